This design comes from an exercise in tuning for small area and a short achievable clock period on the open sky130 flow, not from production work.
Where RTL was checked, it was by simulation tests only, not by an equivalence proof against the original.
Order is by start time. A run may have started before the one above it ended, and the first run may already hold edits.
Some runs may be left out. An edit can pass the tests and still lose a function that they never use.
The RTL of runs 2 and 3 was laid out without a check of its function.
Power and IR drop assume default switching activity.

==> design.v <==
module execute (
  input  logic         clk,
  input  logic         rst,
  input  logic         VCSub,
  input  logic         SelWriteData,
  input  logic         Rs1_sel,
  input  logic         Rs2_sel,
  input  logic [1:0]   SelectorOpA,
  input  logic [1:0]   SelectorOpB,
  input  logic [2:0]   ALUop,
  input  logic [31:0]  OpA,
  input  logic [31:0]  OpB,
  input  logic [31:0]  Imm,
  input  logic [255:0] OpAV,
  input  logic [255:0] OpBV,
  output logic         Zero,
  output logic         Carry,
  output logic         OverFlow,
  output logic         Negative,
  output logic         eq,
  output logic         bgt,
  output logic [31:0]  ALUresult,
  output logic [31:0]  WriteData,
  output logic [255:0] VALUresult
);
  logic [31:0]  w_a, w_b, w_res;
  logic [32:0]  w_sum, w_diff;
  logic         w_carry, w_ovf;
  logic [255:0] w_va, w_vb, w_vres;
  logic [2:0]   w_vop;
  logic [7:0]   w_la, w_lb;
  logic         r_zero, r_carry, r_ovf, r_neg, r_eq, r_bgt;
  logic [31:0]  r_res, r_wd;
  logic [255:0] r_vres;
  always_comb begin
    w_a = OpA;
    case (SelectorOpA)
      2'd0: w_a = OpA;
      2'd1: w_a = Imm;
      2'd2: w_a = 32'd0;
      2'd3: w_a = OpB;
      default: w_a = OpA;
    endcase
    w_b = OpB;
    case (SelectorOpB)
      2'd0: w_b = OpB;
      2'd1: w_b = Imm;
      2'd2: w_b = 32'd0;
      2'd3: w_b = OpA;
      default: w_b = OpB;
    endcase
  end
  assign w_sum  = {1'b0, w_a} + {1'b0, w_b};
  assign w_diff = {1'b0, w_a} + {1'b0, ~w_b} + 33'd1;
  always_comb begin
    w_res   = 32'd0;
    w_carry = 1'b0;
    w_ovf   = 1'b0;
    case (ALUop)
      3'd0: begin
        w_res   = w_sum[31:0];
        w_carry = w_sum[32];
        w_ovf   = (w_a[31] == w_b[31]) && (w_sum[31] != w_a[31]);
      end
      3'd1: begin
        w_res   = w_diff[31:0];
        w_carry = w_diff[32];
        w_ovf   = (w_a[31] != w_b[31]) && (w_diff[31] != w_a[31]);
      end
      3'd2: w_res = w_a & w_b;
      3'd3: w_res = w_a | w_b;
      3'd4: w_res = w_a ^ w_b;
      3'd5: w_res = w_a << w_b[4:0];
      3'd6: w_res = w_a >> w_b[4:0];
      3'd7: w_res = w_a * w_b;
      default: w_res = 32'd0;
    endcase
  end
  assign w_va  = Rs1_sel ? OpAV : {32{w_a[7:0]}};
  assign w_vb  = Rs2_sel ? OpBV : {32{w_b[7:0]}};
  assign w_vop = VCSub ? 3'd1 : ALUop;
  always_comb begin
    w_vres = '0;
    w_la   = 8'd0;
    w_lb   = 8'd0;
    for (int i = 0; i < 32; i++) begin
      w_la = w_va[8*i +: 8];
      w_lb = w_vb[8*i +: 8];
      case (w_vop)
        3'd0: w_vres[8*i +: 8] = w_la + w_lb;
        3'd1: w_vres[8*i +: 8] = w_la - w_lb;
        3'd2: w_vres[8*i +: 8] = w_la & w_lb;
        3'd3: w_vres[8*i +: 8] = w_la | w_lb;
        3'd4: w_vres[8*i +: 8] = w_la ^ w_lb;
        3'd5: w_vres[8*i +: 8] = w_la << w_lb[2:0];
        3'd6: w_vres[8*i +: 8] = w_la >> w_lb[2:0];
        3'd7: w_vres[8*i +: 8] = w_la * w_lb;
        default: w_vres[8*i +: 8] = 8'd0;
      endcase
    end
  end
  always_ff @(posedge clk or posedge rst) begin
    if (rst) begin
      r_zero  <= 1'b0;
      r_carry <= 1'b0;
      r_ovf   <= 1'b0;
      r_neg   <= 1'b0;
      r_eq    <= 1'b0;
      r_bgt   <= 1'b0;
      r_res   <= 32'd0;
      r_wd    <= 32'd0;
      r_vres  <= '0;
    end else begin
      r_zero  <= (w_res == 32'd0);
      r_carry <= w_carry;
      r_ovf   <= w_ovf;
      r_neg   <= w_res[31];
      r_eq    <= (w_a == w_b);
      r_bgt   <= ($signed(w_a) > $signed(w_b));
      r_res   <= w_res;
      r_wd    <= SelWriteData ? Imm : OpB;
      r_vres  <= w_vres;
    end
  end
  assign Zero       = r_zero;
  assign Carry      = r_carry;
  assign OverFlow   = r_ovf;
  assign Negative   = r_neg;
  assign eq         = r_eq;
  assign bgt        = r_bgt;
  assign ALUresult  = r_res;
  assign WriteData  = r_wd;
  assign VALUresult = r_vres;
endmodule
==> run.sh <==
#!/bin/bash
# synth_recipe.tcl (not shown) runs the flow's synth.tcl, then flattens the netlist and writes it again
# the make line also repeats each setting of config.mk as NAME=value (left out here)
make -C /OpenROAD-flow-scripts/flow DESIGN_CONFIG=/design/flow/config.mk WORK_HOME=/design/flow/orfs CLKGATE_MAP_FILE= SYNTH_SCRIPT=/design/flow/synth_recipe.tcl finish
==> config.mk <==
export PLATFORM = sky130hd
export DESIGN_NAME = execute
export DESIGN_NICKNAME = execute
export VERILOG_FILES = /design/flow/design.v
export SDC_FILE = /design/flow/constraint.sdc
export NUM_CORES = 4
export LEC_CHECK = 0
export CAP_MARGIN = 20
export CORE_MARGIN = 2
export CORE_UTILIZATION = 35
export SLEW_MARGIN = 20
==> constraint.sdc <==
create_clock -name core_clock -period 11.0 [get_ports {clk}]
set_input_delay 2.2000 -clock core_clock [delete_from_list [all_inputs] [get_ports {clk}]]
set_output_delay 2.2000 -clock core_clock [all_outputs]
set_load 0.01 [all_outputs]
==> results of run 1 <==
[flip-flops by register name (all words and copies together) (netlist names)]
register	cells
r_bgt	1
r_carry	1
r_eq	1
r_neg	1
r_ovf	1
r_res	31
r_vres	256
r_wd	32
r_zero	1
[kinds of logic after synthesis]
family / Yosys count / synth area share (%)
AOI/OAI and AO/OA: 3745 / 23.1
adders and majority gates: 2359 / 35.1
and+or+nand+nor: 3281 / 13.1
muxes: 256 / 2.83
DFF: 325 / 7.99
buffers and inverters: 2408 / 9.07
xor gates and xnor gates: 1028 / 8.86
[Yosys cell counts, types with 138 or more instances]
library cell	n
inv_1	1569
dfrtp_1	325
nand3_1	138
o21ai_1	343
o21ai_0	848
nor2_1	1840
nor3_1	154
ha_1	1532
mux2i_1	195
clkbuf_1	638
a221oi_1	240
nand2_1	935
fa_1	826
o211ai_1	141
a31oi_1	173
a21o_1	139
xnor2_1	896
a21oi_1	1004
[worst min-delay path by stage]
stage               slack (ps)  depth (start not counted)  startpoint                    end
floorplan                 2350                          1      OpB[0]      r_wd[0]$_DFF_PP0_
global placement          2710                          3         rst    r_res[11]$_DFF_PP0_
detailed placement        2720                          3         rst    r_res[18]$_DFF_PP0_
CTS                       1850                          3         rst  r_vres[115]$_DFF_PP0_
finish                    1870                          3         rst  r_vres[115]$_DFF_PP0_
global route              1900                          3         rst  r_vres[115]$_DFF_PP0_
[metrics by stage]
stage,worst slack [ps],area (um2),hold WS [ps],power (mW)
after floorplan,-132,102000,2350,14.3
after detailed placement,-559,118000,2720,22.1
final,426,120000,1870,24.5
after global placement,-558,118000,2710,22.0
after CTS,244,120000,1850,24.1
after global routing,112,120000,1900,26.4
[layout make-up]
class / instances / area [um2]
Multi-Input combinational cell: 10669 / 84900
Clock buffer: 62 / 1410
Fill cell: 29581 / 169000
Antenna cell: 115 / 288
Timing Repair Buffer: 1484 / 13800
Inverter: 1638 / 6180
Sequential cell: 325 / 8130
Clock inverter: 35 / 395
Tap cell: 3880 / 4850
[repair_timing]
action,in CTS,in global routing
resized for setup,0,2
endpoints found under the setup margin,0,1
hold endpoints to repair,0,0
hold buffers,0,0
[critical path, delay by kind of cell]
kind                     cells  cell delay [ps]
AND/OR/NAND/NOR              9             2540
adder cells (fa/ha/maj)      9             3950
buffers and inverters        7             1280
AO/OA/AOI/OAI                5             1000
multiplexers                 1              300
[where the power goes]
group	switching (mW)	internal, mW	leakage (nW)	total (mW)
Sequential	0.246	1.56	3.87	1.80
Clock	0.861	1.00	0.858	1.86
Combinational	12.0	8.84	50.2	20.9
[metal layers]
metal  vias up  part of all wire [%]  wire length [um]  GRT usage [%]
met4        40                   8.0             42800           24.0
met2      7204                    41            222000           51.2
met1     52618                    39            207000           44.4
li1      47399                     -                 -              -
met3      1671                    12             64000           10.5
met5         -                 0.080               430              0
==> notes.md, run 1 <==
- CP max stage delay: 560 ps
- Clock Sinks: between 300 and 400
- GPL Wtd Cong: 1.09
- Initial antenna violation count: 117
- Synth async-reset ratio: 100%
- YS warnings: 1
- Hpwl dp: just over 400000 um
- Period utilization: between 90% and 100%
- Required time of the critical path: 11720 ps
- Power Density: 204 nW/um2
- Die Wd: 543 um
- Worst min path class: input pin to asynchronous set/reset pin
- Total negative setup slack: 0 ps
- Clock Tree Buf Depth: 3
- Commonest non-fill, non-tap cell in the layout: nor2_1
- DR iter-0 viols: 13.6k
- Ratio of cells with drive above 1 in the final layout: slightly above 6%
- Synth area leaders: ha_1, fa_1, dfrtp_1
- Most frequent cells in the layout: nor2_1, inv_1, ha_1, a21oi_1, clkdlybuf4s50_1
- Worst Setup SP: Imm[2]
- Initial Utilization: between 30% and 40%
- H-tree Lvls: 2
- Top FF cell, synth: dfrtp_1
- FF+latch count, synth: 325
- Top-area cell type share of the netlist area: 18.8%
- CTS tree: done
- CTS root buf: clkbuf_16
- All-Layer GR Usage: 35.2%
- Cell Area, Synth: roughly 100000 um2
- Max transition margin: 13.0%
- Post-synthesis area per instance: 7.59 um2
- Total grt overflow: 0
- CP max-delay cell: fa_1
- VDD IR max: between 0.7 and 0.8 mV
- Row cnt: 197
- Yosys top cell by area: ha_1
- MaxCap Viol Count: 0
- Via count: 109k
- Core area: 289000 um2
- Critical Path Sink: r_zero$_DFF_PP0_
- # DRC: 0
- Syn Inst Count: 13.4k
- Number of global-route vias before repair: 105k
- Setup Buffers After CTS: 0
- WP data arrival: 11290 ps
- Hold Violations, Final: 0
- Status: no timing/DRC/antenna violations
- Final setup violation count: 0
- Worst setup EP type: flip-flop
- Area Growth Syn to Fin: 17.9%
- Slew @ Worst Pin: 1300 ps
- CP most frequent cell: fa_1
- Fmax: 94.6 MHz
- Inserted Clock Buffers: 52
- Distinct cells, synth: 100
- Largest net degree at the start of global routing: 123
- PortBufs: ~950
- Startpoint Class: input pin
- Drt via density: 5.98
- Placed Cells: 18.0k
- Die area: 295000 um2
- Minimum clock period: 10570 ps
- Post-Route WL: around 540000 um
- Post-synth EDFFs: 0
- Sequential area share after synthesis: 7.99%
- Worst-path clk slew: roughly 70 ps
- Pre-Repair DR Iteration Count: 10
- Crit Path Category: input pin to flip-flop
- First-pass GRT wire length: ~760000 um
- Nets: 17.1k
- Post-route ant nets: 0
- LEAKAGE: 54.9 nW
- RSZ-0062 raised after global routing: false
- Non-Filler Instances: approximately 18k
- Routed WL per cell: 29.5 um
- Boundary pin count: between 900 and 1k
- Crit Path Max Fanout: 14
- Chip height: 543 um
- Max-slew violation count: 0
- Core Util, Final: about two fifths
--- run 2: outline of the changes from run 1 ---
design.v: 134 -> 6912 lines; modules unchanged: 0
  execute: edited, 134 -> 6912 lines, shown in part
==> module execute, changes in run 2, first 56 of 6901 lines <==
@@ -25,13 +25,4 @@
 );
-  logic [31:0]  w_a, w_b, w_res;
-  logic [32:0]  w_sum, w_diff;
-  logic         w_carry, w_ovf;
-  logic [255:0] w_va, w_vb, w_vres;
-  logic [2:0]   w_vop;
-  logic [7:0]   w_la, w_lb;
-  logic         r_zero, r_carry, r_ovf, r_neg, r_eq, r_bgt;
-  logic [31:0]  r_res, r_wd;
-  logic [255:0] r_vres;
+  logic [31:0] w_a, w_b;
   always_comb begin
-    w_a = OpA;
     case (SelectorOpA)
@@ -40,6 +31,4 @@
       2'd2: w_a = 32'd0;
-      2'd3: w_a = OpB;
-      default: w_a = OpA;
+      default: w_a = OpB;
     endcase
-    w_b = OpB;
     case (SelectorOpB)
@@ -48,8 +37,1364 @@
       2'd2: w_b = 32'd0;
-      2'd3: w_b = OpA;
-      default: w_b = OpB;
+      default: w_b = OpA;
     endcase
   end
-  assign w_sum  = {1'b0, w_a} + {1'b0, w_b};
-  assign w_diff = {1'b0, w_a} + {1'b0, ~w_b} + 33'd1;
+  logic        s_sub;
+  logic [31:0] w_bx;
+  logic [32:0] w_as;
+  assign s_sub = (ALUop == 3'd1);
+  assign w_bx  = w_b ^ {32{s_sub}};
+  assign w_as  = {1'b0, w_a} + {1'b0, w_bx} + {32'd0, s_sub};
+  logic [31:0] w_mul;
+  logic bo0_1, bo0_2, bo0_n;
+  assign bo0_1 = w_b[0] ^ 1'b0;
+  assign bo0_2 = (w_b[1] & ~w_b[0] & ~1'b0) | (~w_b[1] & w_b[0] & 1'b0);
+  assign bo0_n = w_b[1];
+  logic bp_0_0;
+  assign bp_0_0 = ((bo0_1 & w_a[0]) | (bo0_2 & 1'b0)) ^ bo0_n;
+  logic bp_0_1;
+  assign bp_0_1 = ((bo0_1 & w_a[1]) | (bo0_2 & w_a[0])) ^ bo0_n;
+  logic bp_0_2;
+  assign bp_0_2 = ((bo0_1 & w_a[2]) | (bo0_2 & w_a[1])) ^ bo0_n;
+  logic bp_0_3;
+  assign bp_0_3 = ((bo0_1 & w_a[3]) | (bo0_2 & w_a[2])) ^ bo0_n;
+  logic bp_0_4;
+  assign bp_0_4 = ((bo0_1 & w_a[4]) | (bo0_2 & w_a[3])) ^ bo0_n;
+  logic bp_0_5;
+  assign bp_0_5 = ((bo0_1 & w_a[5]) | (bo0_2 & w_a[4])) ^ bo0_n;
+  logic bp_0_6;
==> run 2 against run 1 <==
Total power shrank 14%. Die area shrank 16%. Utilization grew 0.14 points. Global-route usage grew 1.9 points.
==> notes.md, run 2 <==
- Status: no timing/DRC/antenna violations
- Delay-heaviest family, CP: adder cells
- GPL Wtd Cong: 1.06 (-2.8%)
- Fmax: 96.1 MHz (+1.6%)
- Final setup violation count: 0 (unchanged)
- Required time of the critical path: 11590 ps (-130 ps)
- FF+latch count, synth: 325 (unchanged)
- Initial antenna violation count: 129 (+10%)
- Crit Path Category: input pin to flip-flop
- VDD IR max: 0.552 mV (-24%)
- Top FF cell, synth: dfrtp_1
- Total grt overflow: 0 (unchanged)
- Post-Route WL: 482000 um (-10%)
- Max-slew violation count: 0 (unchanged)
- CTS root buf: clkbuf_16
- WP buf/inv: 8 (+1)
- Crit path depth: 30 (-3.2%)
- Fillers: 25.3k (-14%)
- Core area: 243000 um2 (-16%)
- Top reg by flops: r_vres
- Final setup margin: 591 ps (+166 ps)
- Pre-Repair DR Iteration Count: 9 (-1)
- Initial Utilization: 35.2% (-0.065 points)
- Hpwl dp: 366000 um (-11%)
- Period utilization: 94.6% (-1.5 points)
- Startpoint Class: input pin
- Post-synthesis area per instance: 7.41 um2 (-2.4%)
- Chip height: 499 um (-8.2%)
- # DRC: 0 (unchanged)
- Largest register FFs: 256 (unchanged)
- Sequential area share after synthesis: 9.50% (+1.5 points)
- Drt via density: 6.23 (+4.2%)
- Commonest non-fill, non-tap cell in the layout: nand2_1
- Post-CTS Hold Buffers: 0 (unchanged)
- LEAKAGE: 41.5 nW (-24%)
- Die Wd: 499 um (-8.2%)
- First-pass GRT wire length: 672000 um (-12%)
- Ratio of cells with drive above 1 in the final layout: 6.21% (+0.088 points)
- Clock Sinks: 325 (unchanged)
- Most frequent cells in the layout: nand2_1, inv_1, clkdlybuf4s50_1, a21oi_1, xnor2_1
- Boundary pin count: 947 (unchanged)
- Post-CTS sizing: 0 (unchanged)
- DR iter-0 viols: 13.9k (+2.4%)
- Routed WL per cell: 31.3 um (+6.1%)
- Most frequent cells after synthesis: nand2_1, inv_1, a21oi_1
- Minimum clock period: 10410 ps (-166 ps)
- Setup Buffers After CTS: 0 (unchanged)
- Via count: 96.1k (-12%)
- Area Growth Syn to Fin: 18.6%
- Synth async-reset ratio: 100% (unchanged)
- PortBufs: 946 (unchanged)
- Slew @ Worst Pin: 1200 ps (-94.3 ps)
- RSZ-0062 raised after global routing: false
- Worst-path clk slew: 60 ps (about the same)
- Row cnt: 181 (-8.1%)
- Clock Tree Buf Depth: 3 (unchanged)
- CP max stage delay: 690 ps (+130 ps)
- Die area: 249000 um2 (-16%)
- Largest net degree at the start of global routing: 172 (+40%)
- Largest registers: r_vres x256, r_wd x32, r_res x31
- Crit Path Max Fanout: 23 (+9)
- Power Density: 209 nW/um2 (+2.0%)
- CP max-delay cell: a21oi_1
- Dominant cell by count in the synthesized netlist: nand2_1
- All-Layer GR Usage: 37.1% (+1.9 points)
- Nets: 14.0k (-18%)
- Worst setup EP type: flip-flop
- Hold Violations, Final: 0 (unchanged)
- Post-route ant nets: 0 (unchanged)
- Max transition margin: 19.0% (+6.0 points)
- WP data arrival: 11000 ps (-290 ps)
- Number of global-route vias before repair: 88.2k (-16%)
- Top-area cell type share of the netlist area: 15.7% (-3.2 points)
- Distinct cells, synth: 93 (-7.0%)
- MaxCap Viol Count: 0 (unchanged)
- Total negative setup slack: 0 ps (unchanged)
- CTS tree: done
- YS warnings: 1 (unchanged)
- Cell Area, Synth: 85600 um2 (-16%)
- Worst min path class: input pin to asynchronous set/reset pin
- CP most frequent cell: fa_1
- Place WS: 144 ps (+703 ps)
- Inserted Clock Buffers: 50 (-3.8%)
- Synth area leaders: fa_1, dfrtp_1, ha_1
- H-tree Lvls: 2 (unchanged)
- Yosys top cell by area: fa_1
- Syn Inst Count: 11.5k (-14%)
- Post-synth EDFFs: 0 (unchanged)
run 2: changes by cell type after synthesis, moves of 193 or more:
| cell | delta |
|---|---|
| nor2_1 | -1155 |
| nor2b_1 | +193 |
| inv_1 | -469 |
| ha_1 | -901 |
| o21ai_1 | -301 |
| nand2_1 | +690 |
| o221ai_1 | +200 |
run 2: final cells by class:
| class | instances | area (um2) | share of cell area (%) |
|---|---|---|---|
| antenna | 94 | 235 | 0.232 |
| clock buffer | 61 | 1380 | 1.36 |
| clock inverter | 31 | 395 | 0.390 |
| inverter | 1136 | 4280 | 4.22 |
| multi-input combinational | 9207 | 70200 | 69.2 |
| sequential | 325 | 8130 | 8.01 |
| tap | 3202 | 4010 | 3.95 |
| timing repair buffer | 1352 | 12800 | 12.6 |
run 2: kinds of logic after synthesis:
family          count (synthesis)  share of synthesized area, %
compound gates               3609                          27.7
xor+xnor                     1055                          10.8
fa+ha+maj                    1301                          24.9
buf+inv                      2014                          9.13
flops                         325                          9.50
mux                           257                          3.08
simple gates                 2985                          14.9
run 2: per-stage QoR:
| stage | hold slack (ps) | cells | utilization [%] | instance area, um2 | power [mW] |
|---|---|---|---|---|---|
| 2_1_floorplan | 2320 | 11546 | - | 85600 | 11.9 |
| 3_3_place_gp | 2780 | 15221 | 40.9 | 99400 | 18.7 |
| 3_5_place_dp | 2770 | 15221 | 40.9 | 99400 | 18.6 |
| 4_1_cts | 2020 | 15313 | 41.6 | 101000 | 20.5 |
| 5_1_grt | 2100 | 15385 | 41.7 | 101000 | 22.2 |
| 6_report | 2000 | 15408 | 41.7 | 101000 | 21.2 |
run 2: worst paths after layout:
check / start / endpoint / slack, ps
worst max-delay path: OpB[1] / r_zero$_DFF_PP0_ / 590
worst min-delay path: rst / r_wd[31]$_DFF_PP0_ / 2000
max in group asynchronous: rst / r_wd[29]$_DFF_PP0_ / 6990
min in group core_clock: Imm[0] / r_wd[0]$_DFF_PP0_ / 2130
run 2: layer usage:
| layer | vias to the layer above | wire [um] | GRT usage, % |
|---|---|---|---|
| li1 | 41224 | - | - |
| met1 | 46195 | 189000 | 49.6 |
| met2 | 7204 | 191000 | 51.5 |
| met3 | 1389 | 64000 | 11.1 |
| met4 | 48 | 37000 | 23.6 |
| met5 | - | 314 | 0 |
run 2: report_power, final:
group / internal [mW] / switching (mW)
clock network: 1.04 / 0.788
logic: 6.61 / 10.8
registers: 1.62 / 0.287
total: 9.27 / 11.9
## Run 3: large edit since run 2, in outline
design.v: 6912 -> 7718 lines; modules unchanged: 0
  execute: edited, 6912 -> 7718 lines, shown in part
==> module execute, changes in run 3, first 43 of 5824 lines <==
@@ -1397,2 +1397,4 @@
   assign w_mul = smra451 + smrb452;
+  logic w_mul_zero;
+  assign w_mul_zero = ((smra451 ^ smrb452) == {(smra451[30:0] | smrb452[30:0]), 1'b0});
   logic [31:0] w_res;
@@ -1414,5 +1416,9 @@
       3'd6: w_res = w_a >> w_b[4:0];
-      default: w_res = w_mul;
+      default: w_res = 32'd0;
     endcase
   end
+  logic [31:0] w_resf;
+  logic        w_zero;
+  assign w_resf = (ALUop == 3'd7) ? w_mul : w_res;
+  assign w_zero = (ALUop == 3'd7) ? w_mul_zero : (w_res == 32'd0);
   logic [2:0] v_op;
@@ -1436,5 +1442,4 @@
   logic [255:0] w_vres;
-  logic [7:0] l0_a, l0_am, l0_b, l0_m, l0_T, l0_bx, l0_p, l0_g, l0_r;
+  logic [7:0] l0_am, l0_b, l0_m, l0_T, l0_bx, l0_p, l0_g, l0_r;
   logic [8:0] l0_k;
-  assign l0_a  = Rs1_sel ? OpAV[7:0] : v_ba;
   assign l0_am = Rs1_sel ? (v_shr ? {OpAV[0], OpAV[1], OpAV[2], OpAV[3], OpAV[4], OpAV[5], OpAV[6], OpAV[7]} : OpAV[7:0]) : v_bar;
@@ -1522,75 +1527,101 @@
   logic l0_s453, l0_c454;
-  assign l0_s453 = l0_pp06 ^ l0_pp15;
-  assign l0_c454 = l0_pp06 & l0_pp15;
+  assign l0_s453 = l0_pp01 ^ l0_pp10;
+  assign l0_c454 = l0_pp01 & l0_pp10;
   logic l0_s455, l0_c456;
-  assign l0_s455 = l0_pp04 ^ l0_pp13;
-  assign l0_c456 = l0_pp04 & l0_pp13;
+  assign l0_s455 = l0_pp02 ^ l0_pp11 ^ l0_pp20;
+  assign l0_c456 = (l0_pp02 & l0_pp11) | (l0_pp02 & l0_pp20) | (l0_pp11 & l0_pp20);
   logic l0_s457, l0_c458;
-  assign l0_s457 = l0_pp05 ^ l0_pp14 ^ l0_pp23;
-  assign l0_c458 = (l0_pp05 & l0_pp14) | (l0_pp05 & l0_pp23) | (l0_pp14 & l0_pp23);
+  assign l0_s457 = l0_c454 ^ l0_s455;
+  assign l0_c458 = l0_c454 & l0_s455;
   logic l0_s459, l0_c460;
-  assign l0_s459 = l0_pp32 ^ l0_pp41;
-  assign l0_c460 = l0_pp32 & l0_pp41;
+  assign l0_s459 = l0_pp03 ^ l0_pp12 ^ l0_pp21;
removed: run.sh
==> flow/run.sh (new file) <==
#!/bin/bash
# Standard layout, except that the port buffers that buffer_ports inserts are the
# smallest plain buffer (buf_1) instead of the tool's default pick (a delay buffer).
set -euo pipefail
cd "$(dirname "$0")/.."
export BUFFER_PORTS_ARGS="-buffer_cell sky130_fd_sc_hd__buf_1"
bash standard.sh > flow_standard.log 2>&1
==> standard.sh (new file) <==
#!/bin/bash
# synth_recipe.tcl (not shown) runs the flow's synth.tcl, then flattens the netlist and writes it again
# the make line also repeats each setting of config.mk as NAME=value (left out here)
make -C /OpenROAD-flow-scripts/flow DESIGN_CONFIG=/design/flow/config.mk WORK_HOME=/design/flow/orfs CLKGATE_MAP_FILE= SYNTH_SCRIPT=/design/flow/synth_recipe.tcl "${@:-finish}"
==> run 3 against run 2 <==
Still clean. Wire length fell by 0.84%. Final cell count down 0.62%. Sequential power up 5%. Global-route usage shrank 0.30 points. Clock power about the same. Critical path type unchanged. Highest routed layer unchanged.
==> notes.md, run 3 <==
- Clock share of power: 7.8% (-0.8 points)
- Worst min path class: input pin to asynchronous set/reset pin
- Sequential area share after synthesis: 9.47% (-0.032 points)
- Drt via density: 6.29 (+0.81%)
- Top reg by flops: r_vres
- Hold Violations, Final: 0 (unchanged)
- Inserted Clock Buffers: 49 (-2.0%)
- RSZ-0062 raised after global routing: false
- Total negative setup slack: 0 ps (unchanged)
- Non-Filler Instances: 15.3k (-0.62%)
- Setup Buffers After CTS: 0 (unchanged)
- Pre-Repair DR Iteration Count: 10 (+1)
- Initial Utilization: 35.3% (+0.053 points)
- DR iter-0 viols: 14.0k (+0.82%)
- Area Growth Syn to Fin: 10.5%
- Final setup margin: 1450 ps (+854 ps)
- PortBufs: 946 (unchanged)
- Worst-path clk slew: 60 ps (about the same)
- Sw Share: 58.0% (+1.8 points)
- Cell area after layout: 94900 um2 (-6.4%)
- Number of global-route vias before repair: 89.6k (+1.6%)
- WP data arrival: 10130 ps (-870 ps)
- Die area: 249000 um2 (+0.33%)
- Routed WL per cell: 31.2 um (-0.22%)
- Int Pwr: 9.81 mW (+5.8%)
- Ratio of cells with drive above 1 in the final layout: 5.83% (-0.38 points)
- Post-CTS sizing: 0 (unchanged)
- FF+latch count, synth: 325 (unchanged)
- Placed Cells: 15.1k (-0.55%)
- First-pass GRT wire length: 669000 um (-0.36%)
- MaxCap Viol Count: 0 (unchanged)
- Yosys top cell by area: fa_1
- Syn Inst Count: 11.6k (+0.42%)
- All-Layer GR Usage: 36.8% (-0.30 points)
- Dominant cell by count in the synthesized netlist: nand2_1
- # DRC: 0 (unchanged)
- Minimum clock period: 9550 ps (-854 ps)
- GPL Wtd Cong: 1.06 (+0.80%)
- CTS root buf: clkbuf_16
- GR Util met1: 45.3% (-4.3 points)
- Top-area cell type share of the netlist area: 15.6% (-0.052 points)
- Period utilization: 86.9% (-7.8 points)
- Max transition margin: 14.8% (-4.2 points)
- Startpoint Class: input pin
- Largest registers: r_vres x256, r_wd x32, r_res x31
- Top FF cell, synth: dfrtp_1
- Post-Route WL: 478000 um (-0.84%)
- Placed cell area: 93000 um2 (-6.5%)
- Final setup violation count: 0 (unchanged)
- Logic gate share of total power: 83.6% (+1.3 points)
- Grt met3 use: 9.65% (-1.5 points)
- YS warnings: 1 (unchanged)
- Total power: 23.3 mW (+10%)
- Fillers: 25.9k (+2.3%)
- Boundary pin count: 947 (unchanged)
- Clock Sinks: 325 (unchanged)
- Total grt overflow: 0 (unchanged)
- Hpwl dp: 361000 um (-1.5%)
- Synth async-reset ratio: 100% (unchanged)
- Post-CTS Hold Buffers: 0 (unchanged)
- Slew @ Worst Pin: 1250 ps (+43.6 ps)
- Largest net degree at the start of global routing: 156 (-9.3%)
- Power Density: 246 nW/um2 (+18%)
- Required time of the critical path: 11570 ps (-20 ps)
- Commonest non-fill, non-tap cell in the layout: nand2_1
- Core area: 244000 um2 (+0.19%)
- Die Wd: 499 um (+0.17%)
- Crit Path Category: input pin to flip-flop
- Crit Path Max Fanout: 32 (+39%)
- Most frequent cells after synthesis: nand2_1, nor2_1, xnor2_1
- VDD IR max: 1.46 mV (+160%)
- GR peak layer: met2
- GRT met2 Usage: 53.6% (+2.0 points)
- CTS tree: done
- H-tree Lvls: 2 (unchanged)
- Status: no timing/DRC/antenna violations
- Post-route ant nets: 0 (unchanged)
- P_sw: 13.5 mW (+14%)
- Reg power frac: 8.6% (-0.4 points)
- Fmax: 105 MHz (+8.9%)
- Clock Tree Buf Depth: 3 (unchanged)
- Largest register FFs: 256 (unchanged)
- Post-synth EDFFs: 0 (unchanged)
- Place WS: 970 ps (+826 ps)
- Distinct cells, synth: 94 (+1.1%)
- LEAKAGE: 37.4 nW (-9.8%)
- Synth area leaders: fa_1, xnor2_1, ha_1
- Most frequent cells in the layout: nand2_1, nor2_1, xnor2_1, buf_1, o21ai_0
- Worst setup EP type: flip-flop
- Chip height: 499 um (+0.17%)
- Nets: 13.9k (-0.41%)
- Initial antenna violation count: 107 (-17%)
- Max-slew violation count: 0 (unchanged)
- Post-synthesis area per instance: 7.41 um2 (about the same)
- Cell Area, Synth: 85900 um2 (+0.34%)
- Row cnt: 181 (unchanged)
- Via count: 96.2k (+0.19%)
[run 3: kinds of logic after synthesis]
logic type	count (synthesis)	synth area share (%)
xor gates and xnor gates	1072	11.0
DFF	325	9.47
adders and majority gates	1327	25.2
and+or+nand+nor	3258	16.0
muxes	247	3.39
AOI/OAI and AO/OA	3608	26.9
buffers and inverters	1758	8.04
[run 3: area by class of cell]
type	instances	area, um2	share of cell area (%)
tap	3202	4010	4.22
clock buffer	61	1310	1.38
clock inverter	31	439	0.463
multi-input combinational	9512	71500	75.3
antenna	82	205	0.216
timing repair buffer	1234	6110	6.43
inverter	866	3280	3.45
sequential	325	8130	8.57
[run 3: path summary, 6_finish.rpt]
kind	end	slack [ps]	depth (start not counted)	startpoint
setup / recovery	r_zero$_DFF_PP0_	1450	28	SelectorOpB[0]
min in group core_clock	r_wd[26]$_DFF_PP0_	1810	2	Imm[26]
hold / removal	r_vres[228]$_DFF_PP0_	1510	2	rst
max in group asynchronous	r_vres[70]$_DFF_PP0_	7540	4	rst
[run 3: layer usage]
layer | wire length [um] | vias to the layer above
met2 | 199000 | 6858
met5 | 276 | -
met1 | 177000 | 46529
met4 | 46400 | 44
li1 | - | 41202
met3 | 55400 | 1612
[run 3: critical path, stage by stage]
cell,delay (ps)
clkbuf_2,320
and2_4,430
a21o_2,440
inv_2,500
nor2_1,110
buf_4,210
a21oi_1,110
o21ai_0,90
a222oi_1,600
fa_1,540
fa_1,520
inv_1,50
fa_1,520
inv_1,50
fa_1,410
fa_1,490
fa_1,430
xnor2_1,150
xnor2_1,190
xnor2_1,160
xnor2_1,160
xnor2_1,150
xnor2_1,160
xnor2_1,140
xnor2_1,480
buf_4,260
xnor2_1,120
o21ai_0,110
[run 3: power groups by stage]
| stage | clock [mW] | combinational (mW) | sequential, mW |
|---|---|---|---|
| 2_1_floorplan | 0 | 12.1 | 2.01 |
| 4_1_cts | 1.85 | 19.2 | 1.99 |
| 6_report | 1.82 | 19.5 | 2.00 |
| 3_5_place_dp | 0 | 19.0 | 2.00 |
| 3_3_place_gp | 0 | 19.2 | 2.01 |
| 5_1_grt | 1.89 | 20.9 | 2.00 |
[run 3: through the flow]
step / hold slack (ps) / util [%]
after floorplan: 2350 / -
after global placement: 2230 / 38.1
after detailed placement: 2230 / 38.1
after CTS: 1480 / 38.9
after global routing: 1490 / 38.9
final: 1510 / 39.0
## Run 4: large edit since run 3, in outline
design.v: 7718 -> 7300 lines; modules unchanged: 0
  execute: edited, 7718 -> 7300 lines, shown in part
==> module execute, changes in run 4, first 43 of 7112 lines <==
@@ -656,4 +656,4 @@
   logic sms1, smc2;
-  assign sms1 = bp_0_24 ^ bp_1_22;
-  assign smc2 = bp_0_24 & bp_1_22;
+  assign sms1 = bo12_n ^ bp_0_24;
+  assign smc2 = bo12_n & bp_0_24;
   logic sms3, smc4;
@@ -662,7 +662,7 @@
   logic sms5, smc6;
-  assign sms5 = bp_0_26 ^ bp_1_24 ^ bp_2_22;
-  assign smc6 = (bp_0_26 & bp_1_24) | (bp_0_26 & bp_2_22) | (bp_1_24 & bp_2_22);
+  assign sms5 = bo13_n ^ bp_0_26 ^ bp_1_24;
+  assign smc6 = (bo13_n & bp_0_26) | (bo13_n & bp_1_24) | (bp_0_26 & bp_1_24);
   logic sms7, smc8;
-  assign sms7 = bp_3_20 ^ bp_4_18;
-  assign smc8 = bp_3_20 & bp_4_18;
+  assign sms7 = bp_2_22 ^ bp_3_20;
+  assign smc8 = bp_2_22 & bp_3_20;
   logic sms9, smc10;
@@ -674,10 +674,10 @@
   logic sms13, smc14;
-  assign sms13 = bp_0_28 ^ bp_1_26 ^ bp_2_24;
-  assign smc14 = (bp_0_28 & bp_1_26) | (bp_0_28 & bp_2_24) | (bp_1_26 & bp_2_24);
+  assign sms13 = bo14_n ^ bp_0_28 ^ bp_1_26;
+  assign smc14 = (bo14_n & bp_0_28) | (bo14_n & bp_1_26) | (bp_0_28 & bp_1_26);
   logic sms15, smc16;
-  assign sms15 = bp_3_22 ^ bp_4_20 ^ bp_5_18;
-  assign smc16 = (bp_3_22 & bp_4_20) | (bp_3_22 & bp_5_18) | (bp_4_20 & bp_5_18);
+  assign sms15 = bp_2_24 ^ bp_3_22 ^ bp_4_20;
+  assign smc16 = (bp_2_24 & bp_3_22) | (bp_2_24 & bp_4_20) | (bp_3_22 & bp_4_20);
   logic sms17, smc18;
-  assign sms17 = bp_6_16 ^ bp_7_14;
-  assign smc18 = bp_6_16 & bp_7_14;
+  assign sms17 = bp_5_18 ^ bp_6_16;
+  assign smc18 = bp_5_18 & bp_6_16;
   logic sms19, smc20;
@@ -692,139 +692,141 @@
   logic sms25, smc26;
-  assign sms25 = bp_0_30 ^ bp_1_28 ^ bp_2_26;
-  assign smc26 = (bp_0_30 & bp_1_28) | (bp_0_30 & bp_2_26) | (bp_1_28 & bp_2_26);
+  assign sms25 = bo15_n ^ bp_0_30 ^ bp_1_28;
+  assign smc26 = (bo15_n & bp_0_30) | (bo15_n & bp_1_28) | (bp_0_30 & bp_1_28);
   logic sms27, smc28;
--- a/config.mk
+++ b/config.mk
@@ -10,2 +10,3 @@
 export CORE_UTILIZATION = 35
+export SETUP_SLACK_MARGIN = 3
 export SLEW_MARGIN = 20
==> run 4 against run 3 <==
First-iteration DRC count increased by 13%. Sequential power about the same. Non-clock buffer count increased by 215. Final area increased by 4.6%. Critical endpoint unchanged. Combinational power increased by 11%. Largest power group unchanged. Still clean. Sequential share of layout area decreased by 0.38 points. Via count increased by 3.2%. Total power increased by 9.0%. Synthesized cell count increased by 0.32%. Clock power about the same. Critical path type unchanged. Flip-flop and latch count unchanged.
==> notes.md, run 4 <==
- Initial antenna violation count: 131 (+22%)
- Worst-path clk slew: 80 ps (+20 ps)
- Worst Setup SP: SelectorOpB[1]
- CP max stage delay: 880 ps (+280 ps)
- Ratio of cells with drive above 1 in the final layout: 9.76% (+3.9 points)
- Total grt overflow: 0 (unchanged)
- Routed WL per cell: 32.2 um (+3.3%)
- Dominant cell by count in the synthesized netlist: nand2_1
- Largest registers: r_vres x256, r_wd x32, r_res x31
- Clock Sinks: 325 (unchanged)
- Boundary pin count: 947 (unchanged)
- Minimum clock period: 8080 ps (-1480 ps)
- Post-synth EDFFs: 0 (unchanged)
- Period utilization: 73.4% (-13 points)
- Worst setup EP type: flip-flop
- WP data arrival: 8700 ps (-1430 ps)
- Largest register FFs: 256 (unchanged)
- Logic gate share of total power: 84.9% (+1.3 points)
- Place WS: 1130 ps (+163 ps)
- RSZ-0062 raised after global routing: true
- Initial Utilization: 35.2% (-0.099 points)
- Core Util, Final: 40.9% (+1.9 points)
- VDD IR max: 0.992 mV (-32%)
- Synth area leaders: fa_1, ha_1, dfrtp_1
- Placed cell area: 92800 um2 (-0.17%)
- Area Growth Syn to Fin: 16.2%
- YS warnings: 1 (unchanged)
- Required time of the critical path: 11620 ps (+50 ps)
- FF+latch count, synth: 325 (unchanged)
- Reg power frac: 7.8% (-0.8 points)
- Top FF cell, synth: dfrtp_1
- Fillers: 25.6k (-1.1%)
- Clock share of power: 7.3% (-0.5 points)
- Most frequent cells in the layout: nand2_1, nor2_1, buf_1, xnor2_1, inv_1
- Commonest non-fill, non-tap cell in the layout: nand2_1
- Slew @ Worst Pin: 1190 ps (-60.4 ps)
- All-Layer GR Usage: 38.0% (+1.2 points)
- CP max-delay cell: a222oi_1
- Synth async-reset ratio: 100% (unchanged)
- First-pass GRT wire length: 686000 um (+2.4%)
- Drt via density: 6.36 (+1.2%)
- Yosys top cell by area: fa_1
- Most frequent cells after synthesis: nand2_1, nor2_1, xnor2_1
- Via count: 99.3k (+3.2%)
- Power Density: 256 nW/um2 (+4.2%)
- CTS root buf: clkbuf_16
- Number of global-route vias before repair: 90.8k (+1.4%)
- Max-slew violation count: 0 (unchanged)
- Max transition margin: 20.5% (+5.7 points)
- Top reg by flops: r_vres
- Top-area cell type share of the netlist area: 15.8% (+0.18 points)
- Int Pwr: 10.7 mW (+9.2%)
- Pre-Repair DR Iteration Count: 10 (unchanged)
- Worst min path class: input pin to asynchronous set/reset pin
- GPL Wtd Cong: 1.04 (-1.9%)
- Crit Path Max Fanout: 8 (-75%)
- MaxCap Viol Count: 0 (unchanged)
- Sw Share: 57.9% (-0.083 points)
- Hold Violations, Final: 0 (unchanged)
- Status: no timing/DRC/antenna violations
- Fmax: 124 MHz (+18%)
- Clock Tree Buf Depth: 3 (unchanged)
- Nets: 14.2k (+2.1%)
- Cell area after layout: 99300 um2 (+4.6%)
- Largest net degree at the start of global routing: 123 (-21%)
- Die Wd: 498 um (-0.28%)
- Post-CTS Hold Buffers: 0 (unchanged)
- CP most frequent cell: fa_1
- PortBufs: 946 (unchanged)
- Chip height: 498 um (-0.28%)
- Total negative setup slack: 0 ps (unchanged)
- Post-Route WL: 504000 um (+5.4%)
- Startpoint Class: input pin
- H-tree Lvls: 2 (unchanged)
- Final setup violation count: 0 (unchanged)
- Syn Inst Count: 11.6k (+0.32%)
- Core area: 243000 um2 (-0.28%)
- Sequential area share after synthesis: 9.52% (+0.053 points)
- Hpwl dp: 365000 um (+1.2%)
- Critical Path Sink: r_zero$_DFF_PP0_
- Die area: 248000 um2 (-0.55%)
- Final setup margin: 2920 ps (+1480 ps)
- Distinct cells, synth: 91 (-3.2%)
- CTS tree: done
- Cell Area, Synth: 85400 um2 (-0.56%)
- DR iter-0 viols: 15.9k (+13%)
- P_sw: 14.7 mW (+8.8%)
- Row cnt: 181 (unchanged)
- Crit Path Category: input pin to flip-flop
- # DRC: 0 (unchanged)
- Post-synthesis area per instance: 7.34 um2 (-0.87%)
- Inserted Clock Buffers: 50 (+2.0%)
- Sequence of cells on the critical path: clkbuf_8 -> and2_4 -> buf_4 -> a21oi_4 -> clkinv_4 -> xnor2_4 -> and2_2 -> a222oi_1 -> fa_1 -> fa_1 -> inv_1 -> fa_1 -> fa_2 -> fa_1 -> ha_4 -> xor2_1 -> nand4_1 -> nor4_1 -> nand4_1 -> o21ai_1
- Post-route ant nets: 0 (unchanged)
- LEAKAGE: 39.5 nW (+5.7%)
## run 4: changes by cell type in the layout (fill, tap and decap cells not counted), moves of 70 or more
cell      previous run  this run
o21ai_0            894       747
o32ai_1             26       103
a22oi_1            266       115
a21oi_1            873       803
o221ai_1            81       224
nand2_1           1330      1768
buf_4              259       360
nand2b_1           152        62
nor2_1            1196       958
## run 4: final cells by class
cell class | count | area (um2) | area share, %
Sequential cell | 325 | 8130 | 8.19
Clock inverter | 36 | 484 | 0.488
Tap cell | 3202 | 4010 | 4.03
Inverter | 954 | 3770 | 3.80
Multi-Input combinational cell | 9496 | 72300 | 72.8
Timing Repair inverter | 5 | 40.0 | 0.0403
Antenna cell | 99 | 248 | 0.249
Clock buffer | 55 | 1290 | 1.30
Timing Repair Buffer | 1449 | 9010 | 9.07
## run 4: through the flow
stage | std cells | power (mW) | hold slack, ps
final | 15621 | 25.4 | 1500
after global routing | 15591 | 26.8 | 1610
after CTS | 15371 | 23.9 | 1630
after detailed placement | 15185 | 21.6 | 2460
after global placement | 15185 | 21.7 | 2460
after floorplan | 11632 | 14.5 | 2350
## run 4: cell families after synthesis
| logic type | after synthesis | share of synthesized area (%) |
|---|---|---|
| and+or+nand+nor | 3317 | 15.9 |
| buffers and inverters | 1821 | 8.16 |
| DFF | 325 | 9.52 |
| adders and majority gates | 1332 | 25.4 |
| xor gates and xnor gates | 1074 | 11.0 |
| muxes | 252 | 3.13 |
| AOI/OAI and AO/OA | 3511 | 26.8 |
## run 4: how the worst min path moves through the flow
stage | slack, ps | startpoint | to | cells past startpoint
finish | 1500 | rst | r_vres[75]$_DFF_PP0_ | 3
floorplan | 2350 | OpB[26] | r_wd[26]$_DFF_PP0_ | 1
global route | 1610 | rst | r_vres[75]$_DFF_PP0_ | 3
CTS | 1630 | rst | r_vres[55]$_DFF_PP0_ | 3
detailed placement | 2460 | rst | r_vres[68]$_DFF_PP0_ | 3
global placement | 2460 | rst | r_vres[65]$_DFF_PP0_ | 3
## run 4: routing by layer
| metal | up-vias | wire, um | track usage (%) |
|---|---|---|---|
| met2 | 8059 | 202000 | 53.5 |
| met1 | 47517 | 185000 | 47.9 |
| met5 | - | 272 | 0 |
| met3 | 1836 | 71800 | 12.9 |
| li1 | 41861 | - | - |
| met4 | 46 | 44600 | 27.8 |
## run 4: power by group through the flow
stage | Sequential [mW] | Combinational, mW | Clock [mW]
floorplan | 2.01 | 12.5 | 0
global placement | 1.98 | 19.8 | 0
detailed placement | 1.98 | 19.7 | 0
CTS | 1.96 | 20.1 | 1.88
global route | 1.98 | 22.8 | 1.92
finish | 1.98 | 21.6 | 1.85
## run 4: repair_timing
item                                    4_1_cts  5_1_grt
gates cloned                                 13       30
setup buffers                                82      121
pin swaps                                    22       59
endpoints found under the setup margin       92       79
gates resized for setup                     195      268
## run 4: worst max-delay path, delay by kind of cell
family	cells	cell delay, ps
adder cells (fa/ha/maj)	6	3110
AO/OA/AOI/OAI	3	1310
AND/OR/NAND/NOR	5	1110
buffers and inverters	4	560
XOR/XNOR	2	390
==> inputs of run 5 (changes only) <==
--- a/design.v
+++ b/design.v
@@ -704,9 +704,9 @@
   logic smx33;
-  assign smx33 = bp_0_31 ^ bp_1_29 ^ bp_2_27;
+  execute_xor3 u_smx33 (.a(bp_0_31), .b(bp_1_29), .c(bp_2_27), .y(smx33));
   logic smx34;
-  assign smx34 = bp_3_25 ^ bp_4_23 ^ bp_5_21;
+  execute_xor3 u_smx34 (.a(bp_3_25), .b(bp_4_23), .c(bp_5_21), .y(smx34));
   logic smx35;
-  assign smx35 = bp_6_19 ^ bp_7_17 ^ bp_8_15;
+  execute_xor3 u_smx35 (.a(bp_6_19), .b(bp_7_17), .c(bp_8_15), .y(smx35));
   logic smx36;
-  assign smx36 = bp_9_13 ^ bp_10_11;
+  execute_xor2 u_smx36 (.a(bp_9_13), .b(bp_10_11), .y(smx36));
   logic sms37, smc38;
@@ -856,9 +856,9 @@
   logic smx133;
-  assign smx133 = bp_11_9 ^ bp_12_7 ^ bp_13_5;
+  execute_xor3 u_smx133 (.a(bp_11_9), .b(bp_12_7), .c(bp_13_5), .y(smx133));
   logic smx134;
-  assign smx134 = bp_14_3 ^ bp_15_1 ^ smx36;
+  execute_xor3 u_smx134 (.a(bp_14_3), .b(bp_15_1), .c(smx36), .y(smx134));
   logic smx135;
-  assign smx135 = smc32 ^ smx33 ^ smx34;
+  execute_xor3 u_smx135 (.a(smc32), .b(smx33), .c(smx34), .y(smx135));
   logic smx136;
-  assign smx136 = smx35 ^ smc26 ^ smc28;
+  execute_xor3 u_smx136 (.a(smx35), .b(smc26), .c(smc28), .y(smx136));
   logic sms137, smc138;
@@ -1035,7 +1035,7 @@
   logic smx251;
-  assign smx251 = smx133 ^ smc126 ^ smc128;
+  execute_xor3 u_smx251 (.a(smx133), .b(smc126), .c(smc128), .y(smx251));
   logic smx252;
-  assign smx252 = smc30 ^ smx134 ^ smx135;
+  execute_xor3 u_smx252 (.a(smc30), .b(smx134), .c(smx135), .y(smx252));
   logic smx253;
-  assign smx253 = smx136 ^ smc130 ^ smc132;
+  execute_xor3 u_smx253 (.a(smx136), .b(smc130), .c(smc132), .y(smx253));
   logic sms254, smc255;
@@ -1185,5 +1185,5 @@
   logic smx350;
-  assign smx350 = smx251 ^ smc246 ^ smx252;
+  execute_xor3 u_smx350 (.a(smx251), .b(smc246), .c(smx252), .y(smx350));
   logic smx351;
-  assign smx351 = smc248 ^ smx253 ^ smc250;
+  execute_xor3 u_smx351 (.a(smc248), .b(smx253), .c(smc250), .y(smx351));
   logic sms352, smc353;
@@ -1270,3 +1270,3 @@
   logic smx406;
-  assign smx406 = smx350 ^ smc347 ^ smx351;
+  execute_xor3 u_smx406 (.a(smx350), .b(smc347), .c(smx351), .y(smx406));
   logic sms407, smc408;
@@ -1359,3 +1359,3 @@
   logic smx465;
-  assign smx465 = smc349 ^ smx406 ^ smc405;
+  execute_xor3 u_smx465 (.a(smc349), .b(smx406), .c(smc405), .y(smx465));
   logic [31:0] smra466;
@@ -1472,3 +1472,3 @@
   logic [255:0] w_vres;
-  logic [7:0] l0_am, l0_b, l0_m, l0_T, l0_bx, l0_p, l0_g, l0_r;
+  logic [7:0] l0_ra, l0_rb, l0_am, l0_b, l0_m, l0_T, l0_bx, l0_p, l0_g, l0_r;
   logic [8:0] l0_k;
@@ -1653,3 +1653,3 @@
   assign w_vres[7:0] = ({8{v_selT}} & l0_T) | ({8{v_selR}} & {l0_T[0], l0_T[1], l0_T[2], l0_T[3], l0_T[4], l0_T[5], l0_T[6], l0_T[7]}) | ({8{v_selA}} & l0_r);
-  logic [7:0] l1_am, l1_b, l1_m, l1_T, l1_bx, l1_p, l1_g, l1_r;
+  logic [7:0] l1_ra, l1_rb, l1_am, l1_b, l1_m, l1_T, l1_bx, l1_p, l1_g, l1_r;
   logic [8:0] l1_k;
@@ -1834,3 +1834,3 @@
   assign w_vres[15:8] = ({8{v_selT}} & l1_T) | ({8{v_selR}} & {l1_T[0], l1_T[1], l1_T[2], l1_T[3], l1_T[4], l1_T[5], l1_T[6], l1_T[7]}) | ({8{v_selA}} & l1_r);
-  logic [7:0] l2_am, l2_b, l2_m, l2_T, l2_bx, l2_p, l2_g, l2_r;
+  logic [7:0] l2_ra, l2_rb, l2_am, l2_b, l2_m, l2_T, l2_bx, l2_p, l2_g, l2_r;
   logic [8:0] l2_k;
@@ -2015,3 +2015,3 @@
   assign w_vres[23:16] = ({8{v_selT}} & l2_T) | ({8{v_selR}} & {l2_T[0], l2_T[1], l2_T[2], l2_T[3], l2_T[4], l2_T[5], l2_T[6], l2_T[7]}) | ({8{v_selA}} & l2_r);
-  logic [7:0] l3_am, l3_b, l3_m, l3_T, l3_bx, l3_p, l3_g, l3_r;
+  logic [7:0] l3_ra, l3_rb, l3_am, l3_b, l3_m, l3_T, l3_bx, l3_p, l3_g, l3_r;
   logic [8:0] l3_k;
@@ -2196,3 +2196,3 @@
   assign w_vres[31:24] = ({8{v_selT}} & l3_T) | ({8{v_selR}} & {l3_T[0], l3_T[1], l3_T[2], l3_T[3], l3_T[4], l3_T[5], l3_T[6], l3_T[7]}) | ({8{v_selA}} & l3_r);
-  logic [7:0] l4_am, l4_b, l4_m, l4_T, l4_bx, l4_p, l4_g, l4_r;
+  logic [7:0] l4_ra, l4_rb, l4_am, l4_b, l4_m, l4_T, l4_bx, l4_p, l4_g, l4_r;
   logic [8:0] l4_k;
@@ -2377,3 +2377,3 @@
   assign w_vres[39:32] = ({8{v_selT}} & l4_T) | ({8{v_selR}} & {l4_T[0], l4_T[1], l4_T[2], l4_T[3], l4_T[4], l4_T[5], l4_T[6], l4_T[7]}) | ({8{v_selA}} & l4_r);
-  logic [7:0] l5_am, l5_b, l5_m, l5_T, l5_bx, l5_p, l5_g, l5_r;
+  logic [7:0] l5_ra, l5_rb, l5_am, l5_b, l5_m, l5_T, l5_bx, l5_p, l5_g, l5_r;
   logic [8:0] l5_k;
@@ -2558,3 +2558,3 @@
   assign w_vres[47:40] = ({8{v_selT}} & l5_T) | ({8{v_selR}} & {l5_T[0], l5_T[1], l5_T[2], l5_T[3], l5_T[4], l5_T[5], l5_T[6], l5_T[7]}) | ({8{v_selA}} & l5_r);
-  logic [7:0] l6_am, l6_b, l6_m, l6_T, l6_bx, l6_p, l6_g, l6_r;
+  logic [7:0] l6_ra, l6_rb, l6_am, l6_b, l6_m, l6_T, l6_bx, l6_p, l6_g, l6_r;
   logic [8:0] l6_k;
@@ -2739,3 +2739,3 @@
   assign w_vres[55:48] = ({8{v_selT}} & l6_T) | ({8{v_selR}} & {l6_T[0], l6_T[1], l6_T[2], l6_T[3], l6_T[4], l6_T[5], l6_T[6], l6_T[7]}) | ({8{v_selA}} & l6_r);
-  logic [7:0] l7_am, l7_b, l7_m, l7_T, l7_bx, l7_p, l7_g, l7_r;
+  logic [7:0] l7_ra, l7_rb, l7_am, l7_b, l7_m, l7_T, l7_bx, l7_p, l7_g, l7_r;
   logic [8:0] l7_k;
@@ -2920,3 +2920,3 @@
   assign w_vres[63:56] = ({8{v_selT}} & l7_T) | ({8{v_selR}} & {l7_T[0], l7_T[1], l7_T[2], l7_T[3], l7_T[4], l7_T[5], l7_T[6], l7_T[7]}) | ({8{v_selA}} & l7_r);
-  logic [7:0] l8_am, l8_b, l8_m, l8_T, l8_bx, l8_p, l8_g, l8_r;
+  logic [7:0] l8_ra, l8_rb, l8_am, l8_b, l8_m, l8_T, l8_bx, l8_p, l8_g, l8_r;
   logic [8:0] l8_k;
@@ -3101,3 +3101,3 @@
   assign w_vres[71:64] = ({8{v_selT}} & l8_T) | ({8{v_selR}} & {l8_T[0], l8_T[1], l8_T[2], l8_T[3], l8_T[4], l8_T[5], l8_T[6], l8_T[7]}) | ({8{v_selA}} & l8_r);
-  logic [7:0] l9_am, l9_b, l9_m, l9_T, l9_bx, l9_p, l9_g, l9_r;
+  logic [7:0] l9_ra, l9_rb, l9_am, l9_b, l9_m, l9_T, l9_bx, l9_p, l9_g, l9_r;
   logic [8:0] l9_k;
@@ -3282,3 +3282,3 @@
   assign w_vres[79:72] = ({8{v_selT}} & l9_T) | ({8{v_selR}} & {l9_T[0], l9_T[1], l9_T[2], l9_T[3], l9_T[4], l9_T[5], l9_T[6], l9_T[7]}) | ({8{v_selA}} & l9_r);
-  logic [7:0] l10_am, l10_b, l10_m, l10_T, l10_bx, l10_p, l10_g, l10_r;
+  logic [7:0] l10_ra, l10_rb, l10_am, l10_b, l10_m, l10_T, l10_bx, l10_p, l10_g, l10_r;
   logic [8:0] l10_k;
@@ -3463,3 +3463,3 @@
   assign w_vres[87:80] = ({8{v_selT}} & l10_T) | ({8{v_selR}} & {l10_T[0], l10_T[1], l10_T[2], l10_T[3], l10_T[4], l10_T[5], l10_T[6], l10_T[7]}) | ({8{v_selA}} & l10_r);
-  logic [7:0] l11_am, l11_b, l11_m, l11_T, l11_bx, l11_p, l11_g, l11_r;
+  logic [7:0] l11_ra, l11_rb, l11_am, l11_b, l11_m, l11_T, l11_bx, l11_p, l11_g, l11_r;
   logic [8:0] l11_k;
@@ -3644,3 +3644,3 @@
   assign w_vres[95:88] = ({8{v_selT}} & l11_T) | ({8{v_selR}} & {l11_T[0], l11_T[1], l11_T[2], l11_T[3], l11_T[4], l11_T[5], l11_T[6], l11_T[7]}) | ({8{v_selA}} & l11_r);
-  logic [7:0] l12_am, l12_b, l12_m, l12_T, l12_bx, l12_p, l12_g, l12_r;
+  logic [7:0] l12_ra, l12_rb, l12_am, l12_b, l12_m, l12_T, l12_bx, l12_p, l12_g, l12_r;
   logic [8:0] l12_k;
@@ -3825,3 +3825,3 @@
   assign w_vres[103:96] = ({8{v_selT}} & l12_T) | ({8{v_selR}} & {l12_T[0], l12_T[1], l12_T[2], l12_T[3], l12_T[4], l12_T[5], l12_T[6], l12_T[7]}) | ({8{v_selA}} & l12_r);
-  logic [7:0] l13_am, l13_b, l13_m, l13_T, l13_bx, l13_p, l13_g, l13_r;
+  logic [7:0] l13_ra, l13_rb, l13_am, l13_b, l13_m, l13_T, l13_bx, l13_p, l13_g, l13_r;
   logic [8:0] l13_k;
@@ -4006,3 +4006,3 @@
   assign w_vres[111:104] = ({8{v_selT}} & l13_T) | ({8{v_selR}} & {l13_T[0], l13_T[1], l13_T[2], l13_T[3], l13_T[4], l13_T[5], l13_T[6], l13_T[7]}) | ({8{v_selA}} & l13_r);
-  logic [7:0] l14_am, l14_b, l14_m, l14_T, l14_bx, l14_p, l14_g, l14_r;
+  logic [7:0] l14_ra, l14_rb, l14_am, l14_b, l14_m, l14_T, l14_bx, l14_p, l14_g, l14_r;
   logic [8:0] l14_k;
@@ -4187,3 +4187,3 @@
   assign w_vres[119:112] = ({8{v_selT}} & l14_T) | ({8{v_selR}} & {l14_T[0], l14_T[1], l14_T[2], l14_T[3], l14_T[4], l14_T[5], l14_T[6], l14_T[7]}) | ({8{v_selA}} & l14_r);
-  logic [7:0] l15_am, l15_b, l15_m, l15_T, l15_bx, l15_p, l15_g, l15_r;
+  logic [7:0] l15_ra, l15_rb, l15_am, l15_b, l15_m, l15_T, l15_bx, l15_p, l15_g, l15_r;
   logic [8:0] l15_k;
@@ -4368,3 +4368,3 @@
   assign w_vres[127:120] = ({8{v_selT}} & l15_T) | ({8{v_selR}} & {l15_T[0], l15_T[1], l15_T[2], l15_T[3], l15_T[4], l15_T[5], l15_T[6], l15_T[7]}) | ({8{v_selA}} & l15_r);
-  logic [7:0] l16_am, l16_b, l16_m, l16_T, l16_bx, l16_p, l16_g, l16_r;
+  logic [7:0] l16_ra, l16_rb, l16_am, l16_b, l16_m, l16_T, l16_bx, l16_p, l16_g, l16_r;
   logic [8:0] l16_k;
@@ -4549,3 +4549,3 @@
   assign w_vres[135:128] = ({8{v_selT}} & l16_T) | ({8{v_selR}} & {l16_T[0], l16_T[1], l16_T[2], l16_T[3], l16_T[4], l16_T[5], l16_T[6], l16_T[7]}) | ({8{v_selA}} & l16_r);
-  logic [7:0] l17_am, l17_b, l17_m, l17_T, l17_bx, l17_p, l17_g, l17_r;
+  logic [7:0] l17_ra, l17_rb, l17_am, l17_b, l17_m, l17_T, l17_bx, l17_p, l17_g, l17_r;
   logic [8:0] l17_k;
@@ -4730,3 +4730,3 @@
   assign w_vres[143:136] = ({8{v_selT}} & l17_T) | ({8{v_selR}} & {l17_T[0], l17_T[1], l17_T[2], l17_T[3], l17_T[4], l17_T[5], l17_T[6], l17_T[7]}) | ({8{v_selA}} & l17_r);
-  logic [7:0] l18_am, l18_b, l18_m, l18_T, l18_bx, l18_p, l18_g, l18_r;
+  logic [7:0] l18_ra, l18_rb, l18_am, l18_b, l18_m, l18_T, l18_bx, l18_p, l18_g, l18_r;
   logic [8:0] l18_k;
@@ -4911,3 +4911,3 @@
   assign w_vres[151:144] = ({8{v_selT}} & l18_T) | ({8{v_selR}} & {l18_T[0], l18_T[1], l18_T[2], l18_T[3], l18_T[4], l18_T[5], l18_T[6], l18_T[7]}) | ({8{v_selA}} & l18_r);
-  logic [7:0] l19_am, l19_b, l19_m, l19_T, l19_bx, l19_p, l19_g, l19_r;
+  logic [7:0] l19_ra, l19_rb, l19_am, l19_b, l19_m, l19_T, l19_bx, l19_p, l19_g, l19_r;
   logic [8:0] l19_k;
@@ -5092,3 +5092,3 @@
   assign w_vres[159:152] = ({8{v_selT}} & l19_T) | ({8{v_selR}} & {l19_T[0], l19_T[1], l19_T[2], l19_T[3], l19_T[4], l19_T[5], l19_T[6], l19_T[7]}) | ({8{v_selA}} & l19_r);
-  logic [7:0] l20_am, l20_b, l20_m, l20_T, l20_bx, l20_p, l20_g, l20_r;
+  logic [7:0] l20_ra, l20_rb, l20_am, l20_b, l20_m, l20_T, l20_bx, l20_p, l20_g, l20_r;
   logic [8:0] l20_k;
@@ -5273,3 +5273,3 @@
   assign w_vres[167:160] = ({8{v_selT}} & l20_T) | ({8{v_selR}} & {l20_T[0], l20_T[1], l20_T[2], l20_T[3], l20_T[4], l20_T[5], l20_T[6], l20_T[7]}) | ({8{v_selA}} & l20_r);
-  logic [7:0] l21_am, l21_b, l21_m, l21_T, l21_bx, l21_p, l21_g, l21_r;
+  logic [7:0] l21_ra, l21_rb, l21_am, l21_b, l21_m, l21_T, l21_bx, l21_p, l21_g, l21_r;
   logic [8:0] l21_k;
@@ -5454,3 +5454,3 @@
   assign w_vres[175:168] = ({8{v_selT}} & l21_T) | ({8{v_selR}} & {l21_T[0], l21_T[1], l21_T[2], l21_T[3], l21_T[4], l21_T[5], l21_T[6], l21_T[7]}) | ({8{v_selA}} & l21_r);
-  logic [7:0] l22_am, l22_b, l22_m, l22_T, l22_bx, l22_p, l22_g, l22_r;
+  logic [7:0] l22_ra, l22_rb, l22_am, l22_b, l22_m, l22_T, l22_bx, l22_p, l22_g, l22_r;
   logic [8:0] l22_k;
@@ -5635,3 +5635,3 @@
   assign w_vres[183:176] = ({8{v_selT}} & l22_T) | ({8{v_selR}} & {l22_T[0], l22_T[1], l22_T[2], l22_T[3], l22_T[4], l22_T[5], l22_T[6], l22_T[7]}) | ({8{v_selA}} & l22_r);
-  logic [7:0] l23_am, l23_b, l23_m, l23_T, l23_bx, l23_p, l23_g, l23_r;
+  logic [7:0] l23_ra, l23_rb, l23_am, l23_b, l23_m, l23_T, l23_bx, l23_p, l23_g, l23_r;
   logic [8:0] l23_k;
@@ -5816,3 +5816,3 @@
   assign w_vres[191:184] = ({8{v_selT}} & l23_T) | ({8{v_selR}} & {l23_T[0], l23_T[1], l23_T[2], l23_T[3], l23_T[4], l23_T[5], l23_T[6], l23_T[7]}) | ({8{v_selA}} & l23_r);
-  logic [7:0] l24_am, l24_b, l24_m, l24_T, l24_bx, l24_p, l24_g, l24_r;
+  logic [7:0] l24_ra, l24_rb, l24_am, l24_b, l24_m, l24_T, l24_bx, l24_p, l24_g, l24_r;
   logic [8:0] l24_k;
@@ -5997,3 +5997,3 @@
   assign w_vres[199:192] = ({8{v_selT}} & l24_T) | ({8{v_selR}} & {l24_T[0], l24_T[1], l24_T[2], l24_T[3], l24_T[4], l24_T[5], l24_T[6], l24_T[7]}) | ({8{v_selA}} & l24_r);
-  logic [7:0] l25_am, l25_b, l25_m, l25_T, l25_bx, l25_p, l25_g, l25_r;
+  logic [7:0] l25_ra, l25_rb, l25_am, l25_b, l25_m, l25_T, l25_bx, l25_p, l25_g, l25_r;
   logic [8:0] l25_k;
@@ -6178,3 +6178,3 @@
   assign w_vres[207:200] = ({8{v_selT}} & l25_T) | ({8{v_selR}} & {l25_T[0], l25_T[1], l25_T[2], l25_T[3], l25_T[4], l25_T[5], l25_T[6], l25_T[7]}) | ({8{v_selA}} & l25_r);
-  logic [7:0] l26_am, l26_b, l26_m, l26_T, l26_bx, l26_p, l26_g, l26_r;
+  logic [7:0] l26_ra, l26_rb, l26_am, l26_b, l26_m, l26_T, l26_bx, l26_p, l26_g, l26_r;
   logic [8:0] l26_k;
@@ -6359,3 +6359,3 @@
   assign w_vres[215:208] = ({8{v_selT}} & l26_T) | ({8{v_selR}} & {l26_T[0], l26_T[1], l26_T[2], l26_T[3], l26_T[4], l26_T[5], l26_T[6], l26_T[7]}) | ({8{v_selA}} & l26_r);
-  logic [7:0] l27_am, l27_b, l27_m, l27_T, l27_bx, l27_p, l27_g, l27_r;
+  logic [7:0] l27_ra, l27_rb, l27_am, l27_b, l27_m, l27_T, l27_bx, l27_p, l27_g, l27_r;
   logic [8:0] l27_k;
@@ -6540,3 +6540,3 @@
   assign w_vres[223:216] = ({8{v_selT}} & l27_T) | ({8{v_selR}} & {l27_T[0], l27_T[1], l27_T[2], l27_T[3], l27_T[4], l27_T[5], l27_T[6], l27_T[7]}) | ({8{v_selA}} & l27_r);
-  logic [7:0] l28_am, l28_b, l28_m, l28_T, l28_bx, l28_p, l28_g, l28_r;
+  logic [7:0] l28_ra, l28_rb, l28_am, l28_b, l28_m, l28_T, l28_bx, l28_p, l28_g, l28_r;
   logic [8:0] l28_k;
@@ -6721,3 +6721,3 @@
   assign w_vres[231:224] = ({8{v_selT}} & l28_T) | ({8{v_selR}} & {l28_T[0], l28_T[1], l28_T[2], l28_T[3], l28_T[4], l28_T[5], l28_T[6], l28_T[7]}) | ({8{v_selA}} & l28_r);
-  logic [7:0] l29_am, l29_b, l29_m, l29_T, l29_bx, l29_p, l29_g, l29_r;
+  logic [7:0] l29_ra, l29_rb, l29_am, l29_b, l29_m, l29_T, l29_bx, l29_p, l29_g, l29_r;
   logic [8:0] l29_k;
@@ -6902,3 +6902,3 @@
   assign w_vres[239:232] = ({8{v_selT}} & l29_T) | ({8{v_selR}} & {l29_T[0], l29_T[1], l29_T[2], l29_T[3], l29_T[4], l29_T[5], l29_T[6], l29_T[7]}) | ({8{v_selA}} & l29_r);
-  logic [7:0] l30_am, l30_b, l30_m, l30_T, l30_bx, l30_p, l30_g, l30_r;
+  logic [7:0] l30_ra, l30_rb, l30_am, l30_b, l30_m, l30_T, l30_bx, l30_p, l30_g, l30_r;
   logic [8:0] l30_k;
@@ -7083,3 +7083,3 @@
   assign w_vres[247:240] = ({8{v_selT}} & l30_T) | ({8{v_selR}} & {l30_T[0], l30_T[1], l30_T[2], l30_T[3], l30_T[4], l30_T[5], l30_T[6], l30_T[7]}) | ({8{v_selA}} & l30_r);
-  logic [7:0] l31_am, l31_b, l31_m, l31_T, l31_bx, l31_p, l31_g, l31_r;
+  logic [7:0] l31_ra, l31_rb, l31_am, l31_b, l31_m, l31_T, l31_bx, l31_p, l31_g, l31_r;
   logic [8:0] l31_k;
@@ -7300 +7300,11 @@
 endmodule
+module execute_xor2 (input logic a, input logic b, output logic y);
+  assign y = a ^ b;
+endmodule
+module execute_xor3 (input logic a, input logic b, input logic c, output logic y);
+  assign y = a ^ b ^ c;
+endmodule
+module execute_fadd (input logic [31:0] a, input logic [31:0] b, output logic [31:0] s, output logic z);
+  assign s = a + b;
+  assign z = ((a ^ b) == {(a[30:0] | b[30:0]), 1'b0});
+endmodule
--- a/config.mk
+++ b/config.mk
@@ -9,4 +9,8 @@
 export CORE_MARGIN = 2
-export CORE_UTILIZATION = 35
-export SETUP_SLACK_MARGIN = 3
+export CORE_UTILIZATION = 50
+export CTS_BUF_LIST = sky130_fd_sc_hd__clkbuf_8
+export PLACE_DENSITY = 0.65
+export SETUP_SLACK_MARGIN = 3.2
 export SLEW_MARGIN = 20
+export SYNTH_HIERARCHICAL = 1
+export SYNTH_MINIMUM_KEEP_SIZE = 0
==> run 5 against run 4 <==
Still clean on timing, DRC and antenna. Die area shrank 30%. Synthesized cell count shrank 2.5%. Sequential power about the same. Via count up 0.42%.
==> notes.md, run 5 <==
- Status: no timing/DRC/antenna violations
- Minimum clock period: 7950 ps (-126 ps)
- Total grt overflow: 0 (unchanged)
- Top FF cell, synth: dfrtp_1
- Area Growth Syn to Fin: 13.8%
- Int Pwr: 10.9 mW (+1.7%)
- Worst Hold Margin: 1490 ps (-10.9 ps)
- Die area: 173000 um2 (-30%)
- Cell Area, Synth: 84900 um2 (-0.66%)
- Hold Violations, Final: 0 (unchanged)
- Final setup violation count: 0 (unchanged)
- Power Density: 257 nW/um2 (+0.36%)
- YS warnings: 7 (+6)
- PortBufs: 946 (unchanged)
- First-pass GRT wire length: 671000 um (-2.2%)
- Max transition margin: 8.51% (-12 points)
- Reg area: 8130 um2 (unchanged)
- Fmax: 126 MHz (+1.6%)
- All-Layer GR Usage: 53.4% (+15 points)
- Row cnt: 151 (-17%)
- Inserted Clock Buffers: 74 (+48%)
- Post-synth EDFFs: 0 (unchanged)
- RSZ-0062 raised after global routing: true
- Sequential area share after synthesis: 9.58% (+0.063 points)
- LEAKAGE: 38.9 nW (-1.5%)
- Worst Setup SP: VCSub
- Distinct cells, synth: 88 (-3.3%)
- CTS tree: done
- P_sw: 13.9 mW (-5.3%)
- Met2 wire length: 192000 um (-4.7%)
- Period utilization: 72.3% (-1.1 points)
- Top-area cell type share of the netlist area: 15.9% (+0.10 points)
- Clock share of power: 7.0% (-0.3 points)
- Routed WL per cell: 34.0 um (+5.4%)
- Largest registers: r_vres x256, r_wd x32, r_res x31
- Reg power frac: 8.0% (+0.2 points)
- Total negative setup slack: 0 ps (unchanged)
- VDD IR max: 1.10 mV (+11%)
- Post-synthesis area per instance: 7.48 um2 (+1.8%)
- Drt via density: 6.97 (+9.6%)
- Largest register FFs: 256 (unchanged)
- Number of global-route vias before repair: 92.5k (+1.8%)
- GPL Wtd Cong: 1.15 (+9.8%)
- Chip height: 416 um (-16%)
- Max-slew violation count: 0 (unchanged)
- Top reg by flops: r_vres
- Clock Tree Buf Depth: 3 (unchanged)
- MaxCap Viol Count: 0 (unchanged)
- WP data arrival: 8550 ps (-150 ps)
- Worst setup EP type: flip-flop
- Dominant cell by count in the synthesized netlist: nand2_1
- M1 WL: 165000 um (-11%)
- Pre-Repair DR Iteration Count: 13 (+3)
- Synth async-reset ratio: 100% (unchanged)
- Top Layer Used: met5
- Ratio of cells with drive above 1 in the final layout: 10.3% (+0.55 points)
- Core area: 169000 um2 (-30%)
- Hpwl dp: 354000 um (-3.0%)
- Critical Path Sink: r_vres[71]$_DFF_PP0_
- FF+latch count, synth: 325 (unchanged)
- Sw Share: 56.1% (-1.7 points)
- Worst min path class: input pin to asynchronous set/reset pin
- Crit Path Max Fanout: 26 (+18)
- Startpoint Class: input pin
- WL met3: 73000 um (+1.7%)
- Initial antenna violation count: 133 (+1.5%)
- Cell area after layout: 96600 um2 (-2.7%)
- Commonest non-fill, non-tap cell in the layout: nand2_1
- Largest net degree at the start of global routing: 164 (+33%)
- Yosys top cell by area: fa_1
- Post-route ant nets: 0 (unchanged)
- Most frequent cells in the layout: nand2_1, buf_1, nor2_1, xnor2_1, inv_1
- Worst-path clk slew: 60 ps (-20 ps)
- CTS root buf: clkbuf_8
- Initial Utilization: 50.2% (+15 points)
- Area of the multi-input gates: 72200 um2 (-0.15%)
- Most frequent cells after synthesis: nand2_1, nor2_1, xnor2_1
- DR iter-0 viols: 16.2k (+2.1%)
- Required time of the critical path: 11600 ps (-20 ps)
- Fillers: 16.1k (-37%)
- Boundary pin count: 947 (unchanged)
- Placed cell area: 91000 um2 (-2.0%)
- Die Wd: 416 um (-16%)
- # DRC: 0 (unchanged)
- Via count: 99.7k (+0.42%)
- Clock Sinks: 325 (unchanged)
- Nets: 13.9k (-2.5%)
- Crit Path Category: input pin to flip-flop
- Synth area leaders: fa_1, ha_1, dfrtp_1
- Post-Route WL: 486000 um (-3.4%)
- Slew @ Worst Pin: 1370 ps (+187 ps)
- Syn Inst Count: 11.3k (-2.5%)
- H-tree Lvls: 3 (+1)
- Logic gate share of total power: 85.0% (about the same)
[run 5: how the worst min path moves through the flow]
stage	start	endpoint	slack, ps	cells after the start
6_report	rst	r_vres[106]$_DFF_PP0_	1490	3
5_1_grt	rst	r_vres[107]$_DFF_PP0_	1570	3
4_1_cts	rst	r_vres[118]$_DFF_PP0_	1480	3
3_5_place_dp	rst	r_vres[107]$_DFF_PP0_	2430	3
3_3_place_gp	rst	r_vres[107]$_DFF_PP0_	2430	3
2_1_floorplan	OpB[26]	r_wd[26]$_DFF_PP0_	2350	1
[run 5: per-stage QoR]
| step | setup WS (ps) | total power [mW] | utilization [%] | std cells |
|---|---|---|---|---|
| floorplan | 2910 | 15.4 | - | 11346 |
| global placement | 1360 | 21.3 | 53.8 | 13899 |
| detailed placement | 1280 | 21.3 | 53.8 | 13899 |
| CTS | 3150 | 23.3 | 55.6 | 14079 |
| global route | 3070 | 26.0 | 57.1 | 14270 |
| finish | 3050 | 24.8 | 57.2 | 14314 |
[run 5: routing by layer]
layer  global-route usage (%)  vias up
met1                     62.9    47753
met2                     74.4     8749
met5                     1.17        -
met3                     21.2     2523
li1                         -    40658
met4                     47.6       52
[run 5: power groups by stage]
| stage | clock, mW | sequential, mW | combinational, mW |
|---|---|---|---|
| after floorplan | 0 | 2.01 | 13.4 |
| after global routing | 1.78 | 1.97 | 22.2 |
| final | 1.74 | 1.98 | 21.1 |
| after CTS | 1.73 | 1.93 | 19.7 |
| after global placement | 0 | 1.95 | 19.4 |
| after detailed placement | 0 | 1.94 | 19.4 |
[run 5: worst max-delay path, cell delays in order]
cell and delay [ps]:
buf_2 100, buf_4 230, and2b_4 430, o21ai_4 70
buf_4 330, a21oi_4 330, buf_4 340, nand2_1 210
o32a_1 400, nor2_1 150, ha_1 140, inv_1 50
fa_1 520, inv_1 50, fa_1 530, inv_1 50
fa_1 440, fa_1 460, xor2_1 170, xnor2_1 310
xnor2_1 190, xnor2_1 170, xnor2_1 110, nand2_1 80
o221ai_1 430
[run 5: repair_timing]
action                                 in CTS  in global routing
hold buffers                                0                  0
pin swaps                                  17                 34
cloned                                     11                 14
setup buffers                              39                102
setup endpoints to repair                  84                 78
resized for setup                         173                292
endpoints found under the hold margin       0                  0
[run 5: final cells by class]
cell class,count,share of cell area (%)
repair inverters,7,0.0505
clock buffers,94,1.34
multi-input cells,9240,74.8
inverters,924,3.81
diodes,119,0.308
well taps,2218,2.87
clock inverters,36,0.416
flip-flops and latches,325,8.42
repair buffers,1351,8.03
[run 5: cells by family after synthesis]
group,Yosys count,share of synthesized area (%)
muxes,299,3.97
AOI/OAI and AO/OA,3310,25.6
xor gates and xnor gates,1059,11.2
DFF,325,9.58
buffers and inverters,1792,8.19
and+or+nand+nor,3227,15.8
adders and majority gates,1334,25.6
[run 5: modules after synthesis (local to each module, per instance)]
module	copies in the design	flip-flops and latches	cells	area (um2)
execute_xor3	14	0	1	23.8
execute	1	325	11331	84500
execute_xor2	1	0	1	8.76
## Run 6: large edit since run 5, in outline
design.v: 7310 -> 8795 lines; modules unchanged: 3
  execute: edited, 7300 -> 8785 lines, shown in part
==> module execute as of run 6, first 68 of 8785 lines <==
module execute (
  input  logic         clk,
  input  logic         rst,
  input  logic         VCSub,
  input  logic         SelWriteData,
  input  logic         Rs1_sel,
  input  logic         Rs2_sel,
  input  logic [1:0]   SelectorOpA,
  input  logic [1:0]   SelectorOpB,
  input  logic [2:0]   ALUop,
  input  logic [31:0]  OpA,
  input  logic [31:0]  OpB,
  input  logic [31:0]  Imm,
  input  logic [255:0] OpAV,
  input  logic [255:0] OpBV,
  output logic         Zero,
  output logic         Carry,
  output logic         OverFlow,
  output logic         Negative,
  output logic         eq,
  output logic         bgt,
  output logic [31:0]  ALUresult,
  output logic [31:0]  WriteData,
  output logic [255:0] VALUresult
);
  logic [31:0] w_a, w_b;
  always_comb begin
    case (SelectorOpA)
      2'd0: w_a = OpA;
      2'd1: w_a = Imm;
      2'd2: w_a = 32'd0;
      default: w_a = OpB;
    endcase
    case (SelectorOpB)
      2'd0: w_b = OpB;
      2'd1: w_b = Imm;
      2'd2: w_b = 32'd0;
      default: w_b = OpA;
    endcase
  end
  logic        s_sub;
  logic [31:0] w_bx;
  logic [32:0] w_as;
  assign s_sub = (ALUop == 3'd1);
  assign w_bx  = w_b ^ {32{s_sub}};
  assign w_as  = {1'b0, w_a} + {1'b0, w_bx} + {32'd0, s_sub};
  logic [31:0] w_mul;
  logic pp_0_0;
  assign pp_0_0 = w_a[0] & w_b[0];
  logic pp_0_1;
  assign pp_0_1 = w_a[1] & w_b[0];
  logic pp_0_2;
  assign pp_0_2 = w_a[2] & w_b[0];
  logic pp_0_3;
  assign pp_0_3 = w_a[3] & w_b[0];
  logic pp_0_4;
  assign pp_0_4 = w_a[4] & w_b[0];
  logic pp_0_5;
  assign pp_0_5 = w_a[5] & w_b[0];
  logic pp_0_6;
  assign pp_0_6 = w_a[6] & w_b[0];
  logic pp_0_7;
  assign pp_0_7 = w_a[7] & w_b[0];
  logic pp_0_8;
  assign pp_0_8 = w_a[8] & w_b[0];
  logic pp_0_9;
  assign pp_0_9 = w_a[9] & w_b[0];
  logic pp_0_10;
==> flow/run.sh (replaced) <==
#!/bin/bash
# Standard layout (standard.sh), with two changes:
#  - the port buffers that buffer_ports inserts are the smallest plain buffer (buf_1)
#    instead of the tool's default pick (a delay buffer);
#  - Yosys's synth runs with -noabc, so that its quick ABC pass does not remap the
#    adder-tree logic before the full adders are extracted (the final ABC mapping still runs).
set -euo pipefail
cd "$(dirname "$0")/.."
export BUFFER_PORTS_ARGS="-buffer_cell sky130_fd_sc_hd__buf_1"
export SYNTH_ARGS="-noabc"
bash standard.sh > flow_standard.log 2>&1
==> run 6 against run 5 <==
Die area shrank 5.4%. Critical path depth shrank 6. Synthesized cell count shrank 9.2%. Largest cell class unchanged.
==> notes.md, run 6 <==
- Boundary pin count: 947 (unchanged)
- PortBufs: 946 (unchanged)
- Max-slew violation count: 0 (unchanged)
- Period utilization: 73.4% (+1.1 points)
- Number of global-route vias before repair: 84.2k (-8.9%)
- LEAKAGE: 45.6 nW (+17%)
- Clock Tree Buf Depth: 3 (unchanged)
- DR iter-0 viols: 12.1k (-25%)
- Largest registers: r_vres x256, r_wd x32, r_res x31
- Sequential area share after synthesis: 10.1% (+0.55 points)
- CTS tree: done
- Synth area leaders: fa_1, ha_1, dfrtp_1
- Post-Route WL: 419000 um (-14%)
- VDD IR max: 0.875 mV (-21%)
- Drt via density: 6.68 (-4.1%)
- Post-synth EDFFs: 0 (unchanged)
- Post-route ant nets: 0 (unchanged)
- CTS root buf: clkbuf_8
- Minimum clock period: 8070 ps (+121 ps)
- Top reg by flops: r_vres
- Syn Inst Count: 10.3k (-9.2%)
- Max transition margin: 11.3% (+2.8 points)
- Ratio of cells with drive above 1 in the final layout: 9.30% (-1.0 points)
- Routed WL per cell: 31.6 um (-7.1%)
- Via count: 88.6k (-11%)
- Largest net degree at the start of global routing: 162 (-1.2%)
- Total negative setup slack: 0 ps (unchanged)
- Total power: 25.1 mW (+0.95%)
- Final setup violation count: 0 (unchanged)
- Crit Path Max Fanout: 30 (+15%)
- RSZ-0062 raised after global routing: true
- MaxCap Viol Count: 0 (unchanged)
- Initial Utilization: 50.5% (+0.23 points)
- CP max stage delay: 710 ps (+180 ps)
- Synth async-reset ratio: 100% (unchanged)
- Fmax: 124 MHz (-1.5%)
- H-tree Lvls: 3 (unchanged)
- All-Layer GR Usage: 49.1% (-4.3 points)
- Worst-path clk slew: 80 ps (+20 ps)
- Reg area: 8130 um2 (unchanged)
- Most frequent cells after synthesis: nor2_1, nand2_1, a21oi_1
- Distinct cells, synth: 92 (+4.5%)
- First-pass GRT wire length: 583000 um (-13%)
- CP max-delay cell: o41ai_1
- Yosys top cell by area: fa_1
- Worst setup EP type: flip-flop
- Worst min path class: input pin to asynchronous set/reset pin
- Delay-heaviest family, CP: compound AO/OA/AOI/OAI gates
- Top-area cell type share of the netlist area: 22.2% (+6.3 points)
- Nets: 13.3k (-4.3%)
- WP data arrival: 8820 ps (+270 ps)
- Area Growth Syn to Fin: 14.8%
- Most frequent cells in the layout: nor2_1, nand2_1, buf_1, a21oi_1, fa_1
- Power Density: 272 nW/um2 (+5.9%)
- Clock Sinks: 325 (unchanged)
- # DRC: 0 (unchanged)
- GPL Wtd Cong: 1.09 (-5.2%)
- Commonest non-fill, non-tap cell in the layout: nor2_1
- Die Wd: 405 um (-2.7%)
- Post-synthesis area per instance: 7.79 um2 (+4.1%)
- Hold Violations, Final: 0 (unchanged)
- Area of the multi-input gates: 70000 um2 (-3.0%)
- Chip height: 405 um (-2.7%)
- Required time of the critical path: 11750 ps (+150 ps)
- Hpwl dp: 304000 um (-14%)
- Post-CTS Hold Buffers: 0 (unchanged)
- Crit Path Category: input pin to flip-flop
- Core area: 159000 um2 (-5.9%)
- FF+latch count, synth: 325 (unchanged)
- Die area: 164000 um2 (-5.4%)
- Fillers: 14.8k (-7.7%)
- Dominant cell by count in the synthesized netlist: nor2_1
- Pre-Repair DR Iteration Count: 8 (-5)
- Initial antenna violation count: 86 (-35%)
- Slew @ Worst Pin: 1320 ps (-53.3 ps)
- Startpoint Class: input pin
- Status: no timing/DRC/antenna violations
- Inserted Clock Buffers: 73 (-1.4%)
- Cell Area, Synth: 80200 um2 (-5.5%)
- Sequence of cells on the critical path: buf_4 -> ha_4 -> buf_12 -> a221o_1 -> nand2_8 -> buf_6 -> xnor2_1 -> fa_1 -> a211oi_1 -> o21bai_1 -> a311oi_2 -> nor4_1 -> o41ai_1 -> a21oi_1 -> a221o_1 -> xnor2_1 -> o221ai_1 -> nor4_1 -> a22o_1
- Top FF cell, synth: dfrtp_1
- Row cnt: 146 (-3.3%)
- Total grt overflow: 0 (unchanged)
- YS warnings: 7 (unchanged)
- WP buf/inv: 3 (-4)
- Largest register FFs: 256 (unchanged)
==> run 6: cell count changes in the layout (fill, tap and decap cells not counted), sizes merged, moves of 133 or more <==
cell and change:
o22ai -252, fa +215, xnor2 -298, a21oi +187, nor2 +977, a22oi +133
xor2 +316, nand2 -399, o21ai -413, o221ai -300, inv -498
==> run 6: final cells by class <==
type                       count  area share [%]
multi-input combinational   8918            76.0
sequential                   325            8.83
timing repair buffer        1391            8.77
tap                         2072            2.82
inverter                     392            1.63
clock buffer                  87            1.30
clock inverter                43           0.486
antenna                       42           0.114
==> run 6: kinds of logic after synthesis <==
| group | synth area share, % |
|---|---|
| adders and majority gates | 32.7 |
| other | 0.00467 |
| and+or+nand+nor | 18.2 |
| buffers and inverters | 5.25 |
| AOI/OAI and AO/OA | 20.0 |
| DFF | 10.1 |
| xor gates and xnor gates | 11.6 |
| muxes | 2.14 |
==> run 6: final timing paths <==
kind / start / endpoint / slack, ps / cells past startpoint
setup / recovery: SelectorOpB[1] / r_zero$_DFF_PP0_ / 2930 / 19
hold / removal: rst / r_vres[244]$_DFF_PP0_ / 1330 / 2
max in group asynchronous: rst / r_vres[31]$_DFF_PP0_ / 7710 / 4
min in group core_clock: OpB[19] / r_wd[19]$_DFF_PP0_ / 1700 / 2
==> run 6: power by group <==
part	total, mW	internal [mW]	switching [mW]
clock	1.69	0.931	0.756
combinational	21.4	8.54	12.8
sequential	1.99	1.63	0.369
==> run 6: through the flow <==
step / cell area (um2) / instances / hold slack, ps / worst slack [ps] / utilization (%)
global route: 92000 / 13248 / 1390 / 2820 / 57.9
global placement: 86300 / 12879 / 2260 / 1100 / 54.3
detailed placement: 86300 / 12879 / 2260 / 1060 / 54.3
floorplan: 80800 / 10301 / 2350 / 2590 / -
CTS: 90600 / 13159 / 1300 / 3100 / 57.0
finish: 92100 / 13270 / 1330 / 2930 / 57.9
==> run 6: layer usage <==
metal  vias to the layer above  track usage, %  wire (um)
met4                        88            36.8      38700
met3                      1897            21.7      64500
met1                     42907            59.7     148000
li1                      36558               -          -
met5                         -               0        620
met2                      7178            67.9     167000
==> run 6: what timing repair did <==
action | in CTS | in global routing
cloned | 14 | 5
setup buffers | 136 | 62
pin swaps | 86 | 80
setup endpoints to repair | 197 | 87
resized for setup | 242 | 173
==> run 6: Yosys stat by module, one instance, submodules excluded <==
module / cell area [um2] / copies in the design
execute_xor2: 8.76 / 411
execute: 73800 / 1
execute_fadd: 2860 / 1
==> inputs of run 7 (changes only) <==
--- a/config.mk
+++ b/config.mk
@@ -12,3 +12,3 @@
 export PLACE_DENSITY = 0.65
-export SETUP_SLACK_MARGIN = 3.2
+export SETUP_SLACK_MARGIN = 3.4
 export SLEW_MARGIN = 20
==> run 7 against run 6 <==
Die area unchanged. Sequential power about the same. Flip-flop and latch count unchanged. Critical path type unchanged. Critical path depth up 7. Maximum frequency rose by 1.3%. Hold slack better by 250 ps. Sequential share of layout area down 0.26 points. Still clean on timing, DRC and antenna.
==> notes.md, run 7 <==
- Status: no timing/DRC/antenna violations
- Syn Inst Count: 10.3k (unchanged)
- Fillers: 14.5k (-2.3%)
- Slew @ Worst Pin: 1320 ps (+4.50 ps)
- Initial Utilization: 50.5% (unchanged)
- Core area: 159000 um2 (unchanged)
- Most frequent cells in the layout: nor2_1, nand2_1, buf_1, fa_1, a21oi_1
- CP max-delay cell: fa_2
- Worst-path clk slew: 60 ps (-20 ps)
- Worst setup EP type: flip-flop
- CP most frequent cell: fa_1
- Most frequent cells after synthesis: nor2_1, nand2_1, a21oi_1
- Top-area cell type share of the netlist area: 22.2% (unchanged)
- Drt via density: 6.67 (-0.21%)
- Required time of the critical path: 11710 ps (-40 ps)
- Nets: 13.4k (+1.0%)
- Total grt overflow: 0 (unchanged)
- Largest registers: r_vres x256, r_wd x32, r_res x31
- Largest net degree at the start of global routing: 157 (-3.1%)
- CP max stage delay: 710 ps (about the same)
- GPL Wtd Cong: 1.05 (-3.0%)
- Reg area: 8130 um2 (unchanged)
- RSZ-0062 raised after global routing: true
- Final setup violation count: 0 (unchanged)
- Max-slew violation count: 0 (unchanged)
- Yosys top cell by area: fa_1
- Fmax: 125 MHz (+1.3%)
- Commonest non-fill, non-tap cell in the layout: nor2_1
- Post-CTS Hold Buffers: 0 (unchanged)
- Hold Violations, Final: 0 (unchanged)
- YS warnings: 7 (unchanged)
- Die Wd: 405 um (unchanged)
- Area Growth Syn to Fin: 18.2%
- Cell Area, Synth: 80200 um2 (unchanged)
- All-Layer GR Usage: 50.2% (+1.1 points)
- WP data arrival: 8680 ps (-140 ps)
- Boundary pin count: 947 (unchanged)
- Post-Route WL: 429000 um (+2.4%)
- Worst min path class: input pin to asynchronous set/reset pin
- Crit Path Max Fanout: 7 (-77%)
- PortBufs: 946 (unchanged)
- CTS tree: done
- Total negative setup slack: 0 ps (unchanged)
- Hpwl dp: 310000 um (+2.0%)
- Delay-heaviest family, CP: adder cells
- Sequential area share after synthesis: 10.1% (unchanged)
- # DRC: 0 (unchanged)
- Distinct cells, synth: 92 (unchanged)
- Crit Path Category: input pin to flip-flop
- Minimum clock period: 7970 ps (-99.7 ps)
- Max transition margin: 10.8% (-0.48 points)
- MaxCap Viol Count: 0 (unchanged)
- Power Density: 289 nW/um2 (+6.3%)
- Area of the multi-input gates: 71400 um2 (+1.9%)
- Post-synthesis area per instance: 7.79 um2 (unchanged)
- LEAKAGE: 46.6 nW (+2.0%)
- Number of global-route vias before repair: 85.3k (+1.4%)
- Synth async-reset ratio: 100% (unchanged)
- Pre-Repair DR Iteration Count: 12 (+4)
- Top FF cell, synth: dfrtp_1
- Period utilization: 72.5% (-0.91 points)
- Row cnt: 146 (unchanged)
- Ratio of cells with drive above 1 in the final layout: 12.4% (+3.1 points)
- H-tree Lvls: 3 (unchanged)
- Worst Hold Margin: 1580 ps (+250 ps)
- Routed WL per cell: 32.0 um (+1.2%)
- WP buf/inv: 7 (+4)
- Startpoint Class: input pin
- VDD IR max: 0.997 mV (+14%)
- Clock Sinks: 325 (unchanged)
- Top reg by flops: r_vres
- Synth area leaders: fa_1, ha_1, dfrtp_1
- Initial antenna violation count: 113 (+31%)
- First-pass GRT wire length: 597000 um (+2.3%)
- CTS root buf: clkbuf_8
- Post-route ant nets: 0 (unchanged)
- Post-synth EDFFs: 0 (unchanged)
- Die area: 164000 um2 (unchanged)
- Clock Tree Buf Depth: 3 (unchanged)
- Placed cell area: 86700 um2 (+0.42%)
- Chip height: 405 um (unchanged)
- DR iter-0 viols: 12.4k (+2.2%)
- Cell area after layout: 94800 um2 (+3.0%)
- FF+latch count, synth: 325 (unchanged)
- Inserted Clock Buffers: 72 (-1.4%)
- Via count: 89.4k (+0.89%)
- Largest register FFs: 256 (unchanged)
- Dominant cell by count in the synthesized netlist: nor2_1
run 7: cell counts after synthesis:
Identical to the previous run, type by type.
run 7: routing by layer:
| metal | vias to the layer above | wire, um | global-route usage, % | part of all wire, % |
|---|---|---|---|---|
| met5 | - | 1020 | 1.01 | 0.24 |
| met2 | 7044 | 170000 | 69.4 | 40 |
| met4 | 104 | 41400 | 38.6 | 9.7 |
| met3 | 1967 | 65000 | 20.7 | 15 |
| li1 | 36816 | - | - | - |
| met1 | 43488 | 151000 | 61.4 | 35 |
run 7: power by group:
part,switching (mW),internal [mW],total (mW)
Clock,0.755,0.953,1.71
Combinational,13.9,9.90,23.7
Sequential,0.338,1.63,1.96
Total,14.9,12.5,27.4
run 7: area by class of cell:
class	count	area share [%]
clock buffers	87	1.26
multi-input cells	8920	75.3
well taps	2072	2.73
inverters	392	1.61
clock inverters	38	0.483
flip-flops and latches	325	8.58
diodes	59	0.156
repair buffers	1523	9.90
run 7: metrics by stage:
step | power, mW | utilization [%] | cells | setup WS (ps)
floorplan | 13.7 | - | 10301 | 2590
global placement | 19.7 | 54.5 | 12893 | 1120
detailed placement | 19.6 | 54.5 | 12893 | 1070
CTS | 24.8 | 58.1 | 13279 | 3240
global route | 28.4 | 59.6 | 13401 | 2930
finish | 27.4 | 59.7 | 13416 | 3030
run 7: final timing paths:
| check | from | endpoint | slack, ps | depth (start not counted) |
|---|---|---|---|---|
| max in group asynchronous | rst | r_bgt$_DFF_PP0_ | 7980 | 4 |
| min in group core_clock | OpB[30] | r_wd[30]$_DFF_PP0_ | 1710 | 2 |
| worst max-delay path | SelectorOpB[1] | r_neg$_DFF_PP0_ | 3030 | 26 |
| worst min-delay path | rst | r_vres[144]$_DFF_PP0_ | 1580 | 3 |
run 7: what timing repair did:
item	in CTS	in global routing
setup buffers	248	74
endpoints found under the setup margin	232	126
pin swaps	155	133
resized for setup	391	339
cloned	13	4
run 7: cells by family (layout without fill, tap and decap cells):
group                      after synthesis  count (layout)  synth area share, %
adders and majority gates             1561            1561                 32.7
xor gates and xnor gates              1063            1063                 11.6
AOI/OAI and AO/OA                     2491            2494                 20.0
and+or+nand+nor                       3634            3643                 18.2
muxes                                  157             157                 2.14
other                                    1              61              0.00467
buffers and inverters                 1068            2040                 5.25
DFF                                    325             325                 10.1
run 7: worst min-delay path, delay by kind of cell:
kind                   cells  cell delay [ps]
buffers and inverters      3              680
run 7: Yosys stat by module, one instance, submodules excluded:
module	cells	copies in the design	flip-flops and latches	area, um2
execute_xor2	1	411	0	8.76
execute	9481	1	325	73800
execute_fadd	408	1	0	2860
==> inputs of run 8 (changes only) <==
--- a/config.mk
+++ b/config.mk
@@ -9,6 +9,6 @@
 export CORE_MARGIN = 2
-export CORE_UTILIZATION = 50
+export CORE_UTILIZATION = 55
 export CTS_BUF_LIST = sky130_fd_sc_hd__clkbuf_8
-export PLACE_DENSITY = 0.65
-export SETUP_SLACK_MARGIN = 3.4
+export PLACE_DENSITY = 0.7
+export SETUP_SLACK_MARGIN = 3.3
 export SLEW_MARGIN = 20
==> run 8 against run 7 <==
Still clean on timing, DRC and antenna. Final area decreased by 0.27%. Combinational power decreased by 7%. Setup slack got worse by 370 ps. Final cell count decreased by 1.1%. Wire length about the same. Sequential power about the same. Sequential share of layout area about the same. Critical path type unchanged.
==> notes.md, run 8 <==
- Placed Cells: 12.7k (-1.5%)
- # DRC: 0 (unchanged)
- Post-synthesis area per instance: 7.79 um2 (unchanged)
- Number of global-route vias before repair: 87.0k (+1.9%)
- Yosys top cell by area: fa_1
- Cell Area, Synth: 80200 um2 (unchanged)
- Distinct cells, synth: 92 (unchanged)
- Synth area leaders: fa_1, ha_1, dfrtp_1
- Sequential area share after synthesis: 10.1% (unchanged)
- GPL Wtd Cong: 1.15 (+8.7%)
- Core area: 145000 um2 (-8.6%)
- Delay-heaviest family, CP: adder cells
- CTS tree: done
- Post-Route WL: 429000 um (about the same)
- Commonest non-fill, non-tap cell in the layout: nor2_1
- Largest registers: r_vres x256, r_wd x32, r_res x31
- CP max stage delay: 830 ps (+120 ps)
- Pre-Repair DR Iteration Count: 14 (+2)
- DR iter-0 viols: 14.3k (+15%)
- RSZ-0062 raised after global routing: true
- Hpwl dp: 298000 um (-3.8%)
- Max-slew violation count: 0 (unchanged)
- Status: no timing/DRC/antenna violations
- WP data arrival: 9070 ps (+390 ps)
- Via count: 91.9k (+2.8%)
- Top reg by flops: r_vres
- CTS root buf: clkbuf_8
- Initial antenna violation count: 98 (-13%)
- Core Util, Final: 65.1% (+5.5 points)
- Largest net degree at the start of global routing: 157 (unchanged)
- Ratio of cells with drive above 1 in the final layout: 11.9% (-0.54 points)
- Slew @ Worst Pin: 1410 ps (+87.3 ps)
- Largest register FFs: 256 (unchanged)
- LEAKAGE: 46.5 nW (about the same)
- Post-route ant nets: 0 (unchanged)
- Most frequent cells after synthesis: nor2_1, nand2_1, a21oi_1
- Minimum clock period: 8340 ps (+370 ps)
- Max transition margin: 4.95% (-5.9 points)
- Syn Inst Count: 10.3k (unchanged)
- Top-area cell type share of the netlist area: 22.2% (unchanged)
- Initial Utilization: 55.2% (+4.8 points)
- VDD IR max: 1.13 mV (+14%)
- Area Growth Syn to Fin: 17.9%
- Top FF cell, synth: dfrtp_1
- Dominant cell by count in the synthesized netlist: nor2_1
- Clock Sinks: 325 (unchanged)
- Boundary pin count: 947 (unchanged)
- Fmax: 120 MHz (-4.4%)
- YS warnings: 7 (unchanged)
- Most frequent cells in the layout: nor2_1, nand2_1, buf_1, fa_1, a21oi_1
- Nets: 13.4k (-0.097%)
- Die area: 149000 um2 (-9.0%)
- Non-Filler Instances: 13.3k (-1.1%)
- Required time of the critical path: 11730 ps (+20 ps)
- Die Wd: 386 um (-4.6%)
- Post-synth EDFFs: 0 (unchanged)
- MaxCap Viol Count: 0 (unchanged)
- Row cnt: 140 (-4.1%)
- Clock Tree Buf Depth: 3 (unchanged)
- Crit path depth: 19 (-27%)
- Crit Path Max Fanout: 5 (-2)
- CP most frequent cell: fa_1
- Period utilization: 75.8% (+3.4 points)
- Inserted Clock Buffers: 71 (-1.4%)
- Total negative setup slack: 0 ps (unchanged)
- FF+latch count, synth: 325 (unchanged)
- Total grt overflow: 0 (unchanged)
- Power Density: 273 nW/um2 (-5.6%)
- All-Layer GR Usage: 54.2% (+4.0 points)
- CP max-delay cell: buf_1
- Final setup violation count: 0 (unchanged)
- First-pass GRT wire length: 588000 um (-1.5%)
- Worst setup EP type: flip-flop
- Hold Violations, Final: 0 (unchanged)
- Worst-path clk slew: 80 ps (+20 ps)
- Crit Path Category: input pin to flip-flop
- Chip height: 386 um (-4.6%)
- WP buf/inv: 3 (-4)
- Startpoint Class: input pin
- Routed WL per cell: 32.3 um (+1.2%)
- Synth async-reset ratio: 100% (unchanged)
- Sequence of cells on the critical path: buf_1 -> a221oi_4 -> buf_4 -> nor4_4 -> fa_1 -> fa_1 -> fa_2 -> fa_2 -> fa_1 -> fa_1 -> inv_2 -> ha_4 -> nand2_2 -> or4_1 -> or4_1 -> nand2_2 -> nor2_2 -> a311oi_2 -> a21o_1
- Drt via density: 6.92 (+3.9%)
- H-tree Lvls: 3 (unchanged)
- Worst min path class: input pin to asynchronous set/reset pin
- PortBufs: 946 (unchanged)
- Fillers: 12.4k (-14%)
run 8: Yosys stat by module (local to each module, per instance):
| module | area (um2) | flip-flops and latches | cells inside | times used |
|---|---|---|---|---|
| execute_xor2 | 8.76 | 0 | 1 | 411 |
| execute | 73800 | 325 | 9481 | 1 |
| execute_fadd | 2860 | 0 | 408 | 1 |
run 8: metal layers:
layer	global-route usage, %	up-vias	share of wire [%]
met5	0	-	0.14
met1	64.5	43811	33
met4	43.4	74	10
li1	-	36871	-
met2	73.6	8470	39
met3	26.3	2667	18
run 8: cell type report:
| cell class | instances | area, um2 | area share, % |
|---|---|---|---|
| clock buffer | 85 | 1170 | 1.24 |
| tap | 1917 | 2400 | 2.54 |
| timing repair buffer | 1502 | 9310 | 9.85 |
| inverter | 392 | 1510 | 1.60 |
| clock inverter | 43 | 494 | 0.523 |
| sequential | 325 | 8130 | 8.60 |
| antenna | 77 | 193 | 0.204 |
| multi-input combinational | 8929 | 71400 | 75.5 |
run 8: power breakdown:
part           leakage (nW)  internal, mW  switching, mW
registers              3.94          1.62          0.352
clock network         0.895         0.946          0.773
logic                  41.7          9.15           13.0
total                  46.5          11.7           14.1
run 8: cell families (layout without fill, tap and decap cells):
logic type | after synthesis | count (layout) | synth area share [%]
adders and majority gates | 1561 | 1561 | 32.7
other | 1 | 79 | 0.00467
buffers and inverters | 1068 | 2022 | 5.25
muxes | 157 | 157 | 2.14
xor gates and xnor gates | 1063 | 1063 | 11.6
and+or+nand+nor | 3634 | 3651 | 18.2
AOI/OAI and AO/OA | 2491 | 2495 | 20.0
DFF | 325 | 325 | 10.1
run 8: path summary, 6_finish.rpt:
| kind | start | to | slack [ps] |
|---|---|---|---|
| min in group core_clock | Imm[28] | r_wd[28]$_DFF_PP0_ | 1730 |
| max in group asynchronous | rst | r_vres[51]$_DFF_PP0_ | 7360 |
| setup / recovery | OpA[14] | r_res[27]$_DFF_PP0_ | 2660 |
| hold / removal | rst | r_vres[250]$_DFF_PP0_ | 1360 |
run 8: per-stage QoR:
step                worst slack [ps]  hold WS, ps  power, mW  instance area (um2)
floorplan                       2590         2350       13.7                80900
global placement                1010         2220       18.8                86000
detailed placement               986         2220       18.9                86000
CTS                             3150         1340       22.6                91500
global route                    2780         1410       26.5                94500
finish                          2660         1360       25.8                94600
run 8: timing repair:
action | 4_1_cts | 5_1_grt
pin swaps | 99 | 142
hold buffers | 0 | 0
resized for setup | 346 | 367
gates cloned | 26 | 5
setup endpoints to repair | 214 | 129
setup buffers | 208 | 119
==> inputs of run 9 (changes only) <==
--- a/config.mk
+++ b/config.mk
@@ -9,6 +9,6 @@
 export CORE_MARGIN = 2
-export CORE_UTILIZATION = 55
+export CORE_UTILIZATION = 60
 export CTS_BUF_LIST = sky130_fd_sc_hd__clkbuf_8
-export PLACE_DENSITY = 0.7
-export SETUP_SLACK_MARGIN = 3.3
+export PLACE_DENSITY = 0.72
+export SETUP_SLACK_MARGIN = 3.2
 export SLEW_MARGIN = 20
==> run 9 against run 8 <==
Still clean. Count of clock-buffer cells in the layout decreased by 4. Maximum frequency increased by 3.4%. Sequential share of layout area up 0.23 points. Global-route usage up 2.4 points. Setup slack gained 270 ps. Combinational power is 11% lower. Non-clock buffer count down 104. Hold slack improved by 160 ps. First-iteration DRC count grew 9.9%. Sequential power about the same. Flip-flop and latch count unchanged. Largest cell class unchanged. Largest power group unchanged. Highest routed layer unchanged.
==> notes.md, run 9 <==
- Status: no timing/DRC/antenna violations
- Ratio of cells with drive above 1 in the final layout: 9.83% (-2.1 points)
- Crit Path Category: input pin to flip-flop
- LEAKAGE: 45.7 nW (-1.8%)
- Pre-Repair DR Iteration Count: 17 (+3)
- Row cnt: 134 (-4.3%)
- Inserted Clock Buffers: 69 (-2.8%)
- Top reg by flops: r_vres
- Largest register FFs: 256 (unchanged)
- Largest net degree at the start of global routing: 164 (+4.5%)
- Post-synth EDFFs: 0 (unchanged)
- Core area: 133000 um2 (-8.3%)
- Power Density: 252 nW/um2 (-7.5%)
- Startpoint Class: input pin
- M1 WL: 130000 um (-8.5%)
- Post-Route WL: 413000 um (-3.8%)
- Minimum clock period: 8070 ps (-273 ps)
- Total negative setup slack: 0 ps (unchanged)
- Dominant cell by count in the synthesized netlist: nor2_1
- Sequential area share after synthesis: 10.1% (unchanged)
- Worst min path class: input pin to asynchronous set/reset pin
- Max-slew violation count: 0 (unchanged)
- Top Layer Used: met5
- Post-route ant nets: 0 (unchanged)
- Die area: 137000 um2 (-8.2%)
- YS warnings: 7 (unchanged)
- Sequence of cells on the critical path: buf_8 -> ha_4 -> buf_6 -> nand2b_2 -> nand2_8 -> buf_12 -> nor2_4 -> buf_4 -> a21oi_2 -> nor2_1 -> a21oi_1 -> nor2_1 -> fa_1 -> fa_1 -> fa_1 -> fa_1 -> fa_1 -> a22oi_1 -> o21ai_0
- Largest registers: r_vres x256, r_wd x32, r_res x31
- Total power: 23.3 mW (-9.9%)
- Hold Violations, Final: 0 (unchanged)
- VDD IR max: 1.16 mV (+2.5%)
- CP max stage delay: 780 ps (-50 ps)
- MaxCap Viol Count: 0 (unchanged)
- Top FF cell, synth: dfrtp_1
- Cell Area, Synth: 80200 um2 (unchanged)
- CP max-delay cell: buf_4
- WP data arrival: 8700 ps (-370 ps)
- Area Growth Syn to Fin: 14.9%
- CTS tree: done
- Initial antenna violation count: 79 (-19%)
- Post-synthesis area per instance: 7.79 um2 (unchanged)
- Period utilization: 73.3% (-2.5 points)
- Synth async-reset ratio: 100% (unchanged)
- Distinct cells, synth: 92 (unchanged)
- RSZ-0062 raised after global routing: true
- Crit Path Max Fanout: 25 (+20)
- Slew @ Worst Pin: 1340 ps (-75.3 ps)
- Hpwl dp: 288000 um (-3.3%)
- CP most frequent cell: fa_1
- Met2 wire length: 158000 um (-4.7%)
- Worst-path clk slew: 70 ps (about the same)
- Fmax: 124 MHz (+3.4%)
- H-tree Lvls: 3 (unchanged)
- Nets: 13.3k (-0.81%)
- Clock Sinks: 325 (unchanged)
- Clock Tree Buf Depth: 3 (unchanged)
- Top-area cell type share of the netlist area: 22.2% (unchanged)
- Synth area leaders: fa_1, ha_1, dfrtp_1
- Number of global-route vias before repair: 86.8k (-0.24%)
- Most frequent cells after synthesis: nor2_1, nand2_1, a21oi_1
- Via count: 92.1k (+0.27%)
- Syn Inst Count: 10.3k (unchanged)
- Max transition margin: 10.1% (+5.2 points)
- CTS root buf: clkbuf_8
- Initial Utilization: 60.3% (+5.0 points)
- PortBufs: 946 (unchanged)
- Commonest non-fill, non-tap cell in the layout: nor2_1
- Total grt overflow: 0 (unchanged)
- Drt via density: 7.09 (+2.4%)
- Worst setup EP type: flip-flop
- Routed WL per cell: 31.8 um (-1.7%)
- Yosys top cell by area: fa_1
- # DRC: 0 (unchanged)
- DR iter-0 viols: 15.7k (+9.9%)
- All-Layer GR Usage: 56.6% (+2.4 points)
- Chip height: 370 um (-4.2%)
- Boundary pin count: 947 (unchanged)
- Die Wd: 370 um (-4.2%)
- GPL Wtd Cong: 1.13 (-1.5%)
- Most frequent cells in the layout: nor2_1, nand2_1, buf_1, a21oi_1, fa_1
- WL met3: 76700 um (+1.8%)
- Required time of the critical path: 11640 ps (-90 ps)
- First-pass GRT wire length: 569000 um (-3.2%)
- Post-CTS Hold Buffers: 0 (unchanged)
- FF+latch count, synth: 325 (unchanged)
- Final setup violation count: 0 (unchanged)
-- run 9: cell counts after synthesis --
No cell type changed its count.
-- run 9: kinds of logic after synthesis --
| family | count (synthesis) | synth area share (%) |
|---|---|---|
| muxes | 157 | 2.14 |
| xor gates and xnor gates | 1063 | 11.6 |
| adders and majority gates | 1561 | 32.7 |
| DFF | 325 | 10.1 |
| other | 1 | 0.00467 |
| and+or+nand+nor | 3634 | 18.2 |
| AOI/OAI and AO/OA | 2491 | 20.0 |
| buffers and inverters | 1068 | 5.25 |
-- run 9: power by group --
| group | internal, mW | leakage (nW) | total (mW) | switching, mW |
|---|---|---|---|---|
| sequential | 1.62 | 3.94 | 1.99 | 0.368 |
| clock | 0.921 | 0.853 | 1.70 | 0.779 |
| combinational | 8.08 | 40.9 | 19.6 | 11.5 |
| total | 10.6 | 45.7 | 23.3 | 12.6 |
-- run 9: worst max-delay path, delay by kind of cell --
family          cells  cell delay, ps
fa+ha+maj           6            2480
compound gates      4            1150
simple gates        5            1540
buf+inv             4            1260
-- run 9: layout make-up --
class / instances / area (um2)
multi-input combinational: 8927 / 70300
fill: 10989 / 41000
timing repair buffer: 1398 / 8180
sequential: 325 / 8130
tap: 1768 / 2210
inverter: 392 / 1520
clock buffer: 81 / 1110
clock inverter: 45 / 520
antenna: 59 / 148
-- run 9: layer usage --
| metal | track usage (%) | vias up |
|---|---|---|
| met2 | 77.7 | 9138 |
| met3 | 29.6 | 3042 |
| met4 | 46.0 | 82 |
| met5 | 0.321 | - |
| li1 | - | 36618 |
| met1 | 65.2 | 43265 |
-- run 9: how the worst max path moves through the flow --
stage                   startpoint               endpoint  cells past startpoint
finish              SelectorOpB[1]  r_vres[206]$_DFF_PP0_                     19
global route        SelectorOpB[1]        r_neg$_DFF_PP0_                     23
CTS                 SelectorOpA[0]        r_neg$_DFF_PP0_                     24
detailed placement  SelectorOpB[1]        r_neg$_DFF_PP0_                     21
global placement    SelectorOpB[1]        r_neg$_DFF_PP0_                     21
floorplan           SelectorOpB[0]        r_neg$_DFF_PP0_                     25
-- run 9: stage by stage --
step	std cells	area [um2]	setup slack (ps)	util [%]	hold WS [ps]
2_1_floorplan	10301	80800	2590	-	2350
3_3_place_gp	12541	85600	1240	64.3	2420
3_5_place_dp	12542	85600	1050	64.3	2420
4_1_cts	12804	89600	3100	67.3	1540
5_1_grt	12962	92000	3010	69.1	1580
6_report	12995	92100	2930	69.2	1520
-- run 9: repair_timing --
item | 4_1_cts | 5_1_grt
setup endpoints to repair | 191 | 123
setup buffers | 124 | 119
pin swaps | 41 | 85
cloned | 12 | 13
gates resized for setup | 205 | 273
-- run 9: per-module statistics from Yosys, one instance, submodules excluded --
| module | flip-flops and latches | times used | area, um2 | cells inside |
|---|---|---|---|---|
| execute | 325 | 1 | 73800 | 9481 |
| execute_fadd | 0 | 1 | 2860 | 408 |
| execute_xor2 | 0 | 411 | 8.76 | 1 |

[afterwards: timing with drivers on the ports]
The results above use ideal ports. As a check the final layouts listed here were re-extracted and re-timed, cells and wires unchanged.
Step 1 assumes that a clkbuf_16 drives the clock port and a buf_2 every other input.
Step 2 adds t to the input delays and takes it off the output delays; t is the mean of the earliest and latest rising clock arrival at the registers after step 1. Input paths then give back, and output paths get back, about the clock's delay inside the block.
a / b / c = no drivers / after step 1 / after step 2; a / b = the first two.
run | t, ns | slack for setup (ns) | worst setup path after step 2 | worst register clock-pin slew, ns
run 1 | 0.904 | 0.426 / 0.512 / -0.392 | input to register | 0.08 / 0.08
run 2 | 0.848 | 0.591 / 0.665 / -0.183 | input to register | 0.07 / 0.07
run 3 | 0.830 | 1.446 / 1.516 / 0.687 | input to register | 0.07 / 0.07
run 4 | 0.868 | 2.925 / 2.922 / 2.054 | input to register | 0.08 / 0.08
run 5 | 0.989 | 3.051 / 3.038 / 2.049 | input to register | 0.09 / 0.09
run 6 | 0.943 | 2.929 / 2.982 / 2.039 | input to register | 0.08 / 0.08
run 7 | 0.936 | 3.029 / 3.060 / 2.124 | input to register | 0.07 / 0.07
run 8 | 0.895 | 2.660 / 2.707 / 1.813 | input to register | 0.09 / 0.09
run 9 | 0.909 | 2.932 / 2.968 / 2.059 | input to register | 0.08 / 0.08
Met with ideal ports but missed after step 2: setup timing in run 1 and run 2. The setup slack of run 5, which loses most, moves by -0.013 ns with the drivers and by -1.002 ns with both steps.
